Source: an optimization exercise on an open RTL-to-GDS flow (aim: small area, a short achievable clock period and few clock cycles per item). Production flows keep margins and buffers that such runs may drop.
The RTL was checked by simulation tests, not by an equivalence proof against the original design.
The runs stand in the order in which they began. Some may have run side by side, so a run need not build on the results above it, and the first need not be the original design.
The series may have gaps, and a smaller design here may also do less where the tests do not look.

## design/flow/design.v

```verilog
module gnn_mlp_4x4x2 #(
  parameter int IN_W  = 5,
  parameter int HID_W = 11,
  parameter int OUT_W = 17
) (
  input  logic                    clk,
  input  logic                    rst_n,
  input  logic                    in_ready,
  input  logic signed [IN_W-1:0]  x0,
  input  logic signed [IN_W-1:0]  x1,
  input  logic signed [IN_W-1:0]  x2,
  input  logic signed [IN_W-1:0]  x3,
  input  logic signed [IN_W-1:0]  w04,
  input  logic signed [IN_W-1:0]  w14,
  input  logic signed [IN_W-1:0]  w24,
  input  logic signed [IN_W-1:0]  w34,
  input  logic signed [IN_W-1:0]  w05,
  input  logic signed [IN_W-1:0]  w15,
  input  logic signed [IN_W-1:0]  w25,
  input  logic signed [IN_W-1:0]  w35,
  input  logic signed [IN_W-1:0]  w06,
  input  logic signed [IN_W-1:0]  w16,
  input  logic signed [IN_W-1:0]  w26,
  input  logic signed [IN_W-1:0]  w36,
  input  logic signed [IN_W-1:0]  w07,
  input  logic signed [IN_W-1:0]  w17,
  input  logic signed [IN_W-1:0]  w27,
  input  logic signed [IN_W-1:0]  w37,
  input  logic signed [IN_W-1:0]  w48,
  input  logic signed [IN_W-1:0]  w58,
  input  logic signed [IN_W-1:0]  w68,
  input  logic signed [IN_W-1:0]  w78,
  input  logic signed [IN_W-1:0]  w49,
  input  logic signed [IN_W-1:0]  w59,
  input  logic signed [IN_W-1:0]  w69,
  input  logic signed [IN_W-1:0]  w79,
  output logic signed [OUT_W-1:0] out0,
  output logic signed [OUT_W-1:0] out1,
  output logic                    out0_ready,
  output logic                    out1_ready
);
  localparam int SUM1_W = 2 * IN_W + 2;
  logic signed [IN_W-1:0]   x_p0  [4];
  logic signed [IN_W-1:0]   w1_p0 [4][4];
  logic signed [IN_W-1:0]   w2_p0 [4][2];
  logic signed [SUM1_W-1:0] sum_p0 [4];
  logic [HID_W-1:0]         h_p1  [4];
  logic signed [IN_W-1:0]   w2_p1 [4][2];
  logic                     vld_p1;
  logic signed [OUT_W-1:0]  acc_p1 [2];
  logic                     vld_p2;
  function automatic logic [HID_W-1:0] relu(input logic signed [SUM1_W-1:0] s);
    relu = s[SUM1_W-1] ? {HID_W{1'b0}} : s[HID_W-1:0];
  endfunction
  function automatic logic signed [OUT_W-1:0] hid_ext(input logic [HID_W-1:0] h);
    hid_ext = $signed(OUT_W'(h));
  endfunction
  assign x_p0[0] = x0;
  assign x_p0[1] = x1;
  assign x_p0[2] = x2;
  assign x_p0[3] = x3;
  assign w1_p0[0][0] = w04;
  assign w1_p0[1][0] = w14;
  assign w1_p0[2][0] = w24;
  assign w1_p0[3][0] = w34;
  assign w1_p0[0][1] = w05;
  assign w1_p0[1][1] = w15;
  assign w1_p0[2][1] = w25;
  assign w1_p0[3][1] = w35;
  assign w1_p0[0][2] = w06;
  assign w1_p0[1][2] = w16;
  assign w1_p0[2][2] = w26;
  assign w1_p0[3][2] = w36;
  assign w1_p0[0][3] = w07;
  assign w1_p0[1][3] = w17;
  assign w1_p0[2][3] = w27;
  assign w1_p0[3][3] = w37;
  assign w2_p0[0][0] = w48;
  assign w2_p0[1][0] = w58;
  assign w2_p0[2][0] = w68;
  assign w2_p0[3][0] = w78;
  assign w2_p0[0][1] = w49;
  assign w2_p0[1][1] = w59;
  assign w2_p0[2][1] = w69;
  assign w2_p0[3][1] = w79;
  always_comb begin
    for (int k = 0; k < 4; k++) begin
      sum_p0[k] = '0;
      for (int i = 0; i < 4; i++)
        sum_p0[k] = sum_p0[k] + SUM1_W'(x_p0[i]) * SUM1_W'(w1_p0[i][k]);
    end
  end
  always_ff @(posedge clk or negedge rst_n) begin
    if (!rst_n) begin
      vld_p1 <= 1'b0;
      for (int k = 0; k < 4; k++) begin
        h_p1[k]     <= '0;
        w2_p1[k][0] <= '0;
        w2_p1[k][1] <= '0;
      end
    end else begin
      vld_p1 <= in_ready;
      if (in_ready) begin
        for (int k = 0; k < 4; k++) begin
          h_p1[k]     <= relu(sum_p0[k]);
          w2_p1[k][0] <= w2_p0[k][0];
          w2_p1[k][1] <= w2_p0[k][1];
        end
      end
    end
  end
  always_comb begin
    for (int o = 0; o < 2; o++) begin
      acc_p1[o] = '0;
      for (int j = 0; j < 4; j++)
        acc_p1[o] = acc_p1[o] + hid_ext(h_p1[j]) * OUT_W'(w2_p1[j][o]);
    end
  end
  always_ff @(posedge clk or negedge rst_n) begin
    if (!rst_n) begin
      vld_p2 <= 1'b0;
      out0   <= '0;
      out1   <= '0;
    end else begin
      vld_p2 <= vld_p1;
      if (vld_p1) begin
        out0 <= acc_p1[0];
        out1 <= acc_p1[1];
      end
    end
  end
  assign out0_ready = vld_p2;
  assign out1_ready = vld_p2;
endmodule
```

## design/flow/run.sh

```bash
#!/bin/bash
# synth_recipe.tcl (not shown) runs the flow's synth.tcl, then flattens the netlist and writes it again
# the make line also repeats each setting of config.mk as NAME=value (left out here)
make -C /OpenROAD-flow-scripts/flow DESIGN_CONFIG=/design/flow/config.mk WORK_HOME=/design/flow/orfs CLKGATE_MAP_FILE= SYNTH_SCRIPT=/design/flow/synth_recipe.tcl finish
```

## design/flow/config.mk

```make
export PLATFORM = sky130hd
export DESIGN_NAME = gnn_mlp_4x4x2
export DESIGN_NICKNAME = gnn_mlp_4x4x2
export VERILOG_FILES = /design/flow/design.v
export SDC_FILE = /design/flow/constraint.sdc
export NUM_CORES = 4
export LEC_CHECK = 0
export CAP_MARGIN = 20
export CORE_MARGIN = 2
export CORE_UTILIZATION = 40
export SLEW_MARGIN = 20
```

## design/flow/constraint.sdc

```tcl
create_clock -name core_clock -period 8.0 [get_ports {clk}]
set_input_delay 1.6000 -clock core_clock [delete_from_list [all_inputs] [get_ports {clk}]]
set_output_delay 1.6000 -clock core_clock [all_outputs]
set_load 0.01 [all_outputs]
```

==> results of run 1 <==
==> path summary, 6_finish.rpt <==
path,end,depth (start not counted),slack (ns)
setup / recovery,h_p1[0][10]$_DFFE_PN0P_,22,0.49
hold reg to reg,out1[3]$_DFFE_PN0P_,2,0.48
max in group asynchronous,h_p1[1][8]$_DFFE_PN0P_,2,5.62
hold / removal,out1[3]$_DFFE_PN0P_,2,0.48
setup reg to reg,out1[16]$_DFFE_PN0P_,20,1.20
min in group asynchronous,out0[6]$_DFFE_PN0P_,1,1.09
==> per-layer routing <==
metal  up-vias  track usage  share of wire
met2       605        0.342           0.49
met3        91       0.0276          0.048
met4         4       0.0478          0.023
met5         -            0        0.00027
li1      12194            -              -
met1     13325        0.276           0.44
==> critical path, cell delays in order <==
cell and delay, ns:
clkdlybuf4s50_1 0.44, buf_12 0.18, nand2_1 0.11, inv_1 0.07, fa_1 0.65, inv_1 0.09, fa_1 0.48, inv_1 0.05
fa_1 0.49, fa_1 0.47, fa_1 0.50, fa_1 0.49, inv_1 0.05, fa_1 0.51, inv_1 0.06, ha_1 0.20
or4_1 0.51, o22ai_1 0.17, o21ai_0 0.14, xnor2_1 0.16, nand2b_4 0.18, o32ai_1 0.29
==> logic make-up after synthesis <==
family,after synthesis
AO/OA/AOI/OAI,195
XOR/XNOR,132
adder cells (fa/ha/maj),1318
buffers and inverters,1323
flip-flops,120
multiplexers,64
AND/OR/NAND/NOR,964
==> layout by cell type (no fill, tap or decap), drive strengths merged, types with 2 or more instances in the layout <==
cell type	instances
or4	5
nand3	5
o21a	13
and2	365
a211oi	3
o22ai	45
clkinv	5
or3	4
nor2b	72
nor3	10
nor2	55
inv	1175
a31oi	2
clkbuf	20
o32ai	6
o211ai	3
o21bai	9
mux2	61
xnor2	106
bufinv	5
ha	396
mux2i	3
nand4	4
a21o	11
nand2b	45
a21oi	42
or2	2
and3	7
xor2	26
o21ai	51
fa	922
dfrtp	120
clkdlybuf4s50	176
o31a	2
buf	116
nand2	389
a211o	2
==> registers in the layout, summed over array words and instances, names as in the netlist <==
| signal | count |
|---|---|
| vld_p2 | 1 |
| out0 | 17 |
| w2_p1 | 40 |
| vld_p1 | 1 |
| out1 | 17 |
| h_p1 | 44 |
==> area by class of cell <==
cell class                 count  area share
sequential                   120      0.0683
inverter                    1175       0.100
clock buffer                  20      0.0104
multi-input combinational   2673       0.714
clock inverter                11     0.00441
tap                         1287      0.0366
timing repair buffer         292      0.0656
==> stage by stage <==
stage | setup TNS (ns) | utilization | hold slack [ns] | cells | instance area [um2]
after floorplan | 0 | - | 0.372 | 4116 | 39400
after global placement | 0 | 0.442 | 0.467 | 5547 | 43300
after detailed placement | -0.0219 | 0.442 | 0.474 | 5547 | 43300
after CTS | 0 | 0.449 | 0.488 | 5578 | 44000
after global routing | 0 | 0.449 | 0.518 | 5578 | 44000
final | 0 | 0.449 | 0.484 | 5578 | 44000
==> impl_metrics.ini, run 1 <==
[cts]
post_cts_buffers = 0
cts_sinks = 120
htreeDepth = 4
postCtsHoldBufs = 0
insertion_delay_ns = 0.49
numCtsBuffers = 17
cts_root_buffer = clkbuf_16
tritoncts = done
post_cts_resized = 0
cts_buffer_depth = 2
clkSlewWorstSetupHoldPaths_ns = 0.06

[timing]
worstMarginPinSlew_ns = 0.927
fmax_mhz = 133
hold_viol = 0
rsz0062_at_grt = false
finalSetupViolCount = 0
relSlewSlack = 0.382
final_max_slew_viol_count = 0
layout_setup_ws_ns = 0.488
fin_crit_ns = 7.51
finalClockSkew_ns = 0.0127
period_share = 0.939

[routing]
wl_per_cell_um = 17.2
wl_um = 95700
ant_nets = 0
drtIter0Drc = 1263
drcViolationCount = 0
via_per_inst = 4.70
drtPass1Iterations = 7
vias = 26219

[critical_path]
crit_arrival_ns = 7.89
worst-setup-path-type = in -> reg
start_kind = input port
crit_path_end_kind = register
r2r-start = h_p1[2][0]$_DFFE_PN0P_
worstPathMaxFanout = 20
cp-startpoint = x3[4]
crit_required_ns = 8.38

[synth]
synth_seq_cells = 120
ys_async_sr_fraction = 1.00
ys.flop_type = dfrtp_1
netlist_instances = 4116
synth_comb_area_leader = adder cells
synth.area.mux_share = 0.0182
yosysMostFrequentCell = inv_1
synth-xor-area-share = 0.0293
synth-compound-area-share = 0.0311
ys_warn_count = 8
synth_edf_count = 0
synth_top_cell_area_share = 0.468
ys_seq_area_frac = 0.0762
ys_top_cells_by_area = fa_1 47%, ha_1 13%, inv_1 11%
yosysUniqueCellTypes = 48
synthAdderAreaFrac = 0.594
synth-simple-area-share = 0.125
synthesis.nets = 5577
postSynthAreaPerCell_um2 = 9.58
synth_top_cell_by_area = fa_1
synthTopCellsByCount = 1173 x inv_1, 922 x fa_1, 396 x ha_1
netlist_area_mm2 = 0.0394

[global_routing]
grt_pass1_vias = 28960
grt_max_degree = 67
overflow = 0
grt_pass1_wl_um = 159000
antenna_found_initial = 3
grtUsageTotal = 0.202

[final_layout]
regArea_mm2 = 0.00300
drive_above_1_share = 0.0508
diodes = 0
fillCellCount = 9433
multi_input_area_mm2 = 0.0314
final_nets = 5740
syn_to_final_growth_pct = 11.6

[placement]
hpwl_um = 82100
pre_cts_ws_ns = -0.0153
io_buffer_count = 178
gp_congestion = 0.860

[floorplanning]
row_count = 115
die_y_um = 318
dieArea_mm2 = 0.101
io_pins = 179
coreArea_mm2 = 0.0980
die_w_um = 318
initial_core_util = 0.402

[flow_run]
maxCapViolations = 0

[run_status]
run_status = complete, no violations

[hold_path]
hold_path_class = reg -> reg
worstHoldStart = out1[3]$_DFFE_PN0P_
Testbench counts, summed over its fixed seeds: cycles 16,016, items 16,000.
Power of run 1 is not shown: default switching activity piles up to over one toggle a cycle in this logic, so the estimate is an artifact.
## Run 2: large edit since run 1, in outline
design/flow/design.v: 134 -> 2296 lines; modules unchanged: 0
  gnn_mlp_4x4x2: edited, 134 -> 2296 lines, shown in part
==> module gnn_mlp_4x4x2 as of run 2, first 51 of 2296 lines <==
module gnn_mlp_4x4x2 #(
  parameter int IN_W  = 5,
  parameter int HID_W = 11,
  parameter int OUT_W = 17
) (
  input  logic                    clk,
  input  logic                    rst_n,
  input  logic                    in_ready,
  input  logic signed [IN_W-1:0]  x0,
  input  logic signed [IN_W-1:0]  x1,
  input  logic signed [IN_W-1:0]  x2,
  input  logic signed [IN_W-1:0]  x3,
  input  logic signed [IN_W-1:0]  w04,
  input  logic signed [IN_W-1:0]  w14,
  input  logic signed [IN_W-1:0]  w24,
  input  logic signed [IN_W-1:0]  w34,
  input  logic signed [IN_W-1:0]  w05,
  input  logic signed [IN_W-1:0]  w15,
  input  logic signed [IN_W-1:0]  w25,
  input  logic signed [IN_W-1:0]  w35,
  input  logic signed [IN_W-1:0]  w06,
  input  logic signed [IN_W-1:0]  w16,
  input  logic signed [IN_W-1:0]  w26,
  input  logic signed [IN_W-1:0]  w36,
  input  logic signed [IN_W-1:0]  w07,
  input  logic signed [IN_W-1:0]  w17,
  input  logic signed [IN_W-1:0]  w27,
  input  logic signed [IN_W-1:0]  w37,
  input  logic signed [IN_W-1:0]  w48,
  input  logic signed [IN_W-1:0]  w58,
  input  logic signed [IN_W-1:0]  w68,
  input  logic signed [IN_W-1:0]  w78,
  input  logic signed [IN_W-1:0]  w49,
  input  logic signed [IN_W-1:0]  w59,
  input  logic signed [IN_W-1:0]  w69,
  input  logic signed [IN_W-1:0]  w79,
  output logic signed [OUT_W-1:0] out0,
  output logic signed [OUT_W-1:0] out1,
  output logic                    out0_ready,
  output logic                    out1_ready
);
  wire p1 = x0[0] & w04[0];
  wire p2 = x0[0] & w04[1];
  wire p3 = x0[0] & w04[2];
  wire p4 = x0[0] & w04[3];
  wire p5 = x0[1] & w04[0];
  wire p6 = x0[1] & w04[1];
  wire p7 = x0[1] & w04[2];
  wire p8 = x0[1] & w04[3];
  wire p9 = x0[2] & w04[0];
  wire p10 = x0[2] & w04[1];
==> impl_metrics.ini, run 2 <==
[synth]
synth_top_cell_by_area = fa_1
ys_top_cells_by_area = fa_1 53%, and2_1 10%, inv_1 9.4%
yosysMostFrequentCell = fa_1
ys_seq_area_frac = 0.0927
synthesis.nets = 3646
synthAdderAreaFrac = 0.559
synth_top_cell_area_share = 0.532
ys_async_sr_fraction = 0.0167
ys.flop_type = dfxtp_1
yosysUniqueCellTypes = 50
netlist_instances = 2755
synth-compound-area-share = 0.0312
synth-simple-area-share = 0.184
synth_comb_area_leader = adder cells
ys_warn_count = 3
synthTopCellsByCount = 692 x fa_1, 650 x inv_1, 432 x and2_1
synth-xor-area-share = 0.0199
synth_edf_count = 0
netlist_area_mm2 = 0.0260
synth_seq_cells = 120
postSynthAreaPerCell_um2 = 9.44
synth.area.mux_share = 0.000769

[cts]
cts_root_buffer = clkbuf_16
htreeDepth = 4
post_cts_resized = 0
post_cts_buffers = 0
cts_buffer_depth = 2
cts_sinks = 120
insertion_delay_ns = 0.46
numCtsBuffers = 17
tritoncts = done
clkSlewWorstSetupHoldPaths_ns = 0.06
postCtsHoldBufs = 0

[final_layout]
final_cell_mix = 692 x fa_1, 650 x inv_1, 432 x and2_1, 382 x nand2_1, 178 x clkdlybuf4s50_1
largest_reg_flops = 44
drive_above_1_share = 0.0261
diodes = 0
final_nets = 3756
largestRegisters = h: 44 flops, v: 40 flops
regMostFlops = h
final_common_cell = fa_1
syn_to_final_growth_pct = 12.3

[critical_path]
crit_required_ns = 8.37
path_cells = clkdlybuf4s50_1 > and2_1 > fa_1 > inv_1 > fa_1 > fa_1 > fa_1 > inv_1 > fa_1 > fa_1 > fa_1 > ha_1 > nor2b_1 > nand3_1 > o21ai_0 > a21oi_1 > buf_4 > nor3b_1
start_kind = input port
crit_top_cell = fa_1
crit_path_max_incr_delay_ns = 0.87
crit_path_end_kind = register
worstPathMaxFanout = 15
slowest_stage = clkdlybuf4s50_1
worst-setup-path-type = in -> reg
crit_arrival_ns = 7.53

[timing]
relSlewSlack = 0.300
hold_viol = 0
finalSetupViolCount = 0
fin_setup_tns_ns = 0
worstMarginPinSlew_ns = 1.05
period_share = 0.894
fin_crit_ns = 7.15
fmax_mhz = 140
final_max_slew_viol_count = 0
finalClockSkew_ns = 0.0131
rsz0062_at_grt = false

[global_routing]
grt_max_degree = 21
grtUsageTotal = 0.223
overflow = 0
grt_pass1_wl_um = 114000
grt_pass1_vias = 20748
antenna_found_initial = 1

[hold_path]
hold_path_class = reg -> reg

[run_status]
run_status = complete, no violations

[floorplanning]
coreArea_mm2 = 0.0643
initial_core_util = 0.404
die_y_um = 259
io_pins = 179
row_count = 93
dieArea_mm2 = 0.0671
die_w_um = 259

[placement]
hpwl_um = 60300
io_buffer_count = 178
gp_congestion = 0.899

[flow_run]
maxCapViolations = 0

[routing]
drtPass1Iterations = 5
ant_nets = 0
wl_um = 71700
wl_per_cell_um = 19.2
drcViolationCount = 0
drtIter0Drc = 1134
via_per_inst = 4.97
vias = 18549
==> run 2: cell count changes after synthesis, sizes merged, moves of 118 or more <==
cell,delta
ha,-340
dfxtp,+118
fa,-230
inv,-523
dfrtp,-118
==> run 2: worst max-delay path: cells and delay by family <==
family                   cells  cell delay, ns
adder cells (fa/ha/maj)      8            3.54
AND/OR/NAND/NOR              4            0.93
AO/OA/AOI/OAI                2            0.25
buffers and inverters        4            1.18
==> run 2: cells by family (layout without fill, tap and decap cells) <==
kind of cell    count (synthesis)  in the layout
buf+inv                       774            897
mux                             2              2
fa+ha+maj                     748            748
xor+xnor                       59             59
simple gates                  938            938
flops                         120            120
compound gates                114            114
==> run 2: layout make-up <==
type / instances / area (um2)
clock buffer: 17 / 425
clock inverter: 15 / 118
fill: 6226 / 35100
inverter: 650 / 2440
multi-input combinational: 1861 / 20700
sequential: 120 / 2410
tap: 855 / 1070
timing repair buffer: 215 / 2060
==> run 2: per-stage QoR <==
stage / hold WS (ns) / cells / util / instance area (um2) / setup slack [ns]
2_1_floorplan: 0.331 / 2755 / - / 26000 / 1.32
3_3_place_gp: 0.339 / 3701 / 0.446 / 28700 / 0.578
3_5_place_dp: 0.336 / 3701 / 0.446 / 28700 / 0.426
4_1_cts: 0.352 / 3733 / 0.454 / 29200 / 0.897
5_1_grt: 0.358 / 3733 / 0.454 / 29200 / 0.581
6_report: 0.351 / 3733 / 0.454 / 29200 / 0.846
==> run 2: path summary, 6_finish.rpt <==
kind	startpoint	endpoint	slack, ns	depth (start not counted)
worst min-delay path	vld_h$_DFF_PN0_	vld_o$_DFF_PN0_	0.35	0
max in group asynchronous	rst_n	vld_o$_DFF_PN0_	6.58	1
min in group asynchronous	rst_n	vld_h$_DFF_PN0_	1.30	1
worst max register to register	h[2][2]$_SDFF_PN0_	out0[13]$_DFF_P_	2.12	14
worst max-delay path	x0[0]	h[0][3]$_SDFF_PN0_	0.85	18
worst min register to register	vld_h$_DFF_PN0_	vld_o$_DFF_PN0_	0.35	0
==> run 2: routing by layer <==
| layer | GRT usage | vias up | wire [um] |
|---|---|---|---|
| li1 | - | 8042 | - |
| met1 | 0.291 | 9668 | 29400 |
| met2 | 0.387 | 699 | 36000 |
| met3 | 0.0269 | 138 | 4220 |
| met4 | 0.0729 | 2 | 2110 |
| met5 | 0 | - | 11 |
Testbench counts for the RTL of run 2, summed over its fixed seeds: cycles 16,016, items 16,000.
Power of run 2 is left out for the same reason.
## Run 3: large edit since run 2, in outline
design/flow/design.v: 2296 -> 2329 lines; modules unchanged: 0
  gnn_mlp_4x4x2: edited, 2296 -> 2329 lines, shown in part
==> module gnn_mlp_4x4x2 as of run 3, first 44 of 2329 lines <==
module gnn_mlp_4x4x2 #(
  parameter int IN_W  = 5,
  parameter int HID_W = 11,
  parameter int OUT_W = 17
) (
  input  logic                    clk,
  input  logic                    rst_n,
  input  logic                    in_ready,
  input  logic signed [IN_W-1:0]  x0,
  input  logic signed [IN_W-1:0]  x1,
  input  logic signed [IN_W-1:0]  x2,
  input  logic signed [IN_W-1:0]  x3,
  input  logic signed [IN_W-1:0]  w04,
  input  logic signed [IN_W-1:0]  w14,
  input  logic signed [IN_W-1:0]  w24,
  input  logic signed [IN_W-1:0]  w34,
  input  logic signed [IN_W-1:0]  w05,
  input  logic signed [IN_W-1:0]  w15,
  input  logic signed [IN_W-1:0]  w25,
  input  logic signed [IN_W-1:0]  w35,
  input  logic signed [IN_W-1:0]  w06,
  input  logic signed [IN_W-1:0]  w16,
  input  logic signed [IN_W-1:0]  w26,
  input  logic signed [IN_W-1:0]  w36,
  input  logic signed [IN_W-1:0]  w07,
  input  logic signed [IN_W-1:0]  w17,
  input  logic signed [IN_W-1:0]  w27,
  input  logic signed [IN_W-1:0]  w37,
  input  logic signed [IN_W-1:0]  w48,
  input  logic signed [IN_W-1:0]  w58,
  input  logic signed [IN_W-1:0]  w68,
  input  logic signed [IN_W-1:0]  w78,
  input  logic signed [IN_W-1:0]  w49,
  input  logic signed [IN_W-1:0]  w59,
  input  logic signed [IN_W-1:0]  w69,
  input  logic signed [IN_W-1:0]  w79,
  output logic signed [OUT_W-1:0] out0,
  output logic signed [OUT_W-1:0] out1,
  output logic                    out0_ready,
  output logic                    out1_ready
);
  logic [19:0] xin_r1;
  always_ff @(posedge clk) xin_r1 <= {x3[4], x3[3], x3[2], x3[1], x3[0], x2[4], x2[3], x2[2], x2[1], x2[0], x1[4], x1[3], x1[2], x1[1], x1[0], x0[4], x0[3], x0[2], x0[1], x0[0]};
  wire [4:0] xq0 = {xin_r1[4], xin_r1[3], xin_r1[2], xin_r1[1], xin_r1[0]};
removed: design/flow/run.sh
==> design/flow/flow/run.sh (new file) <==
#!/bin/bash
# Standard layout, with these changes:
#  - the full adders the RTL spells out (sum = a ^ b ^ c, carry = majority) are given to
#    synthesis as sky130 full-adder cells, so the adder trees keep the structure written;
#  - ports are buffered with buf_2 instead of the default delay buffer.
set -euo pipefail
python3 flow/fa_cells.py design.v design_fa.v > fa_cells.log 2>&1
bash standard.sh VERILOG_FILES="$PWD/design_fa.v" \
  BUFFER_PORTS_ARGS="-buffer_cell sky130_fd_sc_hd__buf_2" finish > standard.log 2>&1
==> design/flow/flow/fa_cells.py (new file) <==
#!/usr/bin/env python3
"""Rewrite full adders (and half adders  wire S = A ^ B;  wire CO = A & B;) written as  wire S = A ^ B ^ C;  wire CO = (A & B) | (A & C) | (B & C);
into sky130 full-adder cell instances, so that synthesis keeps the adder trees as written.
Usage: fa_cells.py IN.v OUT.v"""
import re, sys
src = open(sys.argv[1]).read().split('\n')
out = []
n = 0
i = 0
rs = re.compile(r'^\s*wire\s+(\S+)\s*=\s*(\S+)\s*\^\s*(\S+)\s*\^\s*(\S+)\s*;\s*$')
rhs = re.compile(r'^\s*wire\s+(\S+)\s*=\s*(\S+)\s*\^\s*(\S+)\s*;\s*$')
rhc = re.compile(r'^\s*wire\s+(\S+)\s*=\s*(\S+)\s*&\s*(\S+)\s*;\s*$')
rc = re.compile(r'^\s*wire\s+(\S+)\s*=\s*\((\S+)\s*&\s*(\S+)\)\s*\|\s*\((\S+)\s*&\s*(\S+)\)\s*\|\s*\((\S+)\s*&\s*(\S+)\)\s*;\s*$')
while i < len(src):
    m1 = rs.match(src[i])
    m2 = rc.match(src[i + 1]) if m1 and i + 1 < len(src) else None
    if m1 and m2:
        s, a, b, c = m1.groups()
        co = m2.group(1)
        assert m2.groups()[1:] == (a, b, a, c, b, c), src[i:i+2]
        n += 1
        out.append(f'  wire {s}, {co};')
        out.append(f'  sky130_fd_sc_hd__fa_1 bfa_{n} (.A({a}), .B({b}), .CIN({c}), .SUM({s}), .COUT({co}));')
        i += 2
    elif rhs.match(src[i]) and i + 1 < len(src) and rhc.match(src[i + 1]) \
            and rhs.match(src[i]).groups()[1:] == rhc.match(src[i + 1]).groups()[1:]:
        s, a, b = rhs.match(src[i]).groups()
        co = rhc.match(src[i + 1]).group(1)
        n += 1
        out.append(f'  wire {s}, {co};')
        out.append(f'  sky130_fd_sc_hd__ha_1 bha_{n} (.A({a}), .B({b}), .SUM({s}), .COUT({co}));')
        i += 2
    else:
        out.append(src[i])
        i += 1
open(sys.argv[2], 'w').write('\n'.join(out))
sys.stderr.write(f'{n} adder cells mapped\n')
==> design/flow/standard.sh (new file) <==
#!/bin/bash
# synth_recipe.tcl (not shown) runs the flow's synth.tcl, then flattens the netlist and writes it again
# the make line also repeats each setting of config.mk as NAME=value (left out here)
make -C /OpenROAD-flow-scripts/flow DESIGN_CONFIG=/design/flow/config.mk WORK_HOME=/design/flow/orfs CLKGATE_MAP_FILE= SYNTH_SCRIPT=/design/flow/synth_recipe.tcl "${@:-finish}"
==> impl_metrics.ini, run 3 <==
[placement]
gp_congestion = 0.869
io_buffer_count = 178
hpwl_um = 61000
place_inst = 3655

[final_layout]
diodes = 0
final_cell_mix = 692 x fa_1, 584 x nand2_1, 475 x dfxtp_1, 222 x and2_1, 178 x buf_2
fillCellCount = 6928
stdcell_count = 3758
final_common_cell = fa_1
regMostFlops = win_r2
syn_to_final_growth_pct = 12.1
final_nets = 3573
drive_above_1_share = 0.107
largestRegisters = win_r2: 80 flops, l2t0_r14: 43 flops, l2t1_r15: 43 flops
largest_reg_flops = 80

[synth]
ys_top_cells_by_area = fa_1 45%, dfxtp_1 31%, nand2_1 7.1%
yosysUniqueCellTypes = 55
postSynthAreaPerCell_um2 = 12.0
ys_seq_area_frac = 0.315
ys_async_sr_fraction = 0.0104
yosysMostFrequentCell = fa_1
ys_warn_count = 1
synthTopCellsByCount = 692 x fa_1, 584 x nand2_1, 476 x dfxtp_1
synth_top_cell_by_area = fa_1
synth_edf_count = 0
synthesis.nets = 3458
netlist_instances = 2567
synth_seq_cells = 481
synth_top_cell_area_share = 0.452
netlist_area_mm2 = 0.0307
ys.flop_type = dfxtp_1

[floorplanning]
die_y_um = 281
io_pins = 179
coreArea_mm2 = 0.0759
initial_core_util = 0.404
row_count = 101
dieArea_mm2 = 0.0789
die_w_um = 281

[critical_path]
crit_path_end_kind = register
worstPathMaxFanout = 20
worst-setup-path-type = reg -> reg
crit_required_ns = 8.51
crit_top_cell = fa_1
crit_path_max_incr_delay_ns = 1.10
crit_arrival_ns = 4.46
start_kind = register
timing.critical_path.buf_inv = 0
path_cells = nand2_1 > fa_1 > fa_1 > fa_1 > fa_1 > fa_1
slowest_stage = dfxtp_1
crit_family = adder cells

[cts]
htreeDepth = 2
post_cts_resized = 0
cts_sinks = 481
clkSlewWorstSetupHoldPaths_ns = 0.06
post_cts_buffers = 0
insertion_delay_ns = 0.65
cts_buffer_depth = 3
postCtsHoldBufs = 0
numCtsBuffers = 55
cts_root_buffer = clkbuf_16
tritoncts = done

[routing]
wl_per_cell_um = 20.7
wl_um = 77800
drtPass1Iterations = 7
via_per_inst = 5.00
ant_nets = 0
drtIter0Drc = 1059
drcViolationCount = 0
vias = 18776

[timing]
hold_ws_ns = 0.323
fmax_mhz = 254
fin_setup_tns_ns = 0
period_share = 0.493
finalSetupViolCount = 0
finalClockSkew_ns = 0.0375
final_max_slew_viol_count = 0
rsz0062_at_grt = false
relSlewSlack = 0.210
hold_viol = 0
worstMarginPinSlew_ns = 1.18
fin_crit_ns = 3.94

[flow_run]
maxCapViolations = 0

[global_routing]
grtUsageTotal = 0.207
grt_pass1_wl_um = 123000
grt_pass1_vias = 21582
antenna_found_initial = 3
grt_max_degree = 21
overflow = 0

[run_status]
run_status = complete, no violations

[hold_path]
hold_path_class = reg -> reg
-- run 3: changes by cell type after synthesis, moves of 12 or more --
cell     delta
a22oi_1    +13
nor3_1     +12
nor4_1     +12
nand2_1   +202
and2_1    -210
inv_1     -546
dfxtp_1   +358
a22o_1     -12
o21ai_0    -17
-- run 3: worst paths after layout --
kind	end	startpoint	slack, ns	cells past startpoint
max	l1t0_r4[6]$_DFF_P_	xin_r1[3]$_DFF_P_	4.06	6
min	v_r13[7]$_DFF_P_	v_r8[7]$_DFF_P_	0.32	0
max reg2reg	l1t0_r4[6]$_DFF_P_	xin_r1[3]$_DFF_P_	4.06	6
min reg2reg	v_r13[7]$_DFF_P_	v_r8[7]$_DFF_P_	0.32	0
max in group asynchronous	vld[2]$_DFF_PN0_	rst_n	7.09	1
min in group asynchronous	vld[0]$_DFF_PN0_	rst_n	0.76	1
-- run 3: kinds of logic after synthesis --
| kind of cell | after synthesis | synth area share |
|---|---|---|
| fa+ha+maj | 748 | 0.474 |
| xor+xnor | 63 | 0.0180 |
| buf+inv | 231 | 0.0284 |
| flops | 481 | 0.315 |
| mux | 1 | 0.000367 |
| simple gates | 936 | 0.139 |
| compound gates | 107 | 0.0251 |
-- run 3: metal layers --
layer / GRT usage / wire (um) / vias up
met5: 0 / 0 / -
met4: 0.0716 / 2560 / 0
met3: 0.0447 / 5900 / 177
met2: 0.348 / 37800 / 782
met1: 0.264 / 31500 / 9714
li1: - / - / 8103
-- run 3: stage by stage --
step	utilization	area (um2)	setup slack, ns
floorplan	-	30700	4.80
global placement	0.427	32400	4.11
detailed placement	0.427	32400	4.03
CTS	0.453	34400	4.04
global route	0.453	34400	3.90
finish	0.453	34400	4.06
-- run 3: worst register-to-register path, cell delays in order (launching register included) --
cell and delay, ns:
dfxtp_1 1.10, nand2_1 0.21, fa_1 0.57, fa_1 0.52, fa_1 0.41, fa_1 0.59
fa_1 0.42
-- run 3: layout make-up --
class                           count  area (um2)  share of cell area
Clock buffer                       67        1480              0.0431
Clock inverter                     36         493              0.0143
Inverter                          104         390              0.0113
Multi-Input combinational cell   1855       20200               0.586
Sequential cell                   481        9660               0.281
Tap cell                         1030        1290              0.0375
Timing Repair Buffer              185         943              0.0274
Testbench counts for the RTL of run 3, summed over its fixed seeds: cycles 16,040, items 16,000.
Power of run 3 is not shown: the default activity estimate is doubtful for this run.
==> inputs of run 4 (changes only) <==
==> design/flow/flow/run.sh (replaced) <==
#!/bin/bash
# Standard layout, with these changes:
#  - the full adders the RTL spells out (sum = a ^ b ^ c, carry = majority) are given to
#    synthesis as sky130 full-adder cells, so the adder trees keep the structure written,
#    and Yosys's own full-adder extraction is skipped (ADDER_MAP_FILE empty);
#  - ports are buffered with buf_2 instead of the default delay buffer.
set -euo pipefail
python3 flow/fa_cells.py design.v design_fa.v > fa_cells.log 2>&1
bash standard.sh VERILOG_FILES="$PWD/design_fa.v" ADDER_MAP_FILE= \
  BUFFER_PORTS_ARGS="-buffer_cell sky130_fd_sc_hd__buf_2" finish > standard.log 2>&1
==> impl_metrics.ini, run 4 <==
[timing]
period_share = 0.491
rsz0062_at_grt = false
finalSetupViolCount = 0
worstMarginPinSlew_ns = 1.29
hold_viol = 0
relSlewSlack = 0.139
finalClockSkew_ns = 0.0296
fmax_mhz = 254
hold_ws_ns = 0.324
fin_setup_tns_ns = 0
fin_crit_ns = 3.93
final_max_slew_viol_count = 0

[synth]
netlist_area_mm2 = 0.0301
synthesis.nets = 3317
synth_seq_cells = 481
yosysMostFrequentCell = fa_1
ys_top_cells_by_area = fa_1 46%, dfxtp_1 32%, nand2_1 7.6%
ys_async_sr_fraction = 0.0104
netlist_instances = 2476
synth_top_cell_area_share = 0.460
synthTopCellsByCount = 692 x fa_1, 611 x nand2_1, 476 x dfxtp_1
postSynthAreaPerCell_um2 = 12.2
ys_seq_area_frac = 0.321
synth_edf_count = 0
ys_warn_count = 1
synth_top_cell_by_area = fa_1
ys.flop_type = dfxtp_1
yosysUniqueCellTypes = 52

[global_routing]
grtUsageMet3 = 0.0369
met1_usage = 0.256
top_usage_layer = met2
grt_pass1_wl_um = 118000
grt_max_degree = 21
overflow = 0
antenna_found_initial = 2
grtUsageMet2 = 0.334
grt_pass1_vias = 21070
grtUsageTotal = 0.200

[final_layout]
final_nets = 3427
fillCellCount = 6804
drive_above_1_share = 0.113
utilization = 0.452
syn_to_final_growth_pct = 11.9
regMostFlops = win_r2
regArea_mm2 = 0.00966
final_common_cell = fa_1
final_cell_mix = 692 x fa_1, 611 x nand2_1, 475 x dfxtp_1, 226 x and2_1, 178 x buf_2
multi_input_area_mm2 = 0.0199
stdcell_count = 3597
largest_reg_flops = 80
largestRegisters = win_r2: 80 flops, l2t0_r14: 43 flops, l2t1_r15: 43 flops

[critical_path]
slowest_stage = dfxtp_1
crit_top_cell = fa_1
worst-setup-path-type = reg -> reg
path_cells = nand2_1 > fa_1 > fa_1 > fa_1 > fa_1 > fa_1
start_kind = register
crit_path_max_incr_delay_ns = 1.18
crit_arrival_ns = 4.45
crit_path_end_kind = register
worstPathMaxFanout = 20
crit_required_ns = 8.52

[cts]
cts_buffer_depth = 3
insertion_delay_ns = 0.64
clkSlewWorstSetupHoldPaths_ns = 0.06
cts_root_buffer = clkbuf_16
numCtsBuffers = 55
postCtsHoldBufs = 0
htreeDepth = 2
post_cts_resized = 0
post_cts_buffers = 0
tritoncts = done
cts_sinks = 481

[routing]
vias = 18461
wl_per_cell_um = 20.9
wl_um = 75100
drcViolationCount = 0
via_per_inst = 5.13
drtIter0Drc = 1229
drtPass1Iterations = 5
ant_nets = 0

[placement]
hpwl_um = 58800
gp_congestion = 0.886
io_buffer_count = 178
place_inst = 3498

[floorplanning]
row_count = 100
dieArea_mm2 = 0.0774
initial_core_util = 0.404
die_w_um = 278
die_y_um = 278
io_pins = 179
coreArea_mm2 = 0.0744

[flow_run]
maxCapViolations = 0

[hold_path]
hold_path_class = reg -> reg

[run_status]
run_status = complete, no violations
==> run 4: cell count changes after synthesis, moves of 15 or more <==
cell     change
inv_1       -97
xnor2_1     +22
o21ai_0     +18
nand2_1     +27
nor2b_1     -15
ha_1        -50
==> run 4: metal layers <==
layer,routed length [um],up-vias
met5,0,-
met4,3000,0
met3,5960,185
met2,36400,901
met1,29700,9501
li1,-,7874
==> run 4: worst max-delay path: cells and delay by family, from the launching register on <==
kind	cells	cell delay, ns
fa+ha+maj	5	2.42
flops	1	1.18
simple gates	1	0.22
==> run 4: final timing paths <==
| check | start | end | slack [ns] | cells after the start |
|---|---|---|---|---|
| worst max-delay path | xin_r1[17]$_DFF_P_ | l1t2_r6[6]$_DFF_P_ | 4.07 | 6 |
| worst min-delay path | v_r3[26]$_DFF_P_ | v_r8[26]$_DFF_P_ | 0.32 | 0 |
| worst max register to register | xin_r1[17]$_DFF_P_ | l1t2_r6[6]$_DFF_P_ | 4.07 | 6 |
| worst min register to register | v_r3[26]$_DFF_P_ | v_r8[26]$_DFF_P_ | 0.32 | 0 |
| max in group asynchronous | rst_n | vld[0]$_DFF_PN0_ | 7.10 | 1 |
| min in group asynchronous | rst_n | vld[3]$_DFF_PN0_ | 0.77 | 1 |
==> run 4: final cells by class <==
class | instances | area share
inverters | 7 | 0.000781
clock inverters | 31 | 0.0128
well taps | 969 | 0.0360
multi-input cells | 1860 | 0.592
clock buffers | 67 | 0.0446
flip-flops and latches | 481 | 0.287
diodes | 1 | 0.0000743
repair buffers | 181 | 0.0271
==> run 4: cell families (layout without fill, tap and decap cells) <==
| group | count (synthesis) | count (layout) | share of synthesized area |
|---|---|---|---|
| flops | 481 | 481 | 0.321 |
| buf+inv | 135 | 286 | 0.0170 |
| mux | 2 | 2 | 0.000665 |
| fa+ha+maj | 715 | 715 | 0.469 |
| simple gates | 967 | 967 | 0.147 |
| compound gates | 97 | 97 | 0.0228 |
| other cells | 0 | 1 | 0 |
| xor+xnor | 79 | 79 | 0.0230 |
==> run 4: metrics by stage <==
stage          setup slack, ns  area, um2
2_1_floorplan             4.40      30100
3_3_place_gp              4.22      31700
3_5_place_dp              4.16      31700
4_1_cts                   4.14      33700
5_1_grt                   3.94      33700
6_report                  4.07      33700
Power of run 4 is not shown: the default activity estimate is doubtful for this run.
==> inputs of run 5 (changes only) <==
==> design/flow/flow/run.sh (replaced) <==
#!/bin/bash
# Standard layout, with these changes:
#  - the full adders the RTL spells out (sum = a ^ b ^ c, carry = majority) are given to
#    synthesis as sky130 full-adder cells, so the adder trees keep the structure written;
#  - ports are buffered with buf_2 instead of the default delay buffer.
set -euo pipefail
python3 flow/fa_cells.py design.v design_fa.v > fa_cells.log 2>&1
bash standard.sh VERILOG_FILES="$PWD/design_fa.v" \
  BUFFER_PORTS_ARGS="-buffer_cell sky130_fd_sc_hd__buf_2" finish > standard.log 2>&1
--- a/design/flow/config.mk
+++ b/design/flow/config.mk
@@ -8,4 +8,5 @@
 export CAP_MARGIN = 20
 export CORE_MARGIN = 2
 export CORE_UTILIZATION = 40
+export SETUP_SLACK_MARGIN = 4.5
 export SLEW_MARGIN = 20
==> impl_metrics.ini, run 5 <==
[run_status]
run_status = complete, no violations

[critical_path]
crit_required_ns = 8.50
crit_arrival_ns = 3.94
start_kind = register
worstPathMaxFanout = 10
worst-setup-path-type = reg -> reg
crit_path_end_kind = register

[timing]
relSlewSlack = 0.568
worstMarginPinSlew_ns = 0.647
fin_setup_tns_ns = 0
hold_viol = 0
period_share = 0.431
finalClockSkew_ns = 0.0402
fin_crit_ns = 3.44
final_max_slew_viol_count = 0
fmax_mhz = 290
finalSetupViolCount = 0
rsz0062_at_grt = true

[global_routing]
antenna_found_initial = 3
grt_pass1_wl_um = 123000
overflow = 0
grt_max_degree = 21
grt_pass1_vias = 21581
grtUsageTotal = 0.207

[final_layout]
regMostFlops = win_r2
fillCellCount = 6923
largestRegisters = win_r2: 80 flops, l2t0_r14: 43 flops, l2t1_r15: 43 flops
diodes = 0
final_cell_mix = 692 x fa_1, 584 x nand2_1, 441 x dfxtp_1, 222 x and2_1, 178 x buf_2
largest_reg_flops = 80
syn_to_final_growth_pct = 12.4
final_common_cell = fa_1
drive_above_1_share = 0.120
final_nets = 3573

[synth]
synth_seq_cells = 481
yosysUniqueCellTypes = 55
netlist_area_mm2 = 0.0307
postSynthAreaPerCell_um2 = 12.0
yosysMostFrequentCell = fa_1
netlist_instances = 2567
ys_warn_count = 1
synth_top_cell_by_area = fa_1
synth_top_cell_area_share = 0.452
synth_edf_count = 0
synthTopCellsByCount = 692 x fa_1, 584 x nand2_1, 476 x dfxtp_1
synthesis.nets = 3458
ys_async_sr_fraction = 0.0104
ys.flop_type = dfxtp_1
ys_top_cells_by_area = fa_1 45%, dfxtp_1 31%, nand2_1 7.1%
ys_seq_area_frac = 0.315

[routing]
highest_layer = met4
ant_nets = 0
drtPass1Iterations = 5
wl_um = 77800
dr_wl_met2_um = 37900
met1_length_um = 31200
via_per_inst = 4.98
wl_per_cell_um = 20.7
vias = 18723
drtIter0Drc = 1132
met3WireLength_um = 6150
drcViolationCount = 0

[cts]
numCtsBuffers = 55
cts_sinks = 481
cts_buffer_depth = 3
clkSlewWorstSetupHoldPaths_ns = 0.06
insertion_delay_ns = 0.65
htreeDepth = 2
cts_root_buffer = clkbuf_16
tritoncts = done
postCtsHoldBufs = 0

[floorplanning]
coreArea_mm2 = 0.0759
io_pins = 179
row_count = 101
initial_core_util = 0.404
dieArea_mm2 = 0.0789
die_w_um = 281
die_y_um = 281

[hold_path]
hold_path_class = reg -> reg

[placement]
io_buffer_count = 178
hpwl_um = 61000
gp_congestion = 0.869

[flow_run]
maxCapViolations = 0
[run 5: final cells by class]
type	count	area [um2]	share of cell area
multi-input combinational	1855	20200	0.585
sequential	481	9730	0.282
clock buffer	67	1480	0.0430
tap	1030	1290	0.0374
timing repair buffer	185	943	0.0274
clock inverter	36	493	0.0143
inverter	104	390	0.0113
[run 5: final timing paths]
kind / start / end / slack (ns) / cells past startpoint
max: h1_r10[1]$_SDFF_PN0_ / l2t1_r15[6]$_DFF_P_ / 4.56 / 6
min in group asynchronous: rst_n / vld[0]$_DFF_PN0_ / 0.75 / 1
min reg2reg: v_r8[7]$_DFF_P_ / v_r13[7]$_DFF_P_ / 0.32 / 0
max reg2reg: h1_r10[1]$_SDFF_PN0_ / l2t1_r15[6]$_DFF_P_ / 4.56 / 6
max in group asynchronous: rst_n / vld[2]$_DFF_PN0_ / 7.09 / 1
min: v_r8[7]$_DFF_P_ / v_r13[7]$_DFF_P_ / 0.32 / 0
[run 5: critical path, stage by stage, from the launching register on]
cell and delay [ns]:
dfxtp_1 0.71, nand2_1 0.14, fa_1 0.50, fa_1 0.46
fa_1 0.59, fa_1 0.44, fa_1 0.45
[run 5: cell families (layout without fill, tap and decap cells)]
kind of cell             count (synthesis)  count (layout)  synth area share
AND/OR/NAND/NOR                        936             936             0.139
buffers and inverters                  231             392            0.0284
XOR/XNOR                                63              63            0.0180
AO/OA/AOI/OAI                          107             107            0.0251
multiplexers                             1               1          0.000367
flip-flops                             481             481             0.315
adder cells (fa/ha/maj)                748             748             0.474
[run 5: what timing repair did]
item                                    CTS  global route
gates resized for setup                  22            24
endpoints found under the setup margin   44            31
gates cloned                              0             0
endpoints found under the hold margin     0             0
pin swaps                                 0             0
setup buffers                             0             0
[run 5: metal layers]
layer / up-vias / global-route usage
met4: 0 / 0.0716
met1: 9662 / 0.264
met5: - / 0
met3: 170 / 0.0436
met2: 792 / 0.348
li1: 8099 / -
[run 5: through the flow]
stage	hold slack [ns]	cells	setup WS, ns	instance area, um2	utilization
3_5_place_dp	0.312	3655	4.03	32400	0.427
4_1_cts	0.326	3758	4.51	34400	0.453
3_3_place_gp	0.311	3655	4.11	32400	0.427
6_report	0.322	3758	4.56	34500	0.454
5_1_grt	0.327	3758	4.48	34500	0.454
2_1_floorplan	0.310	2567	4.80	30700	-
Power of run 5 is not shown: the default activity estimate is doubtful for this run.
==> inputs of run 6 (changes only) <==
--- a/design/flow/config.mk
+++ b/design/flow/config.mk
@@ -8,5 +8,5 @@
 export CAP_MARGIN = 20
 export CORE_MARGIN = 2
 export CORE_UTILIZATION = 40
-export SETUP_SLACK_MARGIN = 4.5
+export SETUP_SLACK_MARGIN = 4.9
 export SLEW_MARGIN = 20
==> impl_metrics.ini, run 6 <==
[synth]
yosysMostFrequentCell = fa_1
synth_top_cell_by_area = fa_1
synthTopCellsByCount = 692 x fa_1, 584 x nand2_1, 476 x dfxtp_1
yosysUniqueCellTypes = 55
synthesis.nets = 3458
synth_top_cell_area_share = 0.452
ys_warn_count = 1
netlist_instances = 2567
synth_seq_cells = 481
postSynthAreaPerCell_um2 = 12.0
netlist_area_mm2 = 0.0307
ys_async_sr_fraction = 0.0104
ys.flop_type = dfxtp_1
ys_top_cells_by_area = fa_1 45%, dfxtp_1 31%, nand2_1 7.1%
ys_seq_area_frac = 0.315
synth_edf_count = 0

[floorplanning]
die_y_um = 281
die_w_um = 281
initial_core_util = 0.404
io_pins = 179
row_count = 101
dieArea_mm2 = 0.0789
coreArea_mm2 = 0.0759

[placement]
hpwl_um = 61100
pre_cts_ws_ns = 4.10
io_buffer_count = 178
gp_congestion = 0.863

[routing]
wl_per_cell_um = 21.8
drtPass1Iterations = 5
vias = 19389
via_per_inst = 5.03
ant_nets = 0
wl_um = 84300
drcViolationCount = 0
drtIter0Drc = 1411

[cts]
htreeDepth = 2
cts_buffer_depth = 3
numCtsBuffers = 54
insertion_delay_ns = 0.65
clkSlewWorstSetupHoldPaths_ns = 0.06
postCtsHoldBufs = 0
tritoncts = done
cts_root_buffer = clkbuf_16
cts_sinks = 481

[timing]
fin_crit_ns = 3.15
fin_setup_tns_ns = 0
fmax_mhz = 318
layout_setup_ws_ns = 4.85
finalClockSkew_ns = 0.0512
relSlewSlack = 0.548
rsz0062_at_grt = true
worstMarginPinSlew_ns = 0.677
finalSetupViolCount = 0
hold_viol = 0
final_max_slew_viol_count = 0
period_share = 0.393

[global_routing]
met1_usage = 0.276
grtUsageTotal = 0.219
overflow = 0
grt_max_degree = 21
grtUsageMet2 = 0.378
top_usage_layer = met2
grt_pass1_vias = 21693
antenna_found_initial = 3
grtUsageMet3 = 0.0381
grt_pass1_wl_um = 128000

[critical_path]
crit_arrival_ns = 3.67
crit_required_ns = 8.52
start_kind = register
worst-setup-path-type = reg -> reg
worstPathMaxFanout = 6
r2r_slack_ns = 4.85
crit_path_end_kind = register

[final_layout]
largest_reg_flops = 80
final_nets = 3675
drive_above_1_share = 0.251
largestRegisters = win_r2: 80 flops, l2t0_r14: 43 flops, l2t1_r15: 43 flops
syn_to_final_growth_pct = 19.1
regMostFlops = win_r2
final_cell_mix = 567 x nand2_1, 532 x fa_1, 347 x dfxtp_1, 220 x and2_1, 178 x buf_2
final_common_cell = nand2_1

[run_status]
run_status = complete, no violations

[hold_path]
hold_path_class = reg -> reg

[flow_run]
maxCapViolations = 0
## run 6: per-layer routing
| layer | up-vias | part of all wire |
|---|---|---|
| li1 | 8306 | - |
| met1 | 10040 | 0.38 |
| met2 | 867 | 0.50 |
| met3 | 176 | 0.080 |
| met4 | 0 | 0.036 |
| met5 | - | 0 |
## run 6: stage by stage
step	util	instance area, um2	hold WS, ns	instances
global placement	0.427	32400	0.311	3653
floorplan	-	30700	0.310	2567
finish	0.481	36500	0.306	3858
global route	0.481	36500	0.306	3856
detailed placement	0.427	32400	0.312	3653
CTS	0.475	36100	0.302	3844
## run 6: critical path, cell delays in order (launching register included)
cell and delay, ns:
dfxtp_4 0.40, buf_4 0.15, buf_4 0.10, nand2_1 0.07, fa_1 0.44, fa_1 0.40
fa_1 0.48, fa_1 0.59, fa_1 0.42
## run 6: layout make-up
| type | instances | area (um2) |
|---|---|---|
| clock inverters | 30 | 408 |
| clock buffers | 68 | 1490 |
| well taps | 1030 | 1290 |
| diodes | 2 | 5.00 |
| flip-flops and latches | 481 | 10000 |
| inverters | 104 | 390 |
| fillers | 6747 | 39400 |
| multi-input cells | 1855 | 20700 |
| repair buffers | 288 | 2220 |
## run 6: kinds of logic (layout without fill, tap and decap cells)
logic type                 count (synthesis)  count (layout)  synth area share
other                                      0               2                 0
AOI/OAI and AO/OA                        107             107            0.0251
DFF                                      481             481             0.315
and+or+nand+nor                          936             936             0.139
adders and majority gates                748             748             0.474
muxes                                      1               1          0.000367
buffers and inverters                    231             490            0.0284
xor gates and xnor gates                  63              63            0.0180
## run 6: path summary, 6_finish.rpt
kind,startpoint,to,depth (start not counted)
min reg2reg,v_r3[21]$_DFF_P_,v_r8[21]$_DFF_P_,0
min,v_r3[21]$_DFF_P_,v_r8[21]$_DFF_P_,0
max in group asynchronous,rst_n,vld[4]$_DFF_PN0_,1
max reg2reg,xin_r1[5]$_DFF_P_,l1t1_r5[6]$_DFF_P_,8
max,xin_r1[5]$_DFF_P_,l1t1_r5[6]$_DFF_P_,8
min in group asynchronous,rst_n,vld[1]$_DFF_PN0_,1
## run 6: timing repair
item	CTS	global route
setup buffers	90	12
cloned	3	0
endpoints found under the hold margin	0	0
pin swaps	67	57
gates resized for setup	355	116
endpoints found under the setup margin	117	48
Power of run 6 is not shown: the default activity estimate is doubtful for this run.
==> inputs of run 7 (changes only) <==
--- a/design/flow/config.mk
+++ b/design/flow/config.mk
@@ -8,5 +8,5 @@
 export CAP_MARGIN = 20
 export CORE_MARGIN = 2
 export CORE_UTILIZATION = 40
-export SETUP_SLACK_MARGIN = 4.9
+export SETUP_SLACK_MARGIN = 5.0
 export SLEW_MARGIN = 20
==> impl_metrics.ini, run 7 <==
[run_status]
run_status = complete, no violations

[synth]
synth_seq_cells = 481
synthAdderAreaFrac = 0.474
ys_seq_area_frac = 0.315
ys_async_sr_fraction = 0.0104
yosysUniqueCellTypes = 55
ys.flop_type = dfxtp_1
synthTopCellsByCount = 692 x fa_1, 584 x nand2_1, 476 x dfxtp_1
netlist_area_mm2 = 0.0307
synth-simple-area-share = 0.139
synth.area.mux_share = 0.000367
netlist_instances = 2567
synth_top_cell_by_area = fa_1
postSynthAreaPerCell_um2 = 12.0
ys_top_cells_by_area = fa_1 45%, dfxtp_1 31%, nand2_1 7.1%
synth-compound-area-share = 0.0251
synthesis.nets = 3458
synth_top_cell_area_share = 0.452
synth_edf_count = 0
ys_warn_count = 1
synth-xor-area-share = 0.0180
synth_comb_area_leader = adder cells
yosysMostFrequentCell = fa_1

[final_layout]
final_common_cell = nand2_1
syn_to_final_growth_pct = 20.7
final_nets = 3695
multi_input_area_mm2 = 0.0209
regArea_mm2 = 0.0101
fillCellCount = 6682
regMostFlops = win_r2
drive_above_1_share = 0.275
stdcell_count = 3881
largest_reg_flops = 80
final_cell_mix = 565 x nand2_1, 487 x fa_1, 353 x dfxtp_1, 219 x and2_1, 205 x fa_2
largestRegisters = win_r2: 80 flops, l2t0_r14: 43 flops, l2t1_r15: 43 flops

[floorplanning]
row_count = 101
initial_core_util = 0.404
die_w_um = 281
io_pins = 179
dieArea_mm2 = 0.0789
coreArea_mm2 = 0.0759
die_y_um = 281

[critical_path]
crit_path_max_incr_delay_ns = 0.58
timing.critical_path.buf_inv = 1
cp-startpoint = xin_r1[5]$_DFF_P_
critPathCapture = l1t2_r6[6]$_DFF_P_
crit_required_ns = 8.52
slowest_stage = fa_1
cp.depth = 7
crit_path_end_kind = register
crit_arrival_ns = 3.70
reg2reg_to = l1t2_r6[6]$_DFF_P_
r2r-start = xin_r1[5]$_DFF_P_
worst-setup-path-type = reg -> reg
r2r_slack_ns = 4.82
worstPathMaxFanout = 6
start_kind = register
worst-r2r-cell-count = 7
crit_family = adder cells
path_cells = buf_4 > nand2_1 > fa_2 > fa_2 > fa_2 > fa_1 > fa_2
crit_top_cell = fa_2

[placement]
hpwl_um = 61000
place_inst = 3650
gp_congestion = 0.880
io_buffer_count = 178

[flow_run]
maxCapViolations = 0

[routing]
drtIter0Drc = 1521
wl_per_cell_um = 22.2
vias = 19734
drtPass1Iterations = 8
wl_um = 86400
drcViolationCount = 0
via_per_inst = 5.08
ant_nets = 0

[timing]
hold_viol = 0
finalClockSkew_ns = 0.0594
relSlewSlack = 0.611
finalSetupViolCount = 0
worstMarginPinSlew_ns = 0.582
final_max_slew_viol_count = 0
rsz0062_at_grt = true
fin_setup_tns_ns = 0
fin_crit_ns = 3.18
period_share = 0.397
fmax_mhz = 315

[cts]
tritoncts = done
cts_sinks = 481
cts_buffer_depth = 3
insertion_delay_ns = 0.65
postCtsHoldBufs = 0
htreeDepth = 2
numCtsBuffers = 54
cts_root_buffer = clkbuf_16
clkSlewWorstSetupHoldPaths_ns = 0.07

[global_routing]
grtUsageTotal = 0.223
overflow = 0
grt_pass1_wl_um = 131000
antenna_found_initial = 4
grt_max_degree = 21
grt_pass1_vias = 22648

[hold_path]
hold_path_class = reg -> reg
## run 7: cell counts after synthesis
Identical to the previous run, type by type.
## run 7: per-stage QoR
| step | setup WS, ns | utilization | cell area [um2] | hold WS, ns |
|---|---|---|---|---|
| after floorplan | 4.97 | - | 31000 | 0.310 |
| after global placement | 4.14 | 0.427 | 32400 | 0.310 |
| after detailed placement | 4.06 | 0.427 | 32400 | 0.312 |
| after CTS | 4.83 | 0.478 | 36300 | 0.315 |
| after global routing | 4.77 | 0.487 | 37000 | 0.327 |
| final | 4.82 | 0.487 | 37000 | 0.315 |
## run 7: logic make-up after synthesis
kind of cell	Yosys count
buffers and inverters	231
multiplexers	1
XOR/XNOR	63
flip-flops	481
AO/OA/AOI/OAI	107
adder cells (fa/ha/maj)	748
AND/OR/NAND/NOR	936
## run 7: repair_timing
item                                    CTS  global route
gates resized for setup                 351           164
endpoints found under the setup margin  131            82
pin swaps                                62            79
hold endpoints to repair                  0             0
setup buffers                            95            31
cloned                                    1             1
## run 7: how the worst min path moves through the flow
stage,from,to,depth (start not counted)
2_1_floorplan,v_r8[0]$_DFF_P_,v_r13[0]$_DFF_P_,0
3_3_place_gp,v_r8[22]$_DFF_P_,v_r13[22]$_DFF_P_,0
3_5_place_dp,v_r8[21]$_DFF_P_,v_r13[21]$_DFF_P_,0
4_1_cts,vld[2]$_DFF_PN0_,vld[3]$_DFF_PN0_,0
5_1_grt,v_r8[21]$_DFF_P_,v_r13[21]$_DFF_P_,0
6_report,vld[2]$_DFF_PN0_,vld[3]$_DFF_PN0_,0
## run 7: layout make-up
cell class,count,share of cell area
antenna,1,0.0000676
clock buffer,70,0.0409
clock inverter,32,0.0120
inverter,104,0.0105
multi-input combinational,1855,0.564
sequential,481,0.272
tap,1030,0.0348
timing repair buffer,308,0.0664
## run 7: metal layers
metal	global-route usage	vias to the layer above	wire, um
met3	0.0391	290	6880
li1	-	8347	-
met4	0.106	2	4590
met1	0.276	10101	32500
met2	0.378	994	42300
met5	0	-	11
Power of run 7 is not shown: the default activity estimate is doubtful for this run.
==> inputs of run 8 (changes only) <==
==> design/flow/flow/run.sh (replaced) <==
#!/bin/bash
# Standard layout, with these changes:
#  - the full adders the RTL spells out (sum = a ^ b ^ c, carry = majority) are given to
#    synthesis as sky130 full-adder cells, so the adder trees keep the structure written;
#  - ports are buffered with buf_1 instead of the default delay buffer.
set -euo pipefail
python3 flow/fa_cells.py design.v design_fa.v > fa_cells.log 2>&1
bash standard.sh VERILOG_FILES="$PWD/design_fa.v" \
  BUFFER_PORTS_ARGS="-buffer_cell sky130_fd_sc_hd__buf_1" finish > standard.log 2>&1
--- a/design/flow/config.mk
+++ b/design/flow/config.mk
@@ -7,6 +7,7 @@
 export LEC_CHECK = 0
 export CAP_MARGIN = 20
 export CORE_MARGIN = 2
-export CORE_UTILIZATION = 40
-export SETUP_SLACK_MARGIN = 5.0
+export CORE_UTILIZATION = 55
+export CTS_BUF_LIST = sky130_fd_sc_hd__clkbuf_8
+export SETUP_SLACK_MARGIN = 4.9
 export SLEW_MARGIN = 20
==> impl_metrics.ini, run 8 <==
[critical_path]
reg2reg_to = l1t3_r7[6]$_DFF_P_
worst-r2r-cell-count = 6
cp-startpoint = win_r2[36]$_DFF_P_
start_kind = register
crit_path_end_kind = register
r2r-start = win_r2[36]$_DFF_P_
worstPathMaxFanout = 5
crit_required_ns = 8.56
r2r_slack_ns = 4.83
crit_arrival_ns = 3.73
worst-setup-path-type = reg -> reg

[hold_path]
worstHoldStart = v_r8[29]$_DFF_P_
whs_endpoint = v_r13[29]$_DFF_P_
hold_path_class = reg -> reg
whs_path_depth = 0

[global_routing]
grt_max_degree = 21
grt_pass1_vias = 22433
grt_pass1_wl_um = 129000
antenna_found_initial = 1
overflow = 0
grtUsageTotal = 0.307

[floorplanning]
die_w_um = 240
die_y_um = 240
dieArea_mm2 = 0.0577
row_count = 86
initial_core_util = 0.557
io_pins = 179
coreArea_mm2 = 0.0551

[final_layout]
drive_above_1_share = 0.192
fillCellCount = 4320
final_cell_mix = 572 x nand2_1, 547 x fa_1, 358 x dfxtp_1, 222 x and2_1, 178 x buf_1
largestRegisters = win_r2: 80 flops, l2t0_r14: 43 flops, l2t1_r15: 43 flops
final_common_cell = nand2_1
syn_to_final_growth_pct = 17.5
regMostFlops = win_r2
final_nets = 3731
utilization = 0.654
largest_reg_flops = 80

[timing]
finalClockSkew_ns = 0.0633
hold_ws_ns = 0.314
period_share = 0.396
final_max_slew_viol_count = 0
fin_crit_ns = 3.17
layout_setup_ws_ns = 4.83
fmax_mhz = 315
hold_viol = 0
finalSetupViolCount = 0
worstMarginPinSlew_ns = 0.734
fin_setup_tns_ns = 0
rsz0062_at_grt = true
relSlewSlack = 0.510

[placement]
pre_cts_ws_ns = 4.07
io_buffer_count = 178
gp_congestion = 0.949
hpwl_um = 58500

[synth]
netlist_instances = 2567
ys.flop_type = dfxtp_1
yosysUniqueCellTypes = 55
synth_edf_count = 0
synthesis.nets = 3458
synth_seq_cells = 481
postSynthAreaPerCell_um2 = 12.0
yosysMostFrequentCell = fa_1
netlist_area_mm2 = 0.0307
ys_warn_count = 1
synth_top_cell_by_area = fa_1
synth_top_cell_area_share = 0.452
ys_seq_area_frac = 0.315
ys_top_cells_by_area = fa_1 45%, dfxtp_1 31%, nand2_1 7.1%
synthTopCellsByCount = 692 x fa_1, 584 x nand2_1, 476 x dfxtp_1
ys_async_sr_fraction = 0.0104

[cts]
cts_buffer_depth = 3
numCtsBuffers = 81
tritoncts = done
insertion_delay_ns = 0.72
htreeDepth = 3
cts_sinks = 481
postCtsHoldBufs = 0
cts_root_buffer = clkbuf_8
clkSlewWorstSetupHoldPaths_ns = 0.06

[routing]
drcViolationCount = 0
drtPass1Iterations = 5
vias = 20009
wl_per_cell_um = 23.1
drtIter0Drc = 1516
via_per_inst = 5.48
ant_nets = 0
wl_um = 84100

[run_status]
run_status = complete, no violations

[flow_run]
maxCapViolations = 0
## run 8: cell counts after synthesis
Identical to the previous run, type by type.
## run 8: area by class of cell
| cell class | count | area, um2 | share of cell area |
|---|---|---|---|
| clock inverter | 45 | 424 | 0.0118 |
| multi-input combinational | 1855 | 20600 | 0.572 |
| tap | 748 | 936 | 0.0260 |
| timing repair buffer | 317 | 2290 | 0.0636 |
| sequential | 481 | 10000 | 0.279 |
| antenna | 1 | 2.50 | 0.0000694 |
| inverter | 104 | 390 | 0.0108 |
| clock buffer | 98 | 1350 | 0.0374 |
## run 8: worst max path at each step
stage | endpoint | slack, ns | cells after the start
2_1_floorplan | l2t0_r14[6]$_DFF_P_ | 4.90 | 7
3_3_place_gp | l1t2_r6[6]$_DFF_P_ | 4.12 | 6
3_5_place_dp | l1t3_r7[6]$_DFF_P_ | 4.07 | 6
4_1_cts | l1t1_r5[6]$_DFF_P_ | 4.85 | 7
5_1_grt | l1t3_r7[6]$_DFF_P_ | 4.79 | 7
6_report | l1t3_r7[6]$_DFF_P_ | 4.83 | 6
## run 8: per-layer routing
| metal | vias up | track usage | part of all wire |
|---|---|---|---|
| met4 | 0 | 0.173 | 0.062 |
| met3 | 273 | 0.0679 | 0.092 |
| met2 | 1048 | 0.490 | 0.47 |
| li1 | 8434 | - | - |
| met5 | - | 0 | 0 |
| met1 | 10254 | 0.389 | 0.37 |
## run 8: timing repair
| item | in CTS | in global routing |
|---|---|---|
| pin swaps | 57 | 42 |
| setup buffers | 122 | 11 |
| gates cloned | 1 | 1 |
| endpoints found under the setup margin | 117 | 61 |
| resized for setup | 347 | 85 |
## run 8: kinds of logic (layout without fill, tap and decap cells)
| logic type | after synthesis | in the layout | share of synthesized area |
|---|---|---|---|
| multiplexers | 1 | 1 | 0.000367 |
| AND/OR/NAND/NOR | 936 | 936 | 0.139 |
| XOR/XNOR | 63 | 63 | 0.0180 |
| buffers and inverters | 231 | 564 | 0.0284 |
| adder cells (fa/ha/maj) | 748 | 748 | 0.474 |
| other | 0 | 1 | 0 |
| flip-flops | 481 | 481 | 0.315 |
| AO/OA/AOI/OAI | 107 | 107 | 0.0251 |
## run 8: per-stage QoR
| step | instance area, um2 | instances |
|---|---|---|
| 2_1_floorplan | 30700 | 2567 |
| 3_5_place_dp | 31800 | 3370 |
| 5_1_grt | 36000 | 3649 |
| 3_3_place_gp | 31800 | 3370 |
| 6_report | 36000 | 3649 |
| 4_1_cts | 35700 | 3636 |
## run 8: critical path, stage by stage, from the launching register on
cell     delay (ns)
dfxtp_1        0.47
nand2_1        0.14
fa_2           0.59
fa_2           0.44
fa_2           0.36
fa_2           0.58
fa_1           0.41
Power of run 8 is not shown: the default activity estimate is doubtful for this run.
==> inputs of run 9 (changes only) <==
==> design/flow/flow/run.sh (replaced) <==
#!/bin/bash
# Standard layout, with these changes:
#  - the full adders the RTL spells out (sum = a ^ b ^ c, carry = majority) are given to
#    synthesis as sky130 full-adder cells, so the adder trees keep the structure written;
#  - ports are buffered with buf_2 instead of the default delay buffer.
set -euo pipefail
python3 flow/fa_cells.py design.v design_fa.v > fa_cells.log 2>&1
bash standard.sh VERILOG_FILES="$PWD/design_fa.v" \
  BUFFER_PORTS_ARGS="-buffer_cell sky130_fd_sc_hd__buf_2" finish > standard.log 2>&1
--- a/design/flow/config.mk
+++ b/design/flow/config.mk
@@ -7,7 +7,8 @@
 export LEC_CHECK = 0
 export CAP_MARGIN = 20
 export CORE_MARGIN = 2
-export CORE_UTILIZATION = 55
-export CTS_BUF_LIST = sky130_fd_sc_hd__clkbuf_8
+export CORE_UTILIZATION = 40
+export CTS_CLUSTER_DIAMETER = 100
+export CTS_CLUSTER_SIZE = 25
 export SETUP_SLACK_MARGIN = 4.9
 export SLEW_MARGIN = 20
==> impl_metrics.ini, run 9 <==
[routing]
vias = 19162
ant_nets = 0
drtPass1Iterations = 7
drtIter0Drc = 1418
wl_per_cell_um = 21.8
wl_um = 82400
drcViolationCount = 0
via_per_inst = 5.06

[critical_path]
worstPathMaxFanout = 10
crit_path_end_kind = register
crit_required_ns = 8.51
start_kind = register
worst-setup-path-type = reg -> reg
crit_arrival_ns = 3.68

[placement]
io_buffer_count = 178
placed_area_mm2 = 0.0324
pre_cts_ws_ns = 4.10
hpwl_um = 61100
gp_congestion = 0.863

[synth]
synthesis.nets = 3458
postSynthAreaPerCell_um2 = 12.0
ys_seq_area_frac = 0.315
yosysUniqueCellTypes = 55
ys_async_sr_fraction = 0.0104
yosysMostFrequentCell = fa_1
synth_top_cell_area_share = 0.452
synthTopCellsByCount = 692 x fa_1, 584 x nand2_1, 476 x dfxtp_1
synth_edf_count = 0
netlist_area_mm2 = 0.0307
ys.flop_type = dfxtp_1
synth_seq_cells = 481
ys_top_cells_by_area = fa_1 45%, dfxtp_1 31%, nand2_1 7.1%
netlist_instances = 2567
ys_warn_count = 1
synth_top_cell_by_area = fa_1

[global_routing]
grt_max_degree = 27
grtUsageTotal = 0.211
overflow = 0
grt_pass1_wl_um = 125000
grt_pass1_vias = 21097
antenna_found_initial = 5

[cts]
cts_root_buffer = clkbuf_16
numCtsBuffers = 27
cts_sinks = 481
insertion_delay_ns = 0.63
cts_buffer_depth = 3
htreeDepth = 1
tritoncts = done
clkSlewWorstSetupHoldPaths_ns = 0.10
postCtsHoldBufs = 0

[timing]
fmax_mhz = 315
relSlewSlack = 0.543
layout_setup_ws_ns = 4.83
fin_setup_tns_ns = 0
hold_viol = 0
finalClockSkew_ns = 0.0307
period_share = 0.397
fin_crit_ns = 3.17
finalSetupViolCount = 0
final_max_slew_viol_count = 0
worstMarginPinSlew_ns = 0.685
rsz0062_at_grt = true

[final_layout]
utilization = 0.465
drive_above_1_share = 0.208
final_area_mm2 = 0.0353
final_nets = 3630
final_cell_mix = 578 x nand2_1, 578 x fa_1, 352 x dfxtp_1, 222 x and2_1, 178 x buf_2
syn_to_final_growth_pct = 15.0
largestRegisters = win_r2: 80 flops, l2t0_r14: 43 flops, l2t1_r15: 43 flops
regMostFlops = win_r2
largest_reg_flops = 80

[floorplanning]
dieArea_mm2 = 0.0789
die_w_um = 281
row_count = 101
die_y_um = 281
io_pins = 179
coreArea_mm2 = 0.0759
initial_core_util = 0.404

[run_status]
run_status = complete, no violations

[flow_run]
maxCapViolations = 0

[hold_path]
hold_path_class = reg -> reg
==> run 9: cell counts after synthesis <==
Identical to the previous run, type by type.
==> run 9: area by class of cell <==
type	instances	area [um2]
Tap cell	1030	1290
Timing Repair Buffer	270	2150
Fill cell	6850	40700
Clock buffer	32	694
Clock inverter	13	189
Sequential cell	481	10000
Inverter	104	390
Antenna cell	1	2.50
Multi-Input combinational cell	1855	20500
==> run 9: repair_timing <==
| action | CTS | global route |
|---|---|---|
| gates cloned | 4 | 1 |
| endpoints found under the setup margin | 115 | 57 |
| pin swaps | 25 | 35 |
| setup buffers | 61 | 21 |
| resized for setup | 271 | 109 |
==> run 9: path summary, 6_finish.rpt <==
kind                                         from                  end  slack, ns  cells past startpoint
worst max-delay path            xin_r1[2]$_DFF_P_  l1t1_r5[15]$_DFF_P_       4.83                      7
worst min-delay path             v_r8[30]$_DFF_P_    v_r13[30]$_DFF_P_       0.32                      0
worst max register to register  xin_r1[2]$_DFF_P_  l1t1_r5[15]$_DFF_P_       4.83                      7
worst min register to register   v_r8[30]$_DFF_P_    v_r13[30]$_DFF_P_       0.32                      0
max in group asynchronous                   rst_n     vld[4]$_DFF_PN0_       7.10                      1
min in group asynchronous                   rst_n     vld[1]$_DFF_PN0_       0.77                      1
==> run 9: logic make-up after synthesis <==
| kind of cell | Yosys count | synth area share |
|---|---|---|
| muxes | 1 | 0.000367 |
| and+or+nand+nor | 936 | 0.139 |
| AOI/OAI and AO/OA | 107 | 0.0251 |
| adders and majority gates | 748 | 0.474 |
| buffers and inverters | 231 | 0.0284 |
| DFF | 481 | 0.315 |
| xor gates and xnor gates | 63 | 0.0180 |
==> run 9: routing by layer <==
layer	GRT usage	share of wire	wire length, um
met1	0.271	0.38	31500
met2	0.368	0.50	41300
met3	0.0326	0.080	6610
met4	0.0647	0.036	2960
met5	0	0	0
==> run 9: worst max-delay path: stages, from the launching register on <==
cell and delay, ns:
dfxtp_4 0.38, buf_12 0.15, and2_1 0.18, fa_1 0.56, fa_1 0.44, fa_2 0.36
fa_1 0.53, fa_1 0.42
==> run 9: per-stage QoR <==
| stage | hold slack [ns] | std cells |
|---|---|---|
| 2_1_floorplan | 0.310 | 2567 |
| 3_3_place_gp | 0.311 | 3653 |
| 3_5_place_dp | 0.312 | 3653 |
| 4_1_cts | 0.317 | 3763 |
| 5_1_grt | 0.320 | 3785 |
| 6_report | 0.317 | 3786 |
Power of run 9 is not shown: the default activity estimate is doubtful for this run.
==> inputs of run 10 (changes only) <==
--- a/design/flow/config.mk
+++ b/design/flow/config.mk
@@ -9,6 +9,6 @@
 export CORE_MARGIN = 2
 export CORE_UTILIZATION = 40
 export CTS_CLUSTER_DIAMETER = 100
-export CTS_CLUSTER_SIZE = 25
+export CTS_CLUSTER_SIZE = 30
 export SETUP_SLACK_MARGIN = 4.9
 export SLEW_MARGIN = 20
==> impl_metrics.ini, run 10 <==
[synth]
synthesis.nets = 3458
synth_top_cell_area_share = 0.452
ys_warn_count = 1
netlist_area_mm2 = 0.0307
netlist_instances = 2567
synthTopCellsByCount = 692 x fa_1, 584 x nand2_1, 476 x dfxtp_1
ys_async_sr_fraction = 0.0104
postSynthAreaPerCell_um2 = 12.0
ys.flop_type = dfxtp_1
synth_seq_cells = 481
ys_seq_area_frac = 0.315
synth_edf_count = 0
yosysMostFrequentCell = fa_1
ys_top_cells_by_area = fa_1 45%, dfxtp_1 31%, nand2_1 7.1%
synth_top_cell_by_area = fa_1
yosysUniqueCellTypes = 55

[timing]
finalClockSkew_ns = 0.0458
fin_crit_ns = 3.18
hold_viol = 0
period_share = 0.398
rsz0062_at_grt = true
final_max_slew_viol_count = 0
worstMarginPinSlew_ns = 0.684
relSlewSlack = 0.543
fmax_mhz = 314
hold_ws_ns = 0.290
finalSetupViolCount = 0
fin_setup_tns_ns = 0

[floorplanning]
die_w_um = 281
io_pins = 179
initial_core_util = 0.404
die_y_um = 281
row_count = 101
dieArea_mm2 = 0.0789
coreArea_mm2 = 0.0759

[global_routing]
grtUsageTotal = 0.213
antenna_found_initial = 0
grt_pass1_vias = 21110
overflow = 0
grt_max_degree = 31
grt_pass1_wl_um = 125000

[routing]
via_per_inst = 5.05
drtIter0Drc = 1488
drtPass1Iterations = 6
ant_nets = 0
wl_um = 82100
vias = 19043
wl_per_cell_um = 21.8
drcViolationCount = 0

[cts]
cts_buffer_depth = 3
cts_sinks = 481
tritoncts = done
insertion_delay_ns = 0.63
postCtsHoldBufs = 0
clkSlewWorstSetupHoldPaths_ns = 0.11
htreeDepth = 1
cts_root_buffer = clkbuf_16
numCtsBuffers = 27

[final_layout]
final_area_mm2 = 0.0352
syn_to_final_growth_pct = 14.8
final_cell_mix = 582 x fa_1, 577 x nand2_1, 350 x dfxtp_1, 220 x and2_1, 178 x buf_2
drive_above_1_share = 0.207
diodes = 0
multi_input_area_mm2 = 0.0205
regMostFlops = win_r2
final_nets = 3616
final_common_cell = fa_1
largestRegisters = win_r2: 80 flops, l2t0_r14: 43 flops, l2t1_r15: 43 flops
fillCellCount = 6880
largest_reg_flops = 80
regArea_mm2 = 0.0100

[critical_path]
r2r_slack_ns = 4.82
cp-startpoint = xin_r1[2]$_DFF_P_
worst-setup-path-type = reg -> reg
crit_path_end_kind = register
crit_required_ns = 8.52
crit_arrival_ns = 3.70
reg2reg_to = l1t1_r5[15]$_DFF_P_
critPathCapture = l1t1_r5[15]$_DFF_P_
start_kind = register
worstPathMaxFanout = 10
worst-r2r-cell-count = 7
r2r-start = xin_r1[2]$_DFF_P_

[hold_path]
hold_path_class = reg -> reg
whs_path_depth = 0

[placement]
placed_area_mm2 = 0.0324
hpwl_um = 61100
io_buffer_count = 178
gp_congestion = 0.863

[run_status]
run_status = complete, no violations

[flow_run]
maxCapViolations = 0
==> run 10: cell counts after synthesis <==
Identical to the previous run, type by type.
==> run 10: metal layers <==
layer | track usage | share of wire
met1 | 0.274 | 0.39
met2 | 0.372 | 0.50
met3 | 0.0302 | 0.073
met4 | 0.0636 | 0.035
met5 | 0 | 0
==> run 10: logic make-up after synthesis <==
logic type	Yosys count	synth area share
mux	1	0.000367
xor+xnor	63	0.0180
compound gates	107	0.0251
fa+ha+maj	748	0.474
flops	481	0.315
buf+inv	231	0.0284
simple gates	936	0.139
==> run 10: final cells by class <==
cell class,count,share of cell area
multi-input cells,1855,0.583
flip-flops and latches,481,0.285
well taps,1030,0.0366
repair buffers,256,0.0565
inverters,104,0.0111
clock buffers,27,0.0192
clock inverters,19,0.00856
==> run 10: per-stage QoR <==
stage                      util  instances  worst slack (ns)
after floorplan               -       2567              4.90
after global placement    0.427       3653              4.13
after detailed placement  0.427       3653              4.10
after CTS                 0.458       3763              4.84
after global routing      0.464       3772              4.76
final                     0.464       3772              4.82
==> run 10: repair_timing <==
| item | 4_1_cts | 5_1_grt |
|---|---|---|
| gates cloned | 4 | 1 |
| pin swaps | 27 | 21 |
| gates resized for setup | 261 | 127 |
| setup buffers | 60 | 8 |
| endpoints found under the setup margin | 116 | 57 |
==> run 10: worst min-delay path by stage <==
stage                           from  slack [ns]                 to
floorplan            v_r8[0]$_DFF_P_        0.31   v_r13[0]$_DFF_P_
global placement     v_r8[9]$_DFF_P_        0.31   v_r13[9]$_DFF_P_
detailed placement  v_r8[12]$_DFF_P_        0.31  v_r13[12]$_DFF_P_
CTS                 v_r3[21]$_DFF_P_        0.28   v_r8[21]$_DFF_P_
global route        v_r3[21]$_DFF_P_        0.28   v_r8[21]$_DFF_P_
finish              v_r3[21]$_DFF_P_        0.29   v_r8[21]$_DFF_P_
==> run 10: worst max-delay path, cell delays in order (launching register included) <==
cell,delay [ns]
dfxtp_4,0.38
buf_12,0.16
and2_4,0.16
fa_1,0.57
fa_2,0.46
fa_2,0.36
fa_1,0.54
fa_2,0.44
Power of run 10 is not shown: the default activity estimate is doubtful for this run.
==> inputs of run 11 (changes only) <==
==> design/flow/flow/run.sh (replaced) <==
#!/bin/bash
# Standard layout, with these changes:
#  - the full adders the RTL spells out (sum = a ^ b ^ c, carry = majority) are given to
#    synthesis as sky130 full-adder cells, so the adder trees keep the structure written;
#  - ports are buffered with buf_1 instead of the default delay buffer.
set -euo pipefail
python3 flow/fa_cells.py design.v design_fa.v > fa_cells.log 2>&1
bash standard.sh VERILOG_FILES="$PWD/design_fa.v" \
  BUFFER_PORTS_ARGS="-buffer_cell sky130_fd_sc_hd__buf_1" finish > standard.log 2>&1
--- a/design/flow/config.mk
+++ b/design/flow/config.mk
@@ -9,6 +9,6 @@
 export CORE_MARGIN = 2
 export CORE_UTILIZATION = 40
 export CTS_CLUSTER_DIAMETER = 100
-export CTS_CLUSTER_SIZE = 30
+export CTS_CLUSTER_SIZE = 25
 export SETUP_SLACK_MARGIN = 4.9
 export SLEW_MARGIN = 20
==> impl_metrics.ini, run 11 <==
[synth]
synth_top_cell_area_share = 0.452
synth_seq_cells = 481
ys_async_sr_fraction = 0.0104
netlist_instances = 2567
synthTopCellsByCount = 692 x fa_1, 584 x nand2_1, 476 x dfxtp_1
synth_edf_count = 0
postSynthAreaPerCell_um2 = 12.0
ys_warn_count = 1
netlist_area_mm2 = 0.0307
synthesis.nets = 3458
ys_seq_area_frac = 0.315
ys_top_cells_by_area = fa_1 45%, dfxtp_1 31%, nand2_1 7.1%
yosysUniqueCellTypes = 55
ys.flop_type = dfxtp_1
yosysMostFrequentCell = fa_1
synth_top_cell_by_area = fa_1

[global_routing]
grt_pass1_vias = 21679
grt_pass1_wl_um = 129000
grtUsageTotal = 0.221
overflow = 0
grt_max_degree = 27
antenna_found_initial = 1

[timing]
fmax_mhz = 316
final_max_slew_viol_count = 0
worstMarginPinSlew_ns = 0.700
fin_setup_tns_ns = 0
hold_viol = 0
relSlewSlack = 0.533
finalSetupViolCount = 0
period_share = 0.396
fin_crit_ns = 3.16
finalClockSkew_ns = 0.0489
rsz0062_at_grt = true

[placement]
gp_congestion = 0.866
io_buffer_count = 178
place_inst = 3653
hpwl_um = 61400

[floorplanning]
initial_core_util = 0.404
row_count = 101
dieArea_mm2 = 0.0789
io_pins = 179
die_y_um = 281
coreArea_mm2 = 0.0759
die_w_um = 281

[final_layout]
diodes = 0
stdcell_count = 3821
drive_above_1_share = 0.183
final_nets = 3666
regMostFlops = win_r2
fillCellCount = 6932
final_common_cell = nand2_1
final_cell_mix = 566 x nand2_1, 522 x fa_1, 343 x dfxtp_1, 218 x and2_1, 178 x buf_1
largestRegisters = win_r2: 80 flops, l2t0_r14: 43 flops, l2t1_r15: 43 flops
syn_to_final_growth_pct = 16.2
largest_reg_flops = 80

[critical_path]
crit_required_ns = 8.53
start_kind = register
crit_path_end_kind = register
crit_arrival_ns = 3.70
worst-setup-path-type = reg -> reg
r2r_slack_ns = 4.84
worstPathMaxFanout = 6
worst-r2r-cell-count = 7

[routing]
drtPass1Iterations = 5
wl_per_cell_um = 22.4
via_per_inst = 5.06
drtIter0Drc = 1423
drcViolationCount = 0
wl_um = 85600
ant_nets = 0
vias = 19324

[hold_path]
hold_path_class = reg -> reg
whs_path_depth = 0

[run_status]
run_status = complete, no violations

[cts]
cts_root_buffer = clkbuf_16
insertion_delay_ns = 0.65
numCtsBuffers = 28
clkSlewWorstSetupHoldPaths_ns = 0.10
cts_buffer_depth = 3
cts_sinks = 481
htreeDepth = 1
tritoncts = done
postCtsHoldBufs = 0

[flow_run]
maxCapViolations = 0
run 11: repair_timing:
item                       4_1_cts  5_1_grt
cloned                           4        0
setup buffers                   96       22
setup endpoints to repair      117       49
pin swaps                       57       48
gates resized for setup        333      159
run 11: final timing paths:
| path | from | endpoint |
|---|---|---|
| worst min-delay path | v_r3[22]$_DFF_P_ | v_r8[22]$_DFF_P_ |
| worst min register to register | v_r3[22]$_DFF_P_ | v_r8[22]$_DFF_P_ |
| worst max register to register | xin_r1[2]$_DFF_P_ | l1t1_r5[6]$_DFF_P_ |
| max in group asynchronous | rst_n | vld[3]$_DFF_PN0_ |
| worst max-delay path | xin_r1[2]$_DFF_P_ | l1t1_r5[6]$_DFF_P_ |
| min in group asynchronous | rst_n | vld[0]$_DFF_PN0_ |
run 11: critical path, cell delays in order (launching register included):
cell,delay [ns]
dfxtp_4,0.39
buf_12,0.14
nand2_2,0.07
fa_2,0.41
fa_1,0.51
fa_1,0.53
fa_1,0.58
fa_1,0.42
run 11: cell type report:
cell class | instances | area [um2] | share of cell area
Clock buffer | 33 | 739 | 0.0207
Clock inverter | 13 | 215 | 0.00604
Inverter | 104 | 390 | 0.0110
Multi-Input combinational cell | 1855 | 20700 | 0.581
Sequential cell | 481 | 10100 | 0.282
Tap cell | 1030 | 1290 | 0.0362
Timing Repair Buffer | 305 | 2240 | 0.0629
run 11: through the flow:
stage | hold WS, ns | utilization | instance area [um2] | worst slack [ns]
floorplan | 0.310 | - | 30700 | 4.90
global placement | 0.313 | 0.424 | 32200 | 4.10
detailed placement | 0.312 | 0.424 | 32200 | 4.07
CTS | 0.330 | 0.461 | 35000 | 4.83
global route | 0.335 | 0.469 | 35600 | 4.77
finish | 0.329 | 0.469 | 35600 | 4.84
run 11: layer usage:
layer / up-vias / wire, um / GRT usage
met5: - / 0 / 0
met4: 0 / 4040 / 0.0920
met3: 224 / 6190 / 0.0357
met2: 860 / 42500 / 0.381
met1: 9972 / 32800 / 0.277
li1: 8268 / - / -
run 11: kinds of logic after synthesis:
kind of cell | count (synthesis) | synth area share
AO/OA/AOI/OAI | 107 | 0.0251
AND/OR/NAND/NOR | 936 | 0.139
XOR/XNOR | 63 | 0.0180
adder cells (fa/ha/maj) | 748 | 0.474
flip-flops | 481 | 0.315
multiplexers | 1 | 0.000367
buffers and inverters | 231 | 0.0284
Power of run 11 is not shown: the default activity estimate is doubtful for this run.
==> inputs of run 12 (changes only) <==
--- a/design/flow/config.mk
+++ b/design/flow/config.mk
@@ -5,6 +5,7 @@
 export SDC_FILE = /design/flow/constraint.sdc
 export NUM_CORES = 4
 export LEC_CHECK = 0
+export ABC_AREA = 1
 export CAP_MARGIN = 20
 export CORE_MARGIN = 2
 export CORE_UTILIZATION = 40
==> impl_metrics.ini, run 12 <==
[synth]
synthTopCellsByCount = 1041 x nand2_1, 692 x fa_1, 483 x inv_1
synth_top_cell_by_area = fa_1
postSynthAreaPerCell_um2 = 10.2
ys_seq_area_frac = 0.303
yosysUniqueCellTypes = 32
ys_warn_count = 1
ys_top_cells_by_area = fa_1 44%, dfxtp_1 30%, nand2_1 12%
ys.flop_type = dfxtp_1
netlist_instances = 3127
synth_edf_count = 0
netlist_area_mm2 = 0.0318
synth_seq_cells = 481
synth_top_cell_area_share = 0.435
yosysMostFrequentCell = nand2_1
ys_async_sr_fraction = 0.0104
synthesis.nets = 4018

[timing]
fin_setup_tns_ns = 0
fin_crit_ns = 3.13
relSlewSlack = 0.723
finalSetupViolCount = 0
fmax_mhz = 319
final_max_slew_viol_count = 0
hold_viol = 0
rsz0062_at_grt = true
period_share = 0.391
layout_setup_ws_ns = 4.87
finalClockSkew_ns = 0.0196
worstMarginPinSlew_ns = 0.412

[critical_path]
start_kind = register
path_cells = buf_6 > nand2_1 > fa_2 > fa_2 > fa_1 > fa_2 > fa_1
crit_arrival_ns = 3.64
r2r_slack_ns = 4.87
crit_path_end_kind = register
worst-setup-path-type = reg -> reg
slowest_stage = fa_2
worstPathMaxFanout = 8
crit_top_cell = fa_2
crit_path_max_incr_delay_ns = 0.59
crit_required_ns = 8.51

[cts]
cts_root_buffer = clkbuf_16
tritoncts = done
clkSlewWorstSetupHoldPaths_ns = 0.09
postCtsHoldBufs = 0
cts_buffer_depth = 3
insertion_delay_ns = 0.63
numCtsBuffers = 28
cts_sinks = 481
htreeDepth = 1

[floorplanning]
dieArea_mm2 = 0.0819
die_w_um = 286
coreArea_mm2 = 0.0789
row_count = 103
die_y_um = 286
io_pins = 179
initial_core_util = 0.404

[final_layout]
final_cell_mix = 1036 x nand2_1, 577 x fa_1, 483 x inv_1, 349 x dfxtp_1, 178 x buf_1
syn_to_final_growth_pct = 15.0
largest_reg_flops = 80
final_nets = 4242
drive_above_1_share = 0.135
regArea_mm2 = 0.0100
final_common_cell = nand2_1
diodes = 0
stdcell_count = 4417
regMostFlops = win_r2
largestRegisters = win_r2: 80 flops, l2t0_r14: 43 flops, l2t1_r15: 43 flops
fillCellCount = 7380
multi_input_area_mm2 = 0.0202

[global_routing]
grtUsageMet2 = 0.353
grt_pass1_wl_um = 129000
grt_pass1_vias = 22544
grtUsageTotal = 0.210
met1_usage = 0.270
top_usage_layer = met2
overflow = 0
grt_max_degree = 26
antenna_found_initial = 1
grtUsageMet3 = 0.0432

[hold_path]
hold_path_class = reg -> reg

[flow_run]
maxCapViolations = 0

[placement]
io_buffer_count = 178
place_inst = 4244
pre_cts_ws_ns = 4.19
gp_congestion = 0.891
hpwl_um = 62400

[routing]
drtPass1Iterations = 5
wl_um = 85900
vias = 20986
wl_per_cell_um = 19.4
drcViolationCount = 0
drtIter0Drc = 1610
ant_nets = 0
via_per_inst = 4.75

[run_status]
run_status = complete, no violations
## run 12: cell count changes in the layout (fill, tap and decap cells not counted), sizes merged, moves of 15 or more
cell,previous run,this run
xnor2,32,10
a22oi,25,0
nand3,7,59
nand2,584,1044
nor2b,15,0
inv,113,498
a21oi,27,43
and2,222,3
## run 12: layout make-up
type | count | area share
Multi-Input combinational cell | 2037 | 0.552
Sequential cell | 481 | 0.274
Timing Repair Buffer | 311 | 0.0617
Inverter | 492 | 0.0504
Tap cell | 1050 | 0.0359
Clock buffer | 32 | 0.0207
Clock inverter | 14 | 0.00536
## run 12: stage by stage
stage                      util  area [um2]  hold WS (ns)
after global placement    0.424       33400         0.311
after global routing      0.464       36600         0.333
after CTS                 0.455       35800         0.326
after detailed placement  0.424       33400         0.312
after floorplan               -       31900         0.310
final                     0.464       36600         0.320
## run 12: layer usage
| metal | wire length [um] | up-vias |
|---|---|---|
| met2 | 41400 | 955 |
| met3 | 7390 | 174 |
| met1 | 34000 | 10361 |
| met4 | 3110 | 0 |
| li1 | - | 9496 |
| met5 | 0 | - |
## run 12: logic make-up (layout without fill, tap and decap cells)
family	count (synthesis)	in the layout	synth area share
XOR/XNOR	35	35	0.00963
flip-flops	481	481	0.303
adder cells (fa/ha/maj)	748	748	0.457
AO/OA/AOI/OAI	74	74	0.0140
buffers and inverters	609	849	0.0719
AND/OR/NAND/NOR	1180	1180	0.144
## run 12: repair_timing
action,CTS,global route
gates cloned,0,3
setup buffers,84,40
gates resized for setup,257,131
hold endpoints to repair,0,0
pin swaps,19,53
setup endpoints to repair,120,52
## run 12: final timing paths
path,startpoint,end,cells after the start
min in group asynchronous,rst_n,vld[1]$_DFF_PN0_,1
hold / removal,v_r8[31]$_DFF_P_,v_r13[31]$_DFF_P_,0
setup reg to reg,xin_r1[5]$_DFF_P_,l1t2_r6[6]$_DFF_P_,7
hold reg to reg,v_r8[31]$_DFF_P_,v_r13[31]$_DFF_P_,0
setup / recovery,xin_r1[5]$_DFF_P_,l1t2_r6[6]$_DFF_P_,7
max in group asynchronous,rst_n,vld[0]$_DFF_PN0_,1
## run 12: worst max-delay path, delay by kind of cell, from the launching register on
kind,cells,cell delay (ns)
adder cells (fa/ha/maj),5,2.39
flip-flops,1,0.38
buffers and inverters,1,0.15
AND/OR/NAND/NOR,1,0.10
Power of run 12 is not shown: the default activity estimate is doubtful for this run.
==> inputs of run 13 (changes only) <==
--- a/design/flow/config.mk
+++ b/design/flow/config.mk
@@ -5,11 +5,10 @@
 export SDC_FILE = /design/flow/constraint.sdc
 export NUM_CORES = 4
 export LEC_CHECK = 0
-export ABC_AREA = 1
 export CAP_MARGIN = 20
 export CORE_MARGIN = 2
 export CORE_UTILIZATION = 40
 export CTS_CLUSTER_DIAMETER = 100
 export CTS_CLUSTER_SIZE = 25
-export SETUP_SLACK_MARGIN = 4.9
+export SETUP_SLACK_MARGIN = 4.7
 export SLEW_MARGIN = 20
==> impl_metrics.ini, run 13 <==
[run_status]
run_status = complete, no violations

[timing]
fin_crit_ns = 3.29
fin_setup_tns_ns = 0
finalClockSkew_ns = 0.0389
fmax_mhz = 304
hold_viol = 0
finalSetupViolCount = 0
relSlewSlack = 0.580
final_max_slew_viol_count = 0
period_share = 0.412
worstMarginPinSlew_ns = 0.629
rsz0062_at_grt = true

[final_layout]
final_nets = 3565
syn_to_final_growth_pct = 9.71
largestRegisters = win_r2: 80 flops, l2t0_r14: 43 flops, l2t1_r15: 43 flops
regArea_mm2 = 0.00986
multi_input_area_mm2 = 0.0202
final_common_cell = fa_1
drive_above_1_share = 0.0658
fillCellCount = 7043
final_area_mm2 = 0.0337
final_cell_mix = 690 x fa_1, 584 x nand2_1, 378 x dfxtp_1, 222 x and2_1, 178 x buf_1
regMostFlops = win_r2
utilization = 0.443
largest_reg_flops = 80

[cts]
postCtsHoldBufs = 0
cts_root_buffer = clkbuf_16
insertion_delay_ns = 0.66
tritoncts = done
cts_sinks = 481
htreeDepth = 1
cts_buffer_depth = 3
numCtsBuffers = 29
clkSlewWorstSetupHoldPaths_ns = 0.10

[global_routing]
grt_pass1_wl_um = 120000
grtUsageTotal = 0.201
grt_max_degree = 27
overflow = 0
antenna_found_initial = 2
grt_pass1_vias = 21219

[floorplanning]
die_y_um = 281
die_w_um = 281
coreArea_mm2 = 0.0759
initial_core_util = 0.404
dieArea_mm2 = 0.0789
io_pins = 179
row_count = 101

[routing]
vias = 18680
drtIter0Drc = 1124
ant_nets = 0
wl_um = 78400
drcViolationCount = 0
wl_per_cell_um = 21.1
via_per_inst = 5.02
drtPass1Iterations = 5

[synth]
ys_top_cells_by_area = fa_1 45%, dfxtp_1 31%, nand2_1 7.1%
ys_seq_area_frac = 0.315
netlist_instances = 2567
postSynthAreaPerCell_um2 = 12.0
synth_top_cell_area_share = 0.452
yosysMostFrequentCell = fa_1
yosysUniqueCellTypes = 55
synth_seq_cells = 481
ys.flop_type = dfxtp_1
ys_async_sr_fraction = 0.0104
netlist_area_mm2 = 0.0307
synth_edf_count = 0
ys_warn_count = 1
synth_top_cell_by_area = fa_1
synthTopCellsByCount = 692 x fa_1, 584 x nand2_1, 476 x dfxtp_1
synthesis.nets = 3458

[critical_path]
worst-setup-path-type = reg -> reg
r2r-start = xin_r1[3]$_DFF_P_
cp-startpoint = xin_r1[3]$_DFF_P_
worst-r2r-cell-count = 7
crit_arrival_ns = 3.84
reg2reg_to = l1t1_r5[15]$_DFF_P_
r2r_slack_ns = 4.71
critPathCapture = l1t1_r5[15]$_DFF_P_
crit_required_ns = 8.54
start_kind = register
worstPathMaxFanout = 10
crit_path_end_kind = register

[placement]
hpwl_um = 61100
gp_congestion = 0.884
placed_area_mm2 = 0.0322
io_buffer_count = 178

[flow_run]
maxCapViolations = 0

[hold_path]
hold_path_class = reg -> reg
-- run 13: cell families (layout without fill, tap and decap cells) --
logic type	count (synthesis)	count (layout)	share of synthesized area
xor+xnor	63	63	0.0180
simple gates	936	936	0.139
fa+ha+maj	748	748	0.474
flops	481	481	0.315
mux	1	1	0.000367
compound gates	107	107	0.0251
buf+inv	231	354	0.0284
other cells	0	1	0
-- run 13: per-layer routing --
| metal | up-vias | global-route usage | share of wire |
|---|---|---|---|
| li1 | 8043 | - | - |
| met1 | 9650 | 0.261 | 0.39 |
| met2 | 847 | 0.342 | 0.49 |
| met3 | 140 | 0.0374 | 0.080 |
| met4 | 0 | 0.0603 | 0.034 |
| met5 | - | 0 | 0 |
-- run 13: what timing repair did --
item                       CTS  global route
gates resized for setup    100            45
setup buffers                2            16
setup endpoints to repair   91            33
-- run 13: stage by stage --
step | std cells | hold slack [ns] | setup WS, ns
global placement | 3655 | 0.312 | 4.15
detailed placement | 3655 | 0.312 | 4.05
floorplan | 2567 | 0.310 | 4.80
CTS | 3704 | 0.330 | 4.67
finish | 3721 | 0.327 | 4.71
global route | 3720 | 0.336 | 4.63
-- run 13: layout make-up --
cell class	count	area share
Clock buffer	33	0.0220
Inverter	104	0.0116
Clock inverter	14	0.00669
Sequential cell	481	0.293
Multi-Input combinational cell	1855	0.599
Tap cell	1030	0.0383
Timing Repair Buffer	203	0.0293
Antenna cell	1	0.0000743
-- run 13: worst min-delay path by stage --
stage	startpoint	to	depth (start not counted)
after floorplan	v_r8[0]$_DFF_P_	v_r13[0]$_DFF_P_	0
after global placement	v_r8[24]$_DFF_P_	v_r13[24]$_DFF_P_	0
after detailed placement	v_r3[20]$_DFF_P_	v_r8[20]$_DFF_P_	0
after CTS	v_r8[11]$_DFF_P_	v_r13[11]$_DFF_P_	0
after global routing	v_r8[3]$_DFF_P_	v_r13[3]$_DFF_P_	0
final	v_r8[9]$_DFF_P_	v_r13[9]$_DFF_P_	0
-- run 13: critical path, cell delays in order, from the launching register on --
cell,delay [ns]
dfxtp_4,0.48
buf_6,0.23
nand2_1,0.10
fa_1,0.45
fa_1,0.53
fa_1,0.45
fa_1,0.55
fa_1,0.41
Power of run 13 is not shown: the default activity estimate is doubtful for this run.
==> inputs of run 14 (changes only) <==
--- a/design/flow/config.mk
+++ b/design/flow/config.mk
@@ -10,5 +10,5 @@
 export CORE_UTILIZATION = 40
 export CTS_CLUSTER_DIAMETER = 100
 export CTS_CLUSTER_SIZE = 25
-export SETUP_SLACK_MARGIN = 4.7
+export SETUP_SLACK_MARGIN = 5.0
 export SLEW_MARGIN = 20
==> impl_metrics.ini, run 14 <==
[run_status]
run_status = complete, no violations

[cts]
insertion_delay_ns = 0.64
cts_sinks = 481
postCtsHoldBufs = 0
clkSlewWorstSetupHoldPaths_ns = 0.10
htreeDepth = 1
tritoncts = done
cts_buffer_depth = 3
cts_root_buffer = clkbuf_16
numCtsBuffers = 26

[synth]
ys_async_sr_fraction = 0.0104
synth_top_cell_area_share = 0.452
synthTopCellsByCount = 692 x fa_1, 584 x nand2_1, 476 x dfxtp_1
synth_edf_count = 0
netlist_area_mm2 = 0.0307
postSynthAreaPerCell_um2 = 12.0
ys_warn_count = 1
ys.flop_type = dfxtp_1
ys_top_cells_by_area = fa_1 45%, dfxtp_1 31%, nand2_1 7.1%
synth_seq_cells = 481
ys_seq_area_frac = 0.315
yosysUniqueCellTypes = 55
synthesis.nets = 3458
synth_top_cell_by_area = fa_1
netlist_instances = 2567
yosysMostFrequentCell = fa_1

[routing]
drtIter0Drc = 1502
wl_per_cell_um = 22.3
wl_um = 85700
met3WireLength_um = 7190
met1_length_um = 32500
via_per_inst = 5.08
ant_nets = 0
drcViolationCount = 0
drtPass1Iterations = 6
highest_layer = met4
dr_wl_met2_um = 41500
vias = 19492

[timing]
final_max_slew_viol_count = 0
worstMarginPinSlew_ns = 0.705
finalClockSkew_ns = 0.0346
relSlewSlack = 0.529
finalSetupViolCount = 0
period_share = 0.395
rsz0062_at_grt = true
fin_setup_tns_ns = 0
fmax_mhz = 316
hold_ws_ns = 0.329
hold_viol = 0
fin_crit_ns = 3.16

[critical_path]
cp-startpoint = h1_r10[3]$_SDFF_PN0_
cp.depth = 7
crit_path_end_kind = register
crit_top_cell = fa_2
timing.critical_path.buf_inv = 1
crit_family = adder cells
slowest_stage = fa_2
start_kind = register
critPathCapture = l2t0_r14[15]$_DFF_P_
worst-r2r-cell-count = 7
reg2reg_to = l2t0_r14[15]$_DFF_P_
r2r_slack_ns = 4.84
crit_required_ns = 8.51
r2r-start = h1_r10[3]$_SDFF_PN0_
crit_path_max_incr_delay_ns = 0.57
crit_arrival_ns = 3.67
worst-setup-path-type = reg -> reg
path_cells = buf_8 > nand2_1 > fa_2 > fa_2 > fa_2 > fa_2 > fa_2
worstPathMaxFanout = 6

[floorplanning]
initial_core_util = 0.404
coreArea_mm2 = 0.0759
die_w_um = 281
row_count = 101
die_y_um = 281
io_pins = 179
dieArea_mm2 = 0.0789

[flow_run]
maxCapViolations = 0

[placement]
hpwl_um = 60700
io_buffer_count = 178
gp_congestion = 0.877
placed_area_mm2 = 0.0322

[global_routing]
overflow = 0
grt_max_degree = 27
grt_pass1_vias = 21844
antenna_found_initial = 2
grtUsageTotal = 0.216
grt_pass1_wl_um = 127000

[final_layout]
regArea_mm2 = 0.0101
multi_input_area_mm2 = 0.0211
fillCellCount = 6905
final_cell_mix = 554 x nand2_1, 438 x fa_1, 342 x dfxtp_1, 254 x fa_2, 215 x and2_1
drive_above_1_share = 0.229
syn_to_final_growth_pct = 17.3
diodes = 0
utilization = 0.474
final_common_cell = nand2_1
final_nets = 3684
regMostFlops = win_r2
largestRegisters = win_r2: 80 flops, l2t0_r14: 43 flops, l2t1_r15: 43 flops
largest_reg_flops = 80
final_area_mm2 = 0.0360

[hold_path]
hold_path_class = reg -> reg
-- run 14: layer usage --
layer | track usage | vias to the layer above
li1 | - | 8287
met5 | 0 | -
met1 | 0.268 | 9989
met4 | 0.101 | 0
met2 | 0.360 | 972
met3 | 0.0471 | 244
-- run 14: kinds of logic (layout without fill, tap and decap cells) --
| family | count (synthesis) | in the layout | share of synthesized area |
|---|---|---|---|
| muxes | 1 | 1 | 0.000367 |
| adders and majority gates | 748 | 748 | 0.474 |
| buffers and inverters | 231 | 472 | 0.0284 |
| DFF | 481 | 481 | 0.315 |
| and+or+nand+nor | 936 | 936 | 0.139 |
| xor gates and xnor gates | 63 | 63 | 0.0180 |
| AOI/OAI and AO/OA | 107 | 107 | 0.0251 |
-- run 14: worst min path at each step --
stage	start	to	slack [ns]	depth (start not counted)
2_1_floorplan	v_r8[0]$_DFF_P_	v_r13[0]$_DFF_P_	0.31	0
5_1_grt	v_r8[22]$_DFF_P_	v_r13[22]$_DFF_P_	0.33	0
6_report	v_r8[11]$_DFF_P_	v_r13[11]$_DFF_P_	0.33	0
3_3_place_gp	v_r8[22]$_DFF_P_	v_r13[22]$_DFF_P_	0.31	0
4_1_cts	v_r8[12]$_DFF_P_	v_r13[12]$_DFF_P_	0.33	0
3_5_place_dp	v_r8[16]$_DFF_P_	v_r13[16]$_DFF_P_	0.31	0
-- run 14: final cells by class --
| cell class | count | area share |
|---|---|---|
| clock buffers | 28 | 0.0183 |
| repair buffers | 325 | 0.0651 |
| multi-input cells | 1855 | 0.585 |
| flip-flops and latches | 481 | 0.280 |
| inverters | 104 | 0.0108 |
| clock inverters | 15 | 0.00497 |
| well taps | 1030 | 0.0358 |
-- run 14: worst register-to-register path, stage by stage (launching register included) --
cell and delay, ns:
dfxtp_4 0.44, buf_8 0.15, nand2_1 0.08, fa_2 0.57
fa_2 0.44, fa_2 0.38, fa_2 0.55, fa_2 0.42
-- run 14: repair_timing --
item,in CTS,in global routing
setup buffers,84,61
gates cloned,0,1
endpoints found under the setup margin,131,81
gates resized for setup,365,246
pin swaps,63,121
endpoints found under the hold margin,0,0
-- run 14: metrics by stage --
step | cells | worst slack (ns)
2_1_floorplan | 2567 | 4.97
3_3_place_gp | 3649 | 4.19
3_5_place_dp | 3649 | 4.15
4_1_cts | 3776 | 4.86
5_1_grt | 3838 | 4.79
6_report | 3838 | 4.84
Power of run 14 is not shown: the default activity estimate is doubtful for this run.
==> inputs of run 15 (changes only) <==
--- a/design/flow/config.mk
+++ b/design/flow/config.mk
@@ -10,5 +10,5 @@
 export CORE_UTILIZATION = 40
 export CTS_CLUSTER_DIAMETER = 100
 export CTS_CLUSTER_SIZE = 25
-export SETUP_SLACK_MARGIN = 5.0
+export SETUP_SLACK_MARGIN = 4.6
 export SLEW_MARGIN = 20
==> impl_metrics.ini, run 15 <==
[run_status]
run_status = complete, no violations

[critical_path]
crit_required_ns = 8.50
crit_arrival_ns = 3.88
worstPathMaxFanout = 10
crit_path_end_kind = register
r2r_slack_ns = 4.62
worst-setup-path-type = reg -> reg
start_kind = register

[cts]
cts_sinks = 481
postCtsHoldBufs = 0
tritoncts = done
cts_buffer_depth = 3
clkSlewWorstSetupHoldPaths_ns = 0.09
numCtsBuffers = 29
cts_root_buffer = clkbuf_16
insertion_delay_ns = 0.65
post_cts_buffers = 0
htreeDepth = 1

[synth]
synth_edf_count = 0
synth_top_cell_area_share = 0.452
netlist_area_mm2 = 0.0307
ys_async_sr_fraction = 0.0104
ys_seq_area_frac = 0.315
yosysMostFrequentCell = fa_1
synth_seq_cells = 481
ys_warn_count = 1
ys.flop_type = dfxtp_1
synthTopCellsByCount = 692 x fa_1, 584 x nand2_1, 476 x dfxtp_1
yosysUniqueCellTypes = 55
postSynthAreaPerCell_um2 = 12.0
netlist_instances = 2567
ys_top_cells_by_area = fa_1 45%, dfxtp_1 31%, nand2_1 7.1%
synth_top_cell_by_area = fa_1
synthesis.nets = 3458

[floorplanning]
dieArea_mm2 = 0.0789
row_count = 101
die_y_um = 281
initial_core_util = 0.404
io_pins = 179
die_w_um = 281
coreArea_mm2 = 0.0759

[routing]
wl_um = 76500
vias = 18590
wl_per_cell_um = 20.7
ant_nets = 0
drtPass1Iterations = 7
via_per_inst = 5.02
drtIter0Drc = 1103
drcViolationCount = 0

[final_layout]
final_common_cell = fa_1
utilization = 0.439
drive_above_1_share = 0.0520
largestRegisters = win_r2: 80 flops, l2t0_r14: 43 flops, l2t1_r15: 43 flops
syn_to_final_growth_pct = 8.58
fillCellCount = 7076
diodes = 0
final_nets = 3547
final_cell_mix = 692 x fa_1, 584 x nand2_1, 396 x dfxtp_1, 222 x and2_1, 178 x buf_1
largest_reg_flops = 80
stdcell_count = 3702
regMostFlops = win_r2

[timing]
fin_setup_tns_ns = 0
worstMarginPinSlew_ns = 0.629
period_share = 0.423
finalClockSkew_ns = 0.0401
fmax_mhz = 296
fin_crit_ns = 3.38
relSlewSlack = 0.580
hold_ws_ns = 0.328
final_max_slew_viol_count = 0
hold_viol = 0
rsz0062_at_grt = true
finalSetupViolCount = 0

[global_routing]
grt_pass1_wl_um = 120000
grt_max_degree = 27
overflow = 0
grtUsageTotal = 0.200
antenna_found_initial = 2
grt_pass1_vias = 21219

[placement]
io_buffer_count = 178
gp_congestion = 0.884
hpwl_um = 61100
place_inst = 3655

[hold_path]
hold_path_class = reg -> reg

[flow_run]
maxCapViolations = 0
==> run 15: cells by family (layout without fill, tap and decap cells) <==
family / Yosys count / after routing / share of synthesized area
simple gates: 936 / 936 / 0.139
xor+xnor: 63 / 63 / 0.0180
flops: 481 / 481 / 0.315
fa+ha+maj: 748 / 748 / 0.474
mux: 1 / 1 / 0.000367
buf+inv: 231 / 336 / 0.0284
compound gates: 107 / 107 / 0.0251
==> run 15: worst max-delay path, cell delays in order, from the launching register on <==
cell and delay [ns]:
dfxtp_1 0.72, nand2_1 0.17, fa_1 0.46, fa_1 0.47
fa_1 0.46, fa_1 0.53, fa_1 0.43
==> run 15: worst paths after layout <==
| kind | startpoint | to | cells past startpoint |
|---|---|---|---|
| setup reg to reg | h3_r12[6]$_SDFF_PN0_ | l2t1_r15[18]$_DFF_P_ | 6 |
| setup / recovery | h3_r12[6]$_SDFF_PN0_ | l2t1_r15[18]$_DFF_P_ | 6 |
| hold / removal | v_r8[11]$_DFF_P_ | v_r13[11]$_DFF_P_ | 0 |
| max in group asynchronous | rst_n | vld[2]$_DFF_PN0_ | 1 |
| hold reg to reg | v_r8[11]$_DFF_P_ | v_r13[11]$_DFF_P_ | 0 |
| min in group asynchronous | rst_n | vld[3]$_DFF_PN0_ | 1 |
==> run 15: through the flow <==
stage / area, um2 / setup WS (ns)
3_5_place_dp: 32200 / 4.05
5_1_grt: 33300 / 4.58
3_3_place_gp: 32200 / 4.15
2_1_floorplan: 30700 / 4.80
6_report: 33300 / 4.62
4_1_cts: 33300 / 4.60
==> run 15: final cells by class <==
| class | count | area [um2] | share of cell area |
|---|---|---|---|
| Multi-Input combinational cell | 1855 | 20200 | 0.605 |
| Sequential cell | 481 | 9790 | 0.294 |
| Clock buffer | 33 | 741 | 0.0222 |
| Timing Repair Buffer | 185 | 724 | 0.0217 |
| Tap cell | 1030 | 1290 | 0.0387 |
| Inverter | 104 | 390 | 0.0117 |
| Clock inverter | 14 | 225 | 0.00676 |
==> run 15: repair_timing <==
item,CTS,global route
endpoints found under the setup margin,71,33
pin swaps,0,0
gates resized for setup,50,44
==> run 15: per-layer routing <==
| metal | share of wire | track usage | up-vias |
|---|---|---|---|
| met5 | 0 | 0 | - |
| met4 | 0.030 | 0.0585 | 0 |
| met3 | 0.081 | 0.0376 | 134 |
| met2 | 0.49 | 0.341 | 830 |
| met1 | 0.40 | 0.260 | 9618 |
| li1 | - | - | 8008 |
Power of run 15 is not shown: the default activity estimate is doubtful for this run.
==> inputs of run 16 (changes only) <==
--- a/design/flow/config.mk
+++ b/design/flow/config.mk
@@ -10,5 +10,5 @@
 export CORE_UTILIZATION = 40
 export CTS_CLUSTER_DIAMETER = 100
 export CTS_CLUSTER_SIZE = 25
-export SETUP_SLACK_MARGIN = 4.6
+export SETUP_SLACK_MARGIN = 4.8
 export SLEW_MARGIN = 20
==> impl_metrics.ini, run 16 <==
[synth]
synth_top_cell_area_share = 0.452
ys.flop_type = dfxtp_1
postSynthAreaPerCell_um2 = 12.0
ys_seq_area_frac = 0.315
yosysUniqueCellTypes = 55
synth_seq_cells = 481
synthTopCellsByCount = 692 x fa_1, 584 x nand2_1, 476 x dfxtp_1
ys_top_cells_by_area = fa_1 45%, dfxtp_1 31%, nand2_1 7.1%
synthesis.nets = 3458
netlist_area_mm2 = 0.0307
synth_edf_count = 0
synth_top_cell_by_area = fa_1
ys_async_sr_fraction = 0.0104
ys_warn_count = 1
netlist_instances = 2567
yosysMostFrequentCell = fa_1

[routing]
drtIter0Drc = 1419
drcViolationCount = 0
wl_per_cell_um = 21.6
ant_nets = 0
via_per_inst = 5.07
vias = 19052
drtPass1Iterations = 7
wl_um = 81000

[floorplanning]
io_pins = 179
row_count = 101
dieArea_mm2 = 0.0789
die_w_um = 281
coreArea_mm2 = 0.0759
initial_core_util = 0.404
die_y_um = 281

[global_routing]
grt_max_degree = 27
antenna_found_initial = 4
grt_pass1_vias = 21421
overflow = 0
grtUsageTotal = 0.209
grt_pass1_wl_um = 124000

[timing]
final_max_slew_viol_count = 0
finalClockSkew_ns = 0.0492
finalSetupViolCount = 0
worstMarginPinSlew_ns = 0.651
relSlewSlack = 0.565
fmax_mhz = 314
fin_crit_ns = 3.19
hold_viol = 0
rsz0062_at_grt = true
fin_setup_tns_ns = 0
period_share = 0.399

[final_layout]
multi_input_area_mm2 = 0.0203
drive_above_1_share = 0.101
largestRegisters = win_r2: 80 flops, l2t0_r14: 43 flops, l2t1_r15: 43 flops
final_nets = 3601
largest_reg_flops = 80
final_cell_mix = 655 x fa_1, 584 x nand2_1, 358 x dfxtp_1, 222 x and2_1, 178 x buf_1
final_common_cell = fa_1
regMostFlops = win_r2
utilization = 0.454
regArea_mm2 = 0.00998
syn_to_final_growth_pct = 12.4
fillCellCount = 6970
final_area_mm2 = 0.0345

[critical_path]
crit_arrival_ns = 3.69
worstPathMaxFanout = 10
start_kind = register
worst-setup-path-type = reg -> reg
crit_path_end_kind = register
crit_required_ns = 8.51

[cts]
htreeDepth = 1
postCtsHoldBufs = 0
insertion_delay_ns = 0.65
cts_sinks = 481
clkSlewWorstSetupHoldPaths_ns = 0.10
tritoncts = done
cts_root_buffer = clkbuf_16
cts_buffer_depth = 3
numCtsBuffers = 29

[placement]
placed_area_mm2 = 0.0322
hpwl_um = 60700
gp_congestion = 0.883
io_buffer_count = 178

[run_status]
run_status = complete, no violations

[flow_run]
maxCapViolations = 0

[hold_path]
hold_path_class = reg -> reg
==> run 16: critical path, cell delays in order, from the launching register on <==
cell	delay (ns)
dfxtp_4	0.47
nand2_1	0.12
fa_1	0.57
fa_2	0.46
fa_1	0.42
fa_1	0.58
fa_1	0.41
==> run 16: final timing paths <==
path / slack, ns / from / depth (start not counted) / to
min in group asynchronous: 0.79 / rst_n / 1 / vld[0]$_DFF_PN0_
worst max register to register: 4.81 / h2_r11[1]$_SDFF_PN0_ / 6 / l2t0_r14[6]$_DFF_P_
worst max-delay path: 4.81 / h2_r11[1]$_SDFF_PN0_ / 6 / l2t0_r14[6]$_DFF_P_
worst min-delay path: 0.32 / v_r8[17]$_DFF_P_ / 0 / v_r13[17]$_DFF_P_
max in group asynchronous: 6.98 / rst_n / 1 / vld[2]$_DFF_PN0_
worst min register to register: 0.32 / v_r8[17]$_DFF_P_ / 0 / v_r13[17]$_DFF_P_
==> run 16: cell families (layout without fill, tap and decap cells) <==
logic type / count (synthesis) / in the layout / share of synthesized area
buffers and inverters: 231 / 390 / 0.0284
muxes: 1 / 1 / 0.000367
DFF: 481 / 481 / 0.315
adders and majority gates: 748 / 748 / 0.474
xor gates and xnor gates: 63 / 63 / 0.0180
AOI/OAI and AO/OA: 107 / 107 / 0.0251
and+or+nand+nor: 936 / 936 / 0.139
other: 0 / 1 / 0
==> run 16: cell type report <==
type,count,area share
clock buffer,30,0.0212
clock inverter,17,0.00733
multi-input combinational,1855,0.588
antenna,1,0.0000726
tap,1030,0.0374
inverter,104,0.0113
sequential,481,0.289
timing repair buffer,239,0.0450
==> run 16: timing repair <==
action,4_1_cts,5_1_grt
setup buffers,30,17
pin swaps,1,11
cloned,2,3
endpoints found under the setup margin,102,40
gates resized for setup,161,102
==> run 16: metrics by stage <==
| step | worst slack [ns] | hold slack [ns] | cells |
|---|---|---|---|
| floorplan | 4.81 | 0.310 | 2567 |
| global placement | 4.11 | 0.312 | 3657 |
| detailed placement | 4.10 | 0.312 | 3657 |
| CTS | 4.78 | 0.321 | 3736 |
| global route | 4.74 | 0.323 | 3756 |
| finish | 4.81 | 0.320 | 3757 |
==> run 16: routing by layer <==
layer	GRT usage	up-vias	share of wire
met5	0	-	0.00015
met2	0.354	896	0.49
li1	-	8127	-
met4	0.0717	2	0.044
met3	0.0302	200	0.074
met1	0.276	9827	0.39
Power of run 16 is not shown: the default activity estimate is doubtful for this run.
==> inputs of run 17 (changes only) <==
--- a/design/flow/config.mk
+++ b/design/flow/config.mk
@@ -7,7 +7,7 @@
 export LEC_CHECK = 0
 export CAP_MARGIN = 20
 export CORE_MARGIN = 2
-export CORE_UTILIZATION = 40
+export CORE_UTILIZATION = 60
 export CTS_CLUSTER_DIAMETER = 100
 export CTS_CLUSTER_SIZE = 25
 export SETUP_SLACK_MARGIN = 4.8
==> impl_metrics.ini, run 17 <==
[hold_path]
worstHoldStart = v_r8[1]$_DFF_P_
whs_path_depth = 0
whs_endpoint = v_r13[1]$_DFF_P_
hold_path_class = reg -> reg

[floorplanning]
io_pins = 179
initial_core_util = 0.610
die_w_um = 230
row_count = 82
die_y_um = 230
dieArea_mm2 = 0.0530
coreArea_mm2 = 0.0503

[cts]
tritoncts = done
cts_sinks = 481
htreeDepth = 1
cts_root_buffer = clkbuf_16
insertion_delay_ns = 0.61
numCtsBuffers = 25
clkSlewWorstSetupHoldPaths_ns = 0.10
cts_buffer_depth = 3

[synth]
netlist_area_mm2 = 0.0307
yosysMostFrequentCell = fa_1
synth_top_cell_by_area = fa_1
synth_edf_count = 0
yosysUniqueCellTypes = 55
postSynthAreaPerCell_um2 = 12.0
ys_seq_area_frac = 0.315
synthTopCellsByCount = 692 x fa_1, 584 x nand2_1, 476 x dfxtp_1
ys_async_sr_fraction = 0.0104
synth_seq_cells = 481
ys.flop_type = dfxtp_1
synth_top_cell_area_share = 0.452
ys_warn_count = 1
synthesis.nets = 3458
netlist_instances = 2567
ys_top_cells_by_area = fa_1 45%, dfxtp_1 31%, nand2_1 7.1%

[critical_path]
r2r_slack_ns = 4.81
crit_path_end_kind = register
r2r-start = h2_r11[2]$_SDFF_PN0_
worst-r2r-cell-count = 7
crit_arrival_ns = 3.67
crit_required_ns = 8.48
worstPathMaxFanout = 8
reg2reg_to = l2t0_r14[15]$_DFF_P_
worst-setup-path-type = reg -> reg
start_kind = register

[final_layout]
final_common_cell = fa_1
drive_above_1_share = 0.115
final_cell_mix = 632 x fa_1, 580 x nand2_1, 360 x dfxtp_1, 222 x and2_1, 178 x buf_1
regMostFlops = win_r2
final_nets = 3628
utilization = 0.679
largestRegisters = win_r2: 80 flops, l2t0_r14: 43 flops, l2t1_r15: 43 flops
largest_reg_flops = 80
syn_to_final_growth_pct = 11.2

[global_routing]
overflow = 0
grt_pass1_vias = 21387
grt_pass1_wl_um = 122000
grt_max_degree = 27
grtUsageTotal = 0.306
antenna_found_initial = 1

[flow_run]
maxCapViolations = 0

[routing]
via_per_inst = 5.66
wl_per_cell_um = 23.2
ant_nets = 0
drtPass1Iterations = 5
wl_um = 79300
vias = 19361
drcViolationCount = 0
drtIter0Drc = 1609

[timing]
worstMarginPinSlew_ns = 0.745
hold_viol = 0
period_share = 0.399
fin_crit_ns = 3.19
rsz0062_at_grt = true
finalSetupViolCount = 0
hold_ws_ns = 0.316
relSlewSlack = 0.502
fmax_mhz = 313
layout_setup_ws_ns = 4.81
finalClockSkew_ns = 0.0309
fin_setup_tns_ns = 0
final_max_slew_viol_count = 0

[run_status]
run_status = complete, no violations

[placement]
hpwl_um = 57500
pre_cts_ws_ns = 4.07
io_buffer_count = 178
gp_congestion = 0.970
run 17: worst max-delay path by stage:
stage                    startpoint              endpoint  slack, ns  cells after the start
2_1_floorplan     xin_r1[3]$_DFF_P_    l1t2_r6[6]$_DFF_P_       4.81                      7
6_report       h2_r11[2]$_SDFF_PN0_  l2t0_r14[15]$_DFF_P_       4.81                      7
3_5_place_dp      xin_r1[3]$_DFF_P_    l1t1_r5[6]$_DFF_P_       4.07                      6
3_3_place_gp      xin_r1[0]$_DFF_P_    l1t3_r7[6]$_DFF_P_       4.21                      6
5_1_grt         h0_r9[5]$_SDFF_PN0_  l2t1_r15[15]$_DFF_P_       4.75                      6
4_1_cts           xin_r1[5]$_DFF_P_   l1t0_r4[15]$_DFF_P_       4.78                      7
run 17: timing repair:
action,in CTS,in global routing
resized for setup,165,139
gates cloned,0,0
pin swaps,0,48
endpoints found under the setup margin,107,43
setup buffers,35,53
hold buffers,0,0
run 17: layer usage:
metal	vias up	wire, um	part of all wire	track usage
met5	-	0	0	0
met2	1089	37400	0.47	0.496
met3	217	7200	0.091	0.0542
li1	8176	-	-	-
met1	9879	30400	0.38	0.409
met4	0	4300	0.054	0.136
run 17: layout make-up:
type,count,area (um2)
Antenna cell,1,2.50
Clock buffer,28,647
Clock inverter,8,95.1
Fill cell,3765,16200
Inverter,104,390
Multi-Input combinational cell,1855,20300
Sequential cell,481,10000
Tap cell,672,841
Timing Repair Buffer,270,1790
run 17: worst max-delay path: stages (launching register included):
cell and delay (ns):
dfxtp_4 0.40, buf_4 0.16, and2_1 0.16, fa_1 0.49, fa_2 0.61, fa_2 0.45, fa_2 0.35, fa_1 0.45
run 17: per-stage QoR:
step,area (um2),instances
floorplan,30700,2567
global placement,31700,3294
detailed placement,31700,3294
CTS,33200,3365
global route,34100,3419
finish,34100,3419
run 17: cell families (layout without fill, tap and decap cells):
logic type,after synthesis,after routing,synth area share
adders and majority gates,748,748,0.474
muxes,1,1,0.000367
DFF,481,481,0.315
other,0,1,0
xor gates and xnor gates,63,63,0.0180
and+or+nand+nor,936,936,0.139
AOI/OAI and AO/OA,107,107,0.0251
buffers and inverters,231,410,0.0284
Power of run 17 is not shown: the default activity estimate is doubtful for this run.

## afterwards: timing with drivers on the ports
The results above use ideal ports. As a check the final layouts listed here were re-extracted and re-timed, cells and wires unchanged.
Step 1: set_driving_cell puts a clkbuf_16 on clk and a buf_2 on each other input, an assumption about the parent block.
Step 2 times the ports against the registers' clock, not the clock port: input delays grow and output delays shrink by t, the midpoint of the rising clock arrivals with the driver on.
a / b / c = ideal ports / drivers / drivers and shift; a / b = the first two.
| run | shift t [ns] | slack for setup (ns) | worst register clock-pin slew, ns | pins driven straight from the clock port |
|---|---|---|---|---|
| run 1 | 0.538 | 0.488 / 0.523 / -0.015 | 0.07 / 0.07 | 1 |
| run 2 | 0.504 | 0.846 / 0.866 / 0.362 | 0.07 / 0.07 | 1 |
| run 3 | 0.692 | 4.055 / 4.055 / 4.055 | 0.07 / 0.07 | 1 |
| run 4 | 0.690 | 4.070 / 4.070 / 4.070 | 0.07 / 0.07 | 1 |
| run 5 | 0.694 | 4.556 / 4.556 / 4.556 | 0.07 / 0.07 | 1 |
| run 6 | 0.688 | 4.854 / 4.854 / 4.854 | 0.07 / 0.07 | 1 |
| run 7 | 0.686 | 4.821 / 4.821 / 4.821 | 0.07 / 0.07 | 1 |
| run 8 | 0.749 | 4.830 / 4.830 / 4.830 | 0.07 / 0.07 | 1 |
| run 9 | 0.679 | 4.826 / 4.826 / 4.826 | 0.10 / 0.10 | 1 |
| run 10 | 0.671 | 4.817 / 4.817 / 4.817 | 0.11 / 0.11 | 1 |
| run 11 | 0.690 | 4.835 / 4.835 / 4.835 | 0.10 / 0.10 | 1 |
| run 12 | 0.677 | 4.869 / 4.869 / 4.869 | 0.10 / 0.10 | 1 |
| run 13 | 0.696 | 4.707 / 4.707 / 4.707 | 0.10 / 0.10 | 1 |
| run 14 | 0.682 | 4.840 / 4.840 / 4.840 | 0.10 / 0.10 | 1 |
| run 15 | 0.693 | 4.619 / 4.619 / 4.619 | 0.10 / 0.10 | 1 |
| run 16 | 0.689 | 4.812 / 4.812 / 4.812 | 0.10 / 0.10 | 1 |
| run 17 | 0.651 | 4.809 / 4.809 / 4.809 | 0.10 / 0.10 | 1 |
With both steps, setup timing fails in run 1, where it was met with ideal ports. For run 1, which loses most, drivers alone change the setup slack by +0.035 ns; drivers and shift together by -0.503 ns.
